What follows belongs to an exercise in optimizing a design on an open flow for small area and a short achievable clock period; a production flow would make more cautious choices.
RTL that was checked went through simulation tests only; none was proved equivalent to the original.
Runs are listed by start time; runs that overlapped did not see each other's results, and the first one shown may already differ from the original design.
Some runs may be left out. An edit can pass the tests and still lose a function that they never use.
No functional check of the RTL was part of runs 2 to 5.

File: design.v
package avst_fifo_pkg;
    typedef enum logic [1:0] {
        REG_DATA   = 2'd0,
        REG_LEVEL  = 2'd1,
        REG_THRESH = 2'd2,
        REG_CTRL   = 2'd3
    } reg_addr_e;
    localparam int STAT_EMPTY    = 0;
    localparam int STAT_FULL     = 1;
    localparam int STAT_IRQ_PEND = 2;
    localparam int STAT_IRQ_EN   = 3;
    localparam int STATUS_W      = 4;
    localparam int CTRL_FLUSH  = 0;
    localparam int CTRL_IRQ_EN = 1;
endpackage
module sc_fifo_core #(
    parameter int DATA_W = 32,
    parameter int DEPTH  = 64,
    parameter int LVL_W  = $clog2(DEPTH) + 1
) (
    input  logic              clock,
    input  logic              reset_n,
    input  logic              push_i,
    input  logic              pop_i,
    input  logic              flush_i,
    input  logic [DATA_W-1:0] wdata_i,
    output logic [DATA_W-1:0] head_o,
    output logic [LVL_W-1:0]  level_o,
    output logic              empty_o,
    output logic              full_o
);
    localparam int AW = $clog2(DEPTH);
    logic [DATA_W-1:0] mem [DEPTH];
    logic [AW-1:0]    wr_ptr_q, wr_ptr_d;
    logic [AW-1:0]    rd_ptr_q, rd_ptr_d;
    logic [LVL_W-1:0] level_q,  level_d;
    always_comb begin
        wr_ptr_d = wr_ptr_q;
        rd_ptr_d = rd_ptr_q;
        level_d  = level_q;
        if (flush_i) begin
            wr_ptr_d = '0;
            rd_ptr_d = '0;
            level_d  = '0;
        end else begin
            if (push_i) begin
                wr_ptr_d = wr_ptr_q + AW'(1);
            end
            if (pop_i) begin
                rd_ptr_d = rd_ptr_q + AW'(1);
            end
            case ({push_i, pop_i})
                2'b10:   level_d = level_q + LVL_W'(1);
                2'b01:   level_d = level_q - LVL_W'(1);
                default: level_d = level_q;
            endcase
        end
    end
    always_ff @(posedge clock or negedge reset_n) begin
        if (!reset_n) begin
            wr_ptr_q <= '0;
            rd_ptr_q <= '0;
            level_q  <= '0;
        end else begin
            wr_ptr_q <= wr_ptr_d;
            rd_ptr_q <= rd_ptr_d;
            level_q  <= level_d;
        end
    end
    always_ff @(posedge clock) begin
        if (push_i && !flush_i) begin
            mem[wr_ptr_q] <= wdata_i;
        end
    end
    assign head_o  = mem[rd_ptr_q];
    assign level_o = level_q;
    assign empty_o = (level_q == '0);
    assign full_o  = (level_q == LVL_W'(DEPTH));
endmodule
module avst_to_avmm_fifo #(
    parameter int DATA_W = 32,
    parameter int DEPTH  = 64,
    parameter int LVL_W  = $clog2(DEPTH) + 1
) (
    input  logic              clock,
    input  logic              reset_n,
    input  logic [DATA_W-1:0] sink_data,
    input  logic              sink_valid,
    output logic              sink_ready,
    input  logic [1:0]        mm_address,
    input  logic              mm_read,
    input  logic              mm_write,
    input  logic [31:0]       mm_writedata,
    output logic [DATA_W-1:0] mm_readdata,
    output logic              mm_waitrequest,
    output logic              irq
);
    logic [DATA_W-1:0] head_data;
    logic [LVL_W-1:0]  level;
    logic              empty;
    logic              full;
    logic [LVL_W-1:0]  thresh_q, thresh_d;
    logic              irq_en_q, irq_en_d;
    logic              irq_pend_q, irq_pend_d;
    logic              ready_en_q;
    avst_fifo_pkg::reg_addr_e         addr;
    logic              rd_data;
    logic              wr_thresh;
    logic              wr_ctrl;
    logic              flush;
    logic              push;
    logic              pop;
    logic [DATA_W-1:0]   level_ext;
    logic [DATA_W-1:0]   thresh_ext;
    logic [avst_fifo_pkg::STATUS_W-1:0] status;
    logic                unused_wdata;
    assign addr = avst_fifo_pkg::reg_addr_e'(mm_address);
    always_comb begin
        rd_data        = mm_read && (addr == avst_fifo_pkg::REG_DATA);
        wr_thresh      = mm_write && (addr == avst_fifo_pkg::REG_THRESH);
        wr_ctrl        = mm_write && (addr == avst_fifo_pkg::REG_CTRL);
        flush          = wr_ctrl && mm_writedata[avst_fifo_pkg::CTRL_FLUSH];
        sink_ready     = ready_en_q && !full && !flush;
        push           = sink_valid && sink_ready;
        pop            = rd_data && !empty && !flush;
        mm_waitrequest = rd_data && empty;
    end
    sc_fifo_core #(
        .DATA_W (DATA_W),
        .DEPTH  (DEPTH),
        .LVL_W  (LVL_W)
    ) u_core (
        .clock   (clock),
        .reset_n (reset_n),
        .push_i  (push),
        .pop_i   (pop),
        .flush_i (flush),
        .wdata_i (sink_data),
        .head_o  (head_data),
        .level_o (level),
        .empty_o (empty),
        .full_o  (full)
    );
    always_comb begin
        thresh_d   = wr_thresh ? mm_writedata[LVL_W-1:0] : thresh_q;
        irq_en_d   = wr_ctrl ? mm_writedata[avst_fifo_pkg::CTRL_IRQ_EN] : irq_en_q;
        irq_pend_d = irq_pend_q;
        if (wr_thresh || flush) begin
            irq_pend_d = 1'b0;
        end else if ((thresh_q != '0) && (level >= thresh_q)) begin
            irq_pend_d = 1'b1;
        end
    end
    always_ff @(posedge clock or negedge reset_n) begin
        if (!reset_n) begin
            thresh_q   <= '0;
            irq_en_q   <= 1'b0;
            irq_pend_q <= 1'b0;
            ready_en_q <= 1'b0;
        end else begin
            thresh_q   <= thresh_d;
            irq_en_q   <= irq_en_d;
            irq_pend_q <= irq_pend_d;
            ready_en_q <= 1'b1;
        end
    end
    assign irq = irq_en_q && irq_pend_q;
    genvar gi;
    generate
        for (gi = 0; gi < DATA_W; gi++) begin : g_ext
            if (gi < LVL_W) begin : g_bit
                assign level_ext[gi]  = level[gi];
                assign thresh_ext[gi] = thresh_q[gi];
            end else begin : g_zero
                assign level_ext[gi]  = 1'b0;
                assign thresh_ext[gi] = 1'b0;
            end
        end
    endgenerate
    always_comb begin
        status                = '0;
        status[avst_fifo_pkg::STAT_EMPTY]    = empty;
        status[avst_fifo_pkg::STAT_FULL]     = full;
        status[avst_fifo_pkg::STAT_IRQ_PEND] = irq_pend_q;
        status[avst_fifo_pkg::STAT_IRQ_EN]   = irq_en_q;
    end
    always_comb begin
        mm_readdata = '0;
        if (mm_read) begin
            case (addr)
                avst_fifo_pkg::REG_DATA: begin
                    if (!empty) begin
                        mm_readdata = head_data;
                    end
                end
                avst_fifo_pkg::REG_LEVEL:  mm_readdata = level_ext;
                avst_fifo_pkg::REG_THRESH: mm_readdata = thresh_ext;
                avst_fifo_pkg::REG_CTRL:   mm_readdata[avst_fifo_pkg::STATUS_W-1:0] = status;
                default:    mm_readdata = '0;
            endcase
        end
    end
    assign unused_wdata = ^mm_writedata[31:LVL_W];
endmodule
File: run.sh
#!/bin/bash
# synth_recipe.tcl (not shown) runs the flow's synth.tcl, then flattens the netlist and writes it again
# the make line also repeats each setting of config.mk as NAME=value (left out here)
make -C /OpenROAD-flow-scripts/flow DESIGN_CONFIG=/design/flow/config.mk WORK_HOME=/design/flow/orfs CLKGATE_MAP_FILE= SYNTH_SCRIPT=/design/flow/synth_recipe.tcl finish
File: config.mk
export PLATFORM = sky130hd
export DESIGN_NAME = avst_to_avmm_fifo
export DESIGN_NICKNAME = avst_to_avmm_fifo
export VERILOG_FILES = /design/flow/design.v
export SDC_FILE = /design/flow/constraint.sdc
export NUM_CORES = 4
export LEC_CHECK = 0
export CAP_MARGIN = 20
export CORE_MARGIN = 2
export CORE_UTILIZATION = 40
export PLACE_DENSITY = 0.6
export SLEW_MARGIN = 20
File: constraint.sdc
create_clock -name core_clock -period 5.5 [get_ports {clock}]
set_input_delay 1.1000 -clock core_clock [delete_from_list [all_inputs] [get_ports {clock}]]
set_output_delay 1.1000 -clock core_clock [all_outputs]
set_load 0.01 [all_outputs]
==> results of run 1 <==
## flip-flops by register name, summed over array words and instances, names as in the netlist
| name | cells |
|---|---|
| irq_en_q | 1 |
| u_core.level_q | 7 |
| irq_pend_q | 1 |
| u_core.mem | 2048 |
| ready_en_q | 1 |
| u_core.rd_ptr_q | 6 |
| thresh_q | 7 |
| u_core.wr_ptr_q | 6 |
## critical path: stages (launching register included)
cell and delay (ns):
dfrtp_4 0.44, buf_12 0.16, buf_12 0.26, buf_4 0.29
mux4_2 0.52, mux2i_1 0.14, a22oi_1 0.16, nand3_1 0.38
o221ai_1 0.39, clkdlybuf4s50_1 0.60
## worst min-delay path by stage
stage	start	end	depth (start not counted)
global placement	irq_en_q	irq_en_q	1
finish	irq_en_q	irq_en_q	1
detailed placement	irq_en_q	irq_en_q	1
global route	irq_en_q	irq_en_q	1
CTS	irq_en_q	irq_en_q	1
floorplan	u_core.level_q[6]	u_core.level_q[6]	1
## routing by layer
metal  GRT usage, %  vias to the layer above
met3           2.89                      219
met2           32.5                     1343
li1               -                    15498
met4           4.78                        0
met5              0                        -
met1           27.7                    20797
## per-stage QoR
step	cells	setup WS, ns	util [%]
detailed placement	6249	0.356	43.1
global placement	6249	0.379	43.1
global route	6642	0.0658	46.4
finish	6644	0.130	46.4
floorplan	3508	1.37	-
CTS	6640	0.0371	46.3
## area by class of cell
type | instances | area (sq um) | share of cell area (%)
Sequential cell | 2077 | 62200 | 67.3
Clock buffer | 270 | 5490 | 5.93
Inverter | 64 | 240 | 0.260
Multi-Input combinational cell | 1182 | 17300 | 18.7
Clock inverter | 117 | 973 | 1.05
Antenna cell | 3 | 7.51 | 0.00811
Tap cell | 2656 | 3320 | 3.59
Timing Repair Buffer | 275 | 2950 | 3.18
## synth_stat cells, types with 10 or more instances
library cell     n  area [sq um]
o21ai_0         14          70.1
mux4_2         552         12400
o211ai_1        12          90.1
inv_1           63           236
nand2_1         63           236
buf_1           28           105
mux2i_1        141          1410
edfxtp_1      2048         61500
nor2b_1         10          62.6
buf_6           10           113
dfrtp_1         29           726
nor2_1         101           379
clkbuf_1        77           289
o221ai_1        24           210
ha_1            14           175
a22oi_1         62           465
nand4_1         10          62.6
nand3_1         54           270
a21oi_1         26           130
buf_2           43           215
buf_4           26           195
mux2_2          12           135
## kinds of logic (layout without fill, tap and decap cells)
| logic type | Yosys count | after routing |
|---|---|---|
| flip-flops | 2077 | 2077 |
| multiplexers | 705 | 705 |
| AND/OR/NAND/NOR | 270 | 270 |
| buffers and inverters | 249 | 726 |
| AO/OA/AOI/OAI | 179 | 179 |
| adder cells (fa/ha/maj) | 15 | 15 |
| XOR/XNOR | 12 | 12 |
| other | 1 | 4 |
## what timing repair did
item	in CTS	in global routing
resized for setup	2	0
endpoints found under the setup margin	29	0
setup buffers	4	0
## layout by cell type (no fill, tap or decap), types with 12 or more instances in the layout
master | Yosys | final
o211ai_1 | 12 | 12
a22oi_1 | 62 | 60
inv_1 | 63 | 63
nor2_1 | 101 | 34
nand2_1 | 63 | 63
edfxtp_1 | 2048 | 2048
clkinv_1 | 1 | 61
ha_1 | 14 | 14
dfrtp_1 | 29 | 25
o221ai_1 | 24 | 24
nor2_4 | 0 | 66
buf_2 | 43 | 12
o21ai_0 | 14 | 14
mux2_2 | 12 | 12
clkbuf_16 | 0 | 210
clkdlybuf4s50_1 | 0 | 48
nand3_1 | 54 | 54
mux2i_1 | 141 | 141
clkinv_2 | 0 | 31
a21oi_1 | 26 | 26
buf_4 | 26 | 152
clkbuf_1 | 77 | 59
mux4_2 | 552 | 552
buf_12 | 0 | 61
==> impl_metrics.py, run 1 <==
metrics = {
    "detailed_routing": {
        "first_pass_iters": 5,
        "met2_length_um": 99700,
        "top_layer_used": "met4",
        "drc": 0,
        "drtIter0Drc": 4441,
        "drt_wl_total_um": 201000,
        "wl_per_cell_um": 30.3,
        "vias_per_cell": 5.70,
        "vias": 37857,
        "ant_nets": 0,
        "met3_length_um": 12500,
        "drt-met1-wl_um": 84700,
    },
    "cts": {
        "clkSinkCount": 2077,
        "cts.clk_slew.worst_paths_ns": 0.06,
        "cts_tree": "done",
        "cts_made_buffers": 208,
        "root_buffer": "clkbuf_16",
        "htreeDepth": 4,
        "ctsHoldBuffers": 0,
        "clock_path_buffers": 3,
        "clkLatencyLatePin_ns": 0.86,
    },
    "floorplanning": {
        "io_pins": 106,
        "die_h_um": 452,
        "core_area_sq_um": 199000,
        "num_rows": 164,
        "die_area_sq_um": 204000,
        "initial_core_util_pct": 40.2,
        "die_width_um": 452,
    },
    "placed_design": {
        "gp_congestion": 0.794,
        "placed_area_sq_um": 85900,
        "dp_hpwl_um": 111000,
        "portBuffers": 80,
    },
    "final_layout": {
        "area_delta_synth_final_pct": 15.4,
        "nNetsFinal": 3894,
        "fillers": 16410,
        "layout-drive-gt1-share_pct": 28.5,
        "finalInstanceArea_sq_um": 92500,
    },
    "worst_setup_path": {
        "worstSetupPathType": "register to output port",
        "r2r_cells": 12,
        "cp-end-kind": "output port",
        "startpoint": "u_core.rd_ptr_q[0]",
        "r2r_slack_ns": 1.98,
        "cp.arrival_ns": 4.27,
        "cp-endpoint": "mm_readdata[17]",
        "path_max_fanout": 30,
        "cp.required_ns": 4.40,
        "rr_endpoint": "u_core.level_q[6]",
        "setup.worst_path.start_class": "register",
        "rr_startpoint": "u_core.level_q[1]",
    },
    "sta": {
        "tns_ns": 0,
        "holdWs_ns": 0.527,
        "fmaxAchievable_ghz": 0.186,
        "worstMarginPinSlew_ns": 1.19,
        "rsz0062_at_grt": "false",
        "slew_headroom_pct": 20.8,
        "slew_violations": 0,
        "period_share_pct": 97.6,
        "clock-skew-final_ns": 0.0413,
        "hold_viol": 0,
        "setup_viol": 0,
        "fin_crit_ns": 5.37,
    },
    "global_route": {
        "antenna_found_initial": 1,
        "grt_overflow": 0,
        "grt_usage_pct": 19.7,
        "grt_pass1_vias": 38242,
        "grt_max_degree": 65,
        "grt_pass1_wl_um": 286000,
    },
    "min_path": {
        "hold_class": "register to register",
    },
    "synth": {
        "synthSimpleGateAreaFrac_pct": 1.53,
        "ys_ff_latch": 2077,
        "synth_area_per_cell_sq_um": 22.9,
        "synth_edf_count": 2048,
        "ys.flop_type": "edfxtp_1",
        "synth.distinct_cells": 57,
        "yosysSeqAreaShare_pct": 77.6,
        "synth_warnings": 2,
        "async_flop_share_pct": 1.40,
        "synthAdderAreaFrac_pct": 0.243,
        "synth_compound_area_share_pct": 1.59,
        "synthCells": 3508,
        "synthXorXnorAreaFrac_pct": 0.131,
        "synth.mux.area_fraction_pct": 17.4,
        "syn_area_sq_um": 80200,
        "synth_comb_area_leader": "multiplexers",
    },
    "run_status": {
        "status": "no timing/DRC/antenna violations",
    },
    "run": {
        "drv_cap": 0,
    },
}
Power of run 1 is not shown: the default activity estimate is doubtful for this run.
==> run 2: changes to the inputs <==
==> design.v (replaced) <==
package avst_fifo_pkg;
    typedef enum logic [1:0] {
        REG_DATA   = 2'd0,
        REG_LEVEL  = 2'd1,
        REG_THRESH = 2'd2,
        REG_CTRL   = 2'd3
    } reg_addr_e;
    localparam int STAT_EMPTY    = 0;
    localparam int STAT_FULL     = 1;
    localparam int STAT_IRQ_PEND = 2;
    localparam int STAT_IRQ_EN   = 3;
    localparam int STATUS_W      = 4;
    localparam int CTRL_FLUSH  = 0;
    localparam int CTRL_IRQ_EN = 1;
endpackage
module sc_fifo_core #(
    parameter int DATA_W = 32,
    parameter int DEPTH  = 64,
    parameter int LVL_W  = $clog2(DEPTH) + 1
) (
    input  logic              clock,
    input  logic              reset_n,
    input  logic              push_i,
    input  logic              pop_i,
    input  logic              flush_i,
    input  logic [DATA_W-1:0] wdata_i,
    output logic [DATA_W-1:0] head_o,
    output logic [LVL_W-1:0]  level_o,
    output logic              empty_o,
    output logic              full_o
);
    localparam int MW = DEPTH - 1;           
    localparam logic [5:0] PTR_INIT = 6'd1;
    logic [DATA_W-1:0] mem [MW];
    logic [DATA_W-1:0] head_q;
    logic [5:0]        wr_ptr_q, rd_ptr_q;
    logic [LVL_W-1:0]  level_q, level_d;
    logic              empty_q;              
    logic              one_q;                
    logic              more_q;               
    logic              mem_wr;
    logic              mem_rd;
    logic              head_ld;
    logic [DATA_W-1:0] mem_head;
    function automatic logic [5:0] lfsr_next(input logic [5:0] p);
        lfsr_next = {p[4:0], p[5] ^ p[4]};
    endfunction
    function automatic logic [5:0] lfsr_state(input int k);
        logic [5:0] p;
        p = PTR_INIT;
        for (int j = 0; j < k; j++) p = {p[4:0], p[5] ^ p[4]};
        lfsr_state = p;
    endfunction
    assign mem_wr  = push_i && !empty_q && !(one_q && pop_i);
    assign mem_rd  = pop_i && more_q;
    assign head_ld = pop_i || empty_q;
    always_comb begin
        level_d = level_q;
        if (flush_i) begin
            level_d = '0;
        end else begin
            case ({push_i, pop_i})
                2'b10:   level_d = level_q + LVL_W'(1);
                2'b01:   level_d = level_q - LVL_W'(1);
                default: level_d = level_q;
            endcase
        end
    end
    always_ff @(posedge clock or negedge reset_n) begin
        if (!reset_n) begin
            level_q  <= '0;
            empty_q  <= 1'b1;
            one_q    <= 1'b0;
            more_q   <= 1'b0;
            wr_ptr_q <= PTR_INIT;
            rd_ptr_q <= PTR_INIT;
        end else begin
            level_q  <= level_d;
            empty_q  <= (level_d == LVL_W'(0));
            one_q    <= (level_d == LVL_W'(1));
            more_q   <= (level_d >  LVL_W'(1));
            if (flush_i) begin
                wr_ptr_q <= PTR_INIT;
                rd_ptr_q <= PTR_INIT;
            end else begin
                if (mem_wr) wr_ptr_q <= lfsr_next(wr_ptr_q);
                if (mem_rd) rd_ptr_q <= lfsr_next(rd_ptr_q);
            end
        end
    end
    always_comb begin
        mem_head = '0;
        for (int k = 0; k < MW; k++) begin
            mem_head = mem_head | ({DATA_W{rd_ptr_q == lfsr_state(k)}} & mem[k]);
        end
    end
    genvar gk;
    generate
        for (gk = 0; gk < MW; gk++) begin : g_word
            always_ff @(posedge clock) begin
                if (mem_wr && wr_ptr_q == lfsr_state(gk)) begin
                    mem[gk] <= wdata_i;
                end
            end
        end
    endgenerate
    always_ff @(posedge clock) begin
        if (head_ld) begin
            head_q <= more_q ? mem_head : wdata_i;
        end
    end
    assign head_o  = head_q;
    assign level_o = level_q;
    assign empty_o = empty_q;
    assign full_o  = level_q[LVL_W-1];
endmodule
module avst_to_avmm_fifo #(
    parameter int DATA_W = 32,
    parameter int DEPTH  = 64,
    parameter int LVL_W  = $clog2(DEPTH) + 1
) (
    input  logic              clock,
    input  logic              reset_n,
    input  logic [DATA_W-1:0] sink_data,
    input  logic              sink_valid,
    output logic              sink_ready,
    input  logic [1:0]        mm_address,
    input  logic              mm_read,
    input  logic              mm_write,
    input  logic [31:0]       mm_writedata,
    output logic [DATA_W-1:0] mm_readdata,
    output logic              mm_waitrequest,
    output logic              irq
);
    logic [DATA_W-1:0] head_data;
    logic [LVL_W-1:0]  level;
    logic              empty;
    logic              full;
    logic [LVL_W-1:0]  thresh_q, thresh_d;
    logic              irq_en_q, irq_en_d;
    logic              irq_pend_q, irq_pend_d;
    logic              blocked_q;
    logic              rd_data;
    logic              wr_thresh;
    logic              wr_ctrl;
    logic              flush;
    logic              push;
    logic              pop;
    logic              full_d;
    always_comb begin
        rd_data        = mm_read && (mm_address == avst_fifo_pkg::REG_DATA);
        wr_thresh      = mm_write && (mm_address == avst_fifo_pkg::REG_THRESH);
        wr_ctrl        = mm_write && (mm_address == avst_fifo_pkg::REG_CTRL);
        flush          = wr_ctrl && mm_writedata[avst_fifo_pkg::CTRL_FLUSH];
        sink_ready     = !blocked_q && !flush;
        push           = sink_valid && sink_ready;
        pop            = rd_data && !empty;
        mm_waitrequest = rd_data && empty;
    end
    sc_fifo_core #(
        .DATA_W (DATA_W),
        .DEPTH  (DEPTH),
        .LVL_W  (LVL_W)
    ) u_core (
        .clock   (clock),
        .reset_n (reset_n),
        .push_i  (push),
        .pop_i   (pop),
        .flush_i (flush),
        .wdata_i (sink_data),
        .head_o  (head_data),
        .level_o (level),
        .empty_o (empty),
        .full_o  (full)
    );
    always_comb begin
        thresh_d   = wr_thresh ? mm_writedata[LVL_W-1:0] : thresh_q;
        irq_en_d   = wr_ctrl ? mm_writedata[avst_fifo_pkg::CTRL_IRQ_EN] : irq_en_q;
        irq_pend_d = irq_pend_q;
        if (wr_thresh || flush) begin
            irq_pend_d = 1'b0;
        end else if ((thresh_q != '0) && (level >= thresh_q)) begin
            irq_pend_d = 1'b1;
        end
        full_d = !flush && ((full && !pop) ||
                            (level == LVL_W'(DEPTH - 1) && sink_valid && !blocked_q && !pop));
    end
    always_ff @(posedge clock or negedge reset_n) begin
        if (!reset_n) begin
            thresh_q   <= '0;
            irq_en_q   <= 1'b0;
            irq_pend_q <= 1'b0;
            blocked_q  <= 1'b1;
        end else begin
            thresh_q   <= thresh_d;
            irq_en_q   <= irq_en_d;
            irq_pend_q <= irq_pend_d;
            blocked_q  <= full_d;
        end
    end
    assign irq = irq_en_q && irq_pend_q;
    always_comb begin
        mm_readdata = '0;
        case (mm_address)
            avst_fifo_pkg::REG_DATA:   mm_readdata = head_data;
            avst_fifo_pkg::REG_LEVEL:  mm_readdata[LVL_W-1:0] = level;
            avst_fifo_pkg::REG_THRESH: mm_readdata[LVL_W-1:0] = thresh_q;
            default: begin
                mm_readdata[avst_fifo_pkg::STAT_EMPTY]    = empty;
                mm_readdata[avst_fifo_pkg::STAT_FULL]     = full;
                mm_readdata[avst_fifo_pkg::STAT_IRQ_PEND] = irq_pend_q;
                mm_readdata[avst_fifo_pkg::STAT_IRQ_EN]   = irq_en_q;
            end
        endcase
    end
endmodule
==> impl_metrics.py, run 2 <==
metrics = {
    "sta": {
        "period_share_pct": 85.3,
        "slew_violations": 0,
        "clock-skew-final_ns": 0.0523,
        "setup_ws_ns": 0.809,
        "hold_viol": 0,
        "holdWs_ns": 0.558,
        "fin_crit_ns": 4.69,
        "tns_ns": 0,
        "worstMarginPinSlew_ns": 1.31,
        "rsz0062_at_grt": "false",
        "setup_viol": 0,
        "fmaxAchievable_ghz": 0.213,
        "slew_headroom_pct": 12.7,
    },
    "synth": {
        "synthCells": 4218,
        "synth_compound_area_share_pct": 10.7,
        "synth_edf_count": 2048,
        "ys.flop_type": "edfxtp_1",
        "yosysTopAreaCell": "edfxtp_1",
        "synth.mux.area_fraction_pct": 0.298,
        "ys_ff_latch": 2080,
        "synthXorXnorAreaFrac_pct": 0.0571,
        "yosysMostFrequentCell": "edfxtp_1",
        "synth_top_cells_by_count": "2048 x edfxtp_1, 407 x a22oi_1, 215 x a221oi_1",
        "synth_comb_area_leader": "compound AO/OA/AOI/OAI gates",
        "synthSimpleGateAreaFrac_pct": 5.84,
        "synth_top_area_share_pct": 80.2,
        "ys_top_cells_by_area": "edfxtp_1 80%, a22oi_1 4.0%, a221oi_1 2.5%",
        "synth_warnings": 3,
        "yosysSeqAreaShare_pct": 81.2,
        "synth_area_per_cell_sq_um": 18.2,
        "syn_area_sq_um": 76700,
        "async_flop_share_pct": 1.54,
        "synth.distinct_cells": 67,
        "synthAdderAreaFrac_pct": 0.369,
    },
    "detailed_routing": {
        "drc": 0,
        "vias": 51813,
        "wl_per_cell_um": 45.7,
        "first_pass_iters": 6,
        "vias_per_cell": 7.11,
        "ant_nets": 0,
        "drtIter0Drc": 11808,
        "drt_wl_total_um": 333000,
    },
    "final_layout": {
        "nNetsFinal": 4660,
        "layout-drive-gt1-share_pct": 16.6,
        "largest_register_ff_count": 2016,
        "fillers": 15705,
        "final_cell_mix": "2048 x edfxtp_1, 407 x a22oi_1, 261 x buf_4",
        "layout_commonest_cell": "edfxtp_1",
        "area_delta_synth_final_pct": 17.3,
        "largestRegisters": "u_core.mem (2016), u_core.head_q (32)",
        "regMostFlops": "u_core.mem",
    },
    "cts": {
        "root_buffer": "clkbuf_16",
        "clkSinkCount": 2080,
        "clkLatencyLatePin_ns": 0.88,
        "cts-resized-gates": 0,
        "cts.clk_slew.worst_paths_ns": 0.06,
        "cts_tree": "done",
        "ctsHoldBuffers": 0,
        "post_cts_buffers": 0,
        "cts_made_buffers": 205,
        "htreeDepth": 4,
        "clock_path_buffers": 3,
    },
    "worst_setup_path": {
        "cp.arrival_ns": 5.21,
        "worstSetupPathType": "register to register",
        "cp.required_ns": 6.02,
        "path_max_fanout": 15,
        "cp-end-kind": "register",
        "cpMaxStageDelayCell": "a2111oi_0",
        "setup.worst_path.start_class": "register",
        "slowest_delay_ns": 1.05,
        "cp_cell_sequence": "inv_1, ha_1, nand2_1, nor2_4, a2111oi_0, buf_4, nand3_1, or4_1, o32a_1",
    },
    "floorplanning": {
        "die_h_um": 442,
        "die_width_um": 442,
        "die_area_sq_um": 195000,
        "num_rows": 160,
        "core_area_sq_um": 190000,
        "io_pins": 106,
        "initial_core_util_pct": 40.3,
    },
    "placed_design": {
        "gp_congestion": 0.918,
        "portBuffers": 80,
        "dp_worst_setup_slack_ns": 0.713,
        "dp_hpwl_um": 189000,
    },
    "global_route": {
        "grt_usage_pct": 33.2,
        "grt_overflow": 0,
        "antenna_found_initial": 39,
        "grt_pass1_wl_um": 433000,
        "grt_pass1_vias": 46291,
        "grt_max_degree": 65,
    },
    "min_path": {
        "hold_class": "register to register",
    },
    "run": {
        "drv_cap": 0,
    },
    "run_status": {
        "status": "no timing/DRC/antenna violations",
    },
}
## run 2: changes by cell type in the layout (fill, tap and decap cells not counted), sizes merged, moves of 50 or more
cell	change
mux4	-548
a22oi	+345
a221oi	+214
a22o	+199
and3	+199
mux2i	-135
buf	+110
nand4	+92
nand3	+81
a2111oi	+66
nor2	+50
## run 2: worst max-delay path: cells and delay by family (launching register included)
family | cells | cell delay [ns]
AND/OR/NAND/NOR | 4 | 1.66
AO/OA/AOI/OAI | 2 | 1.52
adder cells (fa/ha/maj) | 1 | 0.40
flip-flops | 1 | 0.44
buffers and inverters | 2 | 0.32
## run 2: per-stage QoR
| stage | util [%] | std cells | cell area [sq um] |
|---|---|---|---|
| after floorplan | - | 4218 | 76700 |
| after global placement | 43.7 | 6865 | 83300 |
| after detailed placement | 43.7 | 6866 | 83300 |
| after CTS | 47.2 | 7242 | 89800 |
| after global routing | 47.3 | 7257 | 90000 |
| final | 47.3 | 7283 | 90000 |
## run 2: final timing paths
check	from	to	cells past startpoint	slack, ns
setup / recovery	u_core.rd_ptr_q[4]	u_core.head_q[0]	9	0.81
max in group asynchronous	reset_n	u_core.more_q	2	4.48
min in group asynchronous	reset_n	thresh_q[3]	2	0.68
hold reg to reg	irq_en_q	irq_en_q	1	0.56
setup reg to reg	u_core.rd_ptr_q[4]	u_core.head_q[0]	9	0.81
hold / removal	irq_en_q	irq_en_q	1	0.56
## run 2: cell families (layout without fill, tap and decap cells)
family          after synthesis  count (layout)
flops                      2080            2080
compound gates             1020            1020
simple gates                813             813
buf+inv                     261             779
fa+ha+maj                    22              22
mux                          17              17
xor+xnor                      5               5
other cells                   0              36
## run 2: area by class of cell
cell class / instances / area [sq um] / share of cell area [%]
inverters: 18 / 67.6 / 0.0750
flip-flops and latches: 2080 / 62300 / 69.2
repair buffers: 385 / 3650 / 4.06
clock buffers: 258 / 5440 / 6.04
clock inverters: 118 / 1070 / 1.19
multi-input cells: 1877 / 14300 / 15.8
diodes: 36 / 90.1 / 0.100
well taps: 2511 / 3140 / 3.49
## run 2: per-layer routing
layer  up-vias  track usage [%]  wire, um
li1      18573                -         -
met1     26177             42.6    110000
met2      5749             48.1    142000
met3      1298             12.0     56600
met4        16             20.6     24900
met5         -            0.147       106
Power of run 2 is not shown: the default activity estimate is doubtful for this run.
==> run 3: changes to the inputs <==
--- a/config.mk
+++ b/config.mk
@@ -6,7 +6,9 @@
 export NUM_CORES = 4
 export LEC_CHECK = 0
+export ABC_CLOCK_PERIOD_IN_PS = 3000
 export CAP_MARGIN = 20
 export CORE_MARGIN = 2
 export CORE_UTILIZATION = 40
 export PLACE_DENSITY = 0.6
+export SETUP_SLACK_MARGIN = 2.5
 export SLEW_MARGIN = 20
==> impl_metrics.py, run 3 <==
metrics = {
    "worst_setup_path": {
        "worstSetupPathType": "register to register",
        "cp.required_ns": 6.09,
        "cpMaxStageDelayCell": "dfstp_4",
        "cp_cell_sequence": "buf_6, buf_12, or3b_4, buf_12, buf_6, o22ai_1, a221oi_2, nand4_1, or4_4, o32a_1",
        "r2r_slack_ns": 2.09,
        "setup.worst_path.start_class": "register",
        "path_max_fanout": 6,
        "slowest_delay_ns": 0.75,
        "cp-end-kind": "register",
        "cp.arrival_ns": 4.00,
    },
    "synth": {
        "synth.distinct_cells": 67,
        "ys.flop_type": "edfxtp_1",
        "ys_top_cells_by_area": "edfxtp_1 80%, a22oi_1 4.0%, a221oi_1 2.5%",
        "yosysTopAreaCell": "edfxtp_1",
        "synthCells": 4218,
        "syn_area_sq_um": 76700,
        "synth_top_area_share_pct": 80.2,
        "synth_top_cells_by_count": "2048 x edfxtp_1, 407 x a22oi_1, 215 x a221oi_1",
        "synth_area_per_cell_sq_um": 18.2,
        "yosysMostFrequentCell": "edfxtp_1",
        "yosysSeqAreaShare_pct": 81.2,
        "synth_warnings": 3,
        "ys_ff_latch": 2080,
        "synth_edf_count": 2048,
        "async_flop_share_pct": 1.54,
    },
    "final_layout": {
        "largestRegisters": "u_core.mem (2016), u_core.head_q (32)",
        "final_cell_mix": "2048 x edfxtp_1, 384 x buf_4, 334 x a22oi_1",
        "regMostFlops": "u_core.mem",
        "nNetsFinal": 5074,
        "largest_register_ff_count": 2016,
        "area_delta_synth_final_pct": 28.7,
        "layout-drive-gt1-share_pct": 30.4,
        "layout_commonest_cell": "edfxtp_1",
        "fillers": 14708,
        "final-instance-count-excl-fill": 7692,
    },
    "min_path": {
        "hold_class": "register to register",
    },
    "global_route": {
        "grt_pass1_wl_um": 456000,
        "grt_usage_pct": 35.0,
        "antenna_found_initial": 36,
        "grt_pass1_vias": 49058,
        "grt_overflow": 0,
        "grt_max_degree": 65,
    },
    "detailed_routing": {
        "drt_wl_total_um": 356000,
        "vias": 55211,
        "drtIter0Drc": 12459,
        "drc": 0,
        "wl_per_cell_um": 46.3,
        "ant_nets": 0,
        "first_pass_iters": 10,
        "vias_per_cell": 7.18,
    },
    "sta": {
        "period_share_pct": 62.1,
        "tns_ns": 0,
        "clock-skew-final_ns": 0.0741,
        "hold_viol": 0,
        "fin_crit_ns": 3.41,
        "slew_violations": 0,
        "worstMarginPinSlew_ns": 1.15,
        "rsz0062_at_grt": "true",
        "slew_headroom_pct": 23.5,
        "fmaxAchievable_ghz": 0.293,
        "setup_viol": 0,
    },
    "placed_design": {
        "gp_congestion": 0.892,
        "dp_cells": 6823,
        "dp_hpwl_um": 179000,
        "portBuffers": 80,
    },
    "floorplanning": {
        "die_h_um": 442,
        "die_width_um": 442,
        "initial_core_util_pct": 40.3,
        "die_area_sq_um": 195000,
        "io_pins": 106,
        "core_area_sq_um": 190000,
        "num_rows": 160,
    },
    "run_status": {
        "status": "no timing/DRC/antenna violations",
    },
    "run": {
        "drv_cap": 0,
    },
    "cts": {
        "htreeDepth": 4,
        "root_buffer": "clkbuf_16",
        "clock_path_buffers": 3,
        "cts.clk_slew.worst_paths_ns": 0.06,
        "clkLatencyLatePin_ns": 0.89,
        "clkSinkCount": 2080,
        "cts_tree": "done",
        "ctsHoldBuffers": 0,
        "cts_made_buffers": 199,
    },
}
[run 3: changes by cell type in the layout (fill, tap and decap cells not counted), sizes merged]
cell,change
inv,-6
diode,-1
nor2b,+2
and2,+3
clkinv,+2
dlygate4sd2,+2
clkdlybuf4s50,-40
clkinvlp,-4
bufbuf,+5
buf,+442
clkbuf,-3
bufinv,+3
clkdlybuf4s15,+2
dlymetal6s2s,+2
[run 3: area by class of cell]
class,count,area (sq um),area share (%)
Sequential cell,2080,62300,63.1
Multi-Input combinational cell,1882,17000,17.2
Timing Repair Buffer,800,9670,9.80
Clock buffer,253,5200,5.27
Tap cell,2511,3140,3.18
Clock inverter,113,1210,1.22
Antenna cell,35,87.6,0.0887
Inverter,18,71.3,0.0722
[run 3: worst paths after layout]
check / start / end / cells after the start
min reg2reg: irq_en_q / irq_en_q / 1
max in group asynchronous: reset_n / u_core.rd_ptr_q[1] / 2
min in group asynchronous: reset_n / u_core.level_q[1] / 2
max: u_core.rd_ptr_q[0] / u_core.head_q[17] / 10
min: irq_en_q / irq_en_q / 1
max reg2reg: u_core.rd_ptr_q[0] / u_core.head_q[17] / 10
[run 3: stage by stage]
stage               hold WS, ns  util [%]  setup slack, ns  area (sq um)
floorplan                 0.489         -             2.26         77400
global placement          0.506      43.8            0.650         83300
detailed placement        0.520      43.9            0.639         83500
CTS                       0.534      50.7             2.21         96400
global route              0.556      51.8             2.13         98700
finish                    0.534      51.9             2.09         98700
[run 3: repair_timing]
action | CTS | global route
endpoints found under the setup margin | 2090 | 665
pin swaps | 173 | 131
setup buffers | 352 | 92
gates resized for setup | 727 | 260
gates cloned | 22 | 0
[run 3: cell families (layout without fill, tap and decap cells)]
kind of cell,Yosys count,count (layout),synth area share [%]
AO/OA/AOI/OAI,1020,1020,10.7
adder cells (fa/ha/maj),22,22,0.369
AND/OR/NAND/NOR,813,818,5.84
other,0,35,0
multiplexers,17,17,0.298
flip-flops,2080,2080,81.2
buffers and inverters,261,1184,1.51
XOR/XNOR,5,5,0.0571
[run 3: routing by layer]
| metal | track usage (%) | part of all wire [%] | vias up |
|---|---|---|---|
| met5 | 0.855 | 0.050 | - |
| met4 | 24.1 | 8.8 | 12 |
| met3 | 15.2 | 18 | 1745 |
| met2 | 49.2 | 41 | 6644 |
| met1 | 43.4 | 32 | 27411 |
| li1 | - | - | 19399 |
[run 3: worst max-delay path: cells and delay by family, from the launching register on]
family                 cells  cell delay (ns)
AO/OA/AOI/OAI              3             0.83
flip-flops                 1             0.75
buffers and inverters      4             0.53
AND/OR/NAND/NOR            3             1.05
Power of run 3 is not shown: the default activity estimate is doubtful for this run.
==> run 4: changes to the inputs <==
--- a/design.v
+++ b/design.v
@@ -30,9 +30,11 @@
     output logic              full_o
 );
-    localparam int MW = DEPTH - 1;           
-    localparam logic [5:0] PTR_INIT = 6'd1;
+    localparam int LO = 9;
+    localparam int HI = 7;
+    localparam int MW = LO * HI;             
     logic [DATA_W-1:0] mem [MW];
     logic [DATA_W-1:0] head_q;
-    logic [5:0]        wr_ptr_q, rd_ptr_q;
+    logic [LO-1:0]     wr_lo_q, rd_lo_q;
+    logic [HI-1:0]     wr_hi_q, rd_hi_q;
     logic [LVL_W-1:0]  level_q, level_d;
     logic              empty_q;              
@@ -43,13 +45,4 @@
     logic              head_ld;
     logic [DATA_W-1:0] mem_head;
-    function automatic logic [5:0] lfsr_next(input logic [5:0] p);
-        lfsr_next = {p[4:0], p[5] ^ p[4]};
-    endfunction
-    function automatic logic [5:0] lfsr_state(input int k);
-        logic [5:0] p;
-        p = PTR_INIT;
-        for (int j = 0; j < k; j++) p = {p[4:0], p[5] ^ p[4]};
-        lfsr_state = p;
-    endfunction
     assign mem_wr  = push_i && !empty_q && !(one_q && pop_i);
     assign mem_rd  = pop_i && more_q;
@@ -69,21 +62,31 @@
     always_ff @(posedge clock or negedge reset_n) begin
         if (!reset_n) begin
-            level_q  <= '0;
-            empty_q  <= 1'b1;
-            one_q    <= 1'b0;
-            more_q   <= 1'b0;
-            wr_ptr_q <= PTR_INIT;
-            rd_ptr_q <= PTR_INIT;
+            level_q <= '0;
+            empty_q <= 1'b1;
+            one_q   <= 1'b0;
+            more_q  <= 1'b0;
+            wr_lo_q <= LO'(1);
+            wr_hi_q <= HI'(1);
+            rd_lo_q <= LO'(1);
+            rd_hi_q <= HI'(1);
         end else begin
-            level_q  <= level_d;
-            empty_q  <= (level_d == LVL_W'(0));
-            one_q    <= (level_d == LVL_W'(1));
-            more_q   <= (level_d >  LVL_W'(1));
+            level_q <= level_d;
+            empty_q <= (level_d == LVL_W'(0));
+            one_q   <= (level_d == LVL_W'(1));
+            more_q  <= (level_d >  LVL_W'(1));
             if (flush_i) begin
-                wr_ptr_q <= PTR_INIT;
-                rd_ptr_q <= PTR_INIT;
+                wr_lo_q <= LO'(1);
+                wr_hi_q <= HI'(1);
+                rd_lo_q <= LO'(1);
+                rd_hi_q <= HI'(1);
             end else begin
-                if (mem_wr) wr_ptr_q <= lfsr_next(wr_ptr_q);
-                if (mem_rd) rd_ptr_q <= lfsr_next(rd_ptr_q);
+                if (mem_wr) begin
+                    wr_lo_q <= {wr_lo_q[LO-2:0], wr_lo_q[LO-1]};
+                    if (wr_lo_q[LO-1]) wr_hi_q <= {wr_hi_q[HI-2:0], wr_hi_q[HI-1]};
+                end
+                if (mem_rd) begin
+                    rd_lo_q <= {rd_lo_q[LO-2:0], rd_lo_q[LO-1]};
+                    if (rd_lo_q[LO-1]) rd_hi_q <= {rd_hi_q[HI-2:0], rd_hi_q[HI-1]};
+                end
             end
         end
@@ -91,14 +94,18 @@
     always_comb begin
         mem_head = '0;
-        for (int k = 0; k < MW; k++) begin
-            mem_head = mem_head | ({DATA_W{rd_ptr_q == lfsr_state(k)}} & mem[k]);
-        end
-    end
-    genvar gk;
+        for (int h = 0; h < HI; h++) begin
+            for (int l = 0; l < LO; l++) begin
+                mem_head = mem_head | ({DATA_W{rd_hi_q[h] & rd_lo_q[l]}} & mem[h*LO+l]);
+            end
+        end
+    end
+    genvar gh, gl;
     generate
-        for (gk = 0; gk < MW; gk++) begin : g_word
-            always_ff @(posedge clock) begin
-                if (mem_wr && wr_ptr_q == lfsr_state(gk)) begin
-                    mem[gk] <= wdata_i;
+        for (gh = 0; gh < HI; gh++) begin : g_hi
+            for (gl = 0; gl < LO; gl++) begin : g_lo
+                always_ff @(posedge clock) begin
+                    if (mem_wr && wr_hi_q[gh] && wr_lo_q[gl]) begin
+                        mem[gh*LO+gl] <= wdata_i;
+                    end
                 end
             end
--- a/config.mk
+++ b/config.mk
@@ -6,9 +6,8 @@
 export NUM_CORES = 4
 export LEC_CHECK = 0
-export ABC_CLOCK_PERIOD_IN_PS = 3000
 export CAP_MARGIN = 20
 export CORE_MARGIN = 2
-export CORE_UTILIZATION = 40
-export PLACE_DENSITY = 0.6
-export SETUP_SLACK_MARGIN = 2.5
+export CORE_UTILIZATION = 55
+export PLACE_DENSITY = 0.65
+export SETUP_SLACK_MARGIN = 2.2
 export SLEW_MARGIN = 20
==> impl_metrics.py, run 4 <==
metrics = {
    "run_status": {
        "status": "no timing/DRC/antenna violations",
    },
    "synth": {
        "synth_edf_count": 2048,
        "synth_warnings": 3,
        "ys.flop_type": "edfxtp_1",
        "async_flop_share_pct": 2.48,
        "synthCells": 4353,
        "yosysTopAreaCell": "edfxtp_1",
        "yosysSeqAreaShare_pct": 80.6,
        "synth_top_area_share_pct": 79.0,
        "synth.distinct_cells": 68,
        "synth_area_per_cell_sq_um": 17.9,
        "synth_top_cells_by_count": "2048 x edfxtp_1, 579 x a22oi_1, 163 x clkbuf_1",
        "ys_ff_latch": 2100,
        "ys_top_cells_by_area": "edfxtp_1 79%, a22oi_1 5.6%, a22o_1 1.5%",
        "yosysMostFrequentCell": "edfxtp_1",
        "syn_area_sq_um": 77900,
    },
    "run": {
        "drv_cap": 0,
    },
    "worst_setup_path": {
        "path_max_fanout": 38,
        "setup.worst_path.start_class": "register",
        "worstSetupPathType": "register to register",
        "cp.arrival_ns": 4.09,
        "cp-end-kind": "register",
        "cp.required_ns": 6.01,
    },
    "detailed_routing": {
        "wl_per_cell_um": 45.2,
        "first_pass_iters": 9,
        "drc": 0,
        "vias_per_cell": 7.71,
        "drt_wl_total_um": 301000,
        "vias": 51456,
        "ant_nets": 0,
        "drtIter0Drc": 11972,
    },
    "final_layout": {
        "finalInstanceArea_sq_um": 89400,
        "area_delta_synth_final_pct": 14.8,
        "regMostFlops": "u_core.mem",
        "layout_commonest_cell": "edfxtp_1",
        "final_cell_mix": "2048 x edfxtp_1, 579 x a22oi_1, 208 x clkbuf_16",
        "largestRegisters": "u_core.mem (2016), u_core.head_q (32)",
        "layout-drive-gt1-share_pct": 16.2,
        "largest_register_ff_count": 2016,
        "final-instance-count-excl-fill": 6671,
        "nNetsFinal": 4686,
        "fillers": 9943,
    },
    "placed_design": {
        "dp_hpwl_um": 166000,
        "gp_congestion": 0.932,
        "portBuffers": 80,
        "placed_area_sq_um": 82400,
        "dp_cells": 6252,
    },
    "cts": {
        "root_buffer": "clkbuf_16",
        "htreeDepth": 4,
        "cts.clk_slew.worst_paths_ns": 0.06,
        "cts_made_buffers": 202,
        "cts_tree": "done",
        "clkLatencyLatePin_ns": 0.85,
        "clkSinkCount": 2100,
        "clock_path_buffers": 3,
        "ctsHoldBuffers": 0,
    },
    "sta": {
        "fin_crit_ns": 3.58,
        "period_share_pct": 65.1,
        "fmaxAchievable_ghz": 0.279,
        "holdWs_ns": 0.398,
        "tns_ns": 0,
        "slew_headroom_pct": 17.9,
        "slew_violations": 0,
        "rsz0062_at_grt": "true",
        "hold_viol": 0,
        "clock-skew-final_ns": 0.0295,
        "worstMarginPinSlew_ns": 1.23,
        "setup_viol": 0,
    },
    "floorplanning": {
        "die_h_um": 380,
        "num_rows": 138,
        "die_area_sq_um": 145000,
        "initial_core_util_pct": 55.2,
        "core_area_sq_um": 141000,
        "die_width_um": 380,
        "io_pins": 106,
    },
    "global_route": {
        "antenna_found_initial": 30,
        "grt_overflow": 0,
        "grt_max_degree": 75,
        "grt_pass1_wl_um": 402000,
        "grt_usage_pct": 41.1,
        "grt_pass1_vias": 47213,
    },
    "min_path": {
        "hold_class": "input pin to async pin",
    },
}
-- run 4: cell types whose count changed in the layout (fill, tap and decap cells not counted), sizes merged, moves of 57 or more --
| cell | change |
|---|---|
| a22o | -68 |
| and3 | -134 |
| nor2 | -57 |
| buf | -453 |
| a222oi | +111 |
| a21oi | +123 |
| nand4 | -66 |
| a22oi | +172 |
| o22ai | +81 |
| a221oi | -139 |
| nand3 | -101 |
-- run 4: cell families after synthesis --
| group | Yosys count | share of synthesized area, % |
|---|---|---|
| muxes | 30 | 0.461 |
| and+or+nand+nor | 478 | 3.21 |
| DFF | 2100 | 80.6 |
| xor gates and xnor gates | 5 | 0.0562 |
| AOI/OAI and AO/OA | 1383 | 13.6 |
| buffers and inverters | 343 | 1.80 |
| adders and majority gates | 14 | 0.235 |
-- run 4: through the flow --
step	setup WS, ns	utilization (%)
4_1_cts	2.11	63.2
5_1_grt	2.09	63.4
3_3_place_gp	0.718	58.4
3_5_place_dp	0.708	58.4
2_1_floorplan	2.08	-
6_report	1.92	63.4
-- run 4: cell type report --
type | count | area [sq um] | area share [%]
antenna | 15 | 37.5 | 0.0420
clock buffer | 265 | 5450 | 6.09
clock inverter | 104 | 857 | 0.958
inverter | 24 | 110 | 0.123
multi-input combinational | 1910 | 14000 | 15.6
sequential | 2100 | 62900 | 70.3
tap | 1890 | 2360 | 2.64
timing repair buffer | 363 | 3760 | 4.21
-- run 4: routing by layer --
metal  vias up  global-route usage (%)  share of wire (%)
met4        30                    22.9                6.5
met1     25819                    55.1                 33
met5         -                   0.298              0.078
met2      5609                    58.2                 43
li1      18919                       -                  -
met3      1079                    15.4                 18
-- run 4: path summary, 6_finish.rpt --
| kind | to | slack, ns | cells after the start | from |
|---|---|---|---|---|
| hold reg to reg | irq_en_q | 0.53 | 1 | irq_en_q |
| setup / recovery | u_core.head_q[24] | 1.92 | 5 | u_core.rd_lo_q[0] |
| setup reg to reg | u_core.head_q[24] | 1.92 | 5 | u_core.rd_lo_q[0] |
| hold / removal | thresh_q[3] | 0.40 | 2 | reset_n |
| max in group asynchronous | u_core.rd_lo_q[7] | 4.54 | 2 | reset_n |
| min in group core_clock | irq_en_q | 0.53 | 1 | irq_en_q |
-- run 4: what timing repair did --
action / in CTS / in global routing
setup endpoints to repair: 1819 / 34
cloned: 2 / 0
setup buffers: 22 / 10
gates resized for setup: 136 / 41
pin swaps: 2 / 2
-- run 4: critical path: stages (launching register included) --
cell,delay (ns)
dfstp_4,1.10
clkinv_2,0.65
o22a_1,0.39
nand4_1,0.12
nor4b_2,0.09
a31oi_1,0.81
Power of run 4 is not shown: the default activity estimate is doubtful for this run.
==> run 5: changes to the inputs <==
--- a/design.v
+++ b/design.v
@@ -37,4 +37,6 @@
     logic [LO-1:0]     wr_lo_q, rd_lo_q;
     logic [HI-1:0]     wr_hi_q, rd_hi_q;
+    logic [HI-1:0]     wr_row_q;             
+    logic [HI-1:0]     wr_hi_d;
     logic [LVL_W-1:0]  level_q, level_d;
     logic              empty_q;              
@@ -48,4 +50,7 @@
     assign mem_rd  = pop_i && more_q;
     assign head_ld = pop_i || empty_q;
+    logic [LVL_W-1:0] level_up, level_dn;
+    assign level_up = level_q + LVL_W'(1);
+    assign level_dn = level_q - LVL_W'(1);
     always_comb begin
         level_d = level_q;
@@ -54,7 +59,37 @@
         end else begin
             case ({push_i, pop_i})
-                2'b10:   level_d = level_q + LVL_W'(1);
-                2'b01:   level_d = level_q - LVL_W'(1);
+                2'b10:   level_d = level_up;
+                2'b01:   level_d = level_dn;
                 default: level_d = level_q;
+            endcase
+        end
+    end
+    logic empty_d, one_d, more_d;
+    logic two_now;
+    logic full_d;
+    assign full_d = !flush_i && !pop_i &&
+                    (level_q[LVL_W-1] || (push_i && level_q == LVL_W'(DEPTH - 1)));
+    assign two_now = (level_q == LVL_W'(2));
+    always_comb begin
+        empty_d = 1'b1;
+        one_d   = 1'b0;
+        more_d  = 1'b0;
+        if (!flush_i) begin
+            case ({push_i, pop_i})
+                2'b10: begin
+                    empty_d = 1'b0;
+                    one_d   = empty_q;
+                    more_d  = !empty_q;
+                end
+                2'b01: begin
+                    empty_d = one_q;
+                    one_d   = two_now;
+                    more_d  = more_q && !two_now;
+                end
+                default: begin
+                    empty_d = empty_q;
+                    one_d   = one_q;
+                    more_d  = more_q;
+                end
             endcase
         end
@@ -68,14 +103,16 @@
             wr_lo_q <= LO'(1);
             wr_hi_q <= HI'(1);
+            wr_row_q <= HI'(1);
             rd_lo_q <= LO'(1);
             rd_hi_q <= HI'(1);
         end else begin
+            wr_hi_q  <= wr_hi_d;
+            wr_row_q <= full_d ? '0 : wr_hi_d;
             level_q <= level_d;
-            empty_q <= (level_d == LVL_W'(0));
-            one_q   <= (level_d == LVL_W'(1));
-            more_q  <= (level_d >  LVL_W'(1));
+            empty_q <= empty_d;
+            one_q   <= one_d;
+            more_q  <= more_d;
             if (flush_i) begin
                 wr_lo_q <= LO'(1);
-                wr_hi_q <= HI'(1);
                 rd_lo_q <= LO'(1);
                 rd_hi_q <= HI'(1);
@@ -83,5 +120,4 @@
                 if (mem_wr) begin
                     wr_lo_q <= {wr_lo_q[LO-2:0], wr_lo_q[LO-1]};
-                    if (wr_lo_q[LO-1]) wr_hi_q <= {wr_hi_q[HI-2:0], wr_hi_q[HI-1]};
                 end
                 if (mem_rd) begin
@@ -90,4 +126,12 @@
                 end
             end
+        end
+    end
+    always_comb begin
+        wr_hi_d = wr_hi_q;
+        if (flush_i) begin
+            wr_hi_d = HI'(1);
+        end else if (mem_wr && wr_lo_q[LO-1]) begin
+            wr_hi_d = {wr_hi_q[HI-2:0], wr_hi_q[HI-1]};
         end
     end
@@ -105,5 +149,5 @@
             for (gl = 0; gl < LO; gl++) begin : g_lo
                 always_ff @(posedge clock) begin
-                    if (mem_wr && wr_hi_q[gh] && wr_lo_q[gl]) begin
+                    if (wr_row_q[gh] && wr_lo_q[gl]) begin
                         mem[gh*LO+gl] <= wdata_i;
                     end
==> flow/run.sh (new file) <==
#!/bin/bash
# The standard layout, with every port placed in one row on the bottom edge
# (flow/io.tcl), the Avalon-MM ports next to each other in the middle, and the
# port buffers made from plain buffers instead of delay cells.
set -euo pipefail
bash standard.sh IO_CONSTRAINTS="$PWD/flow/io.tcl" \
  BUFFER_PORTS_ARGS="-buffer_cell sky130_fd_sc_hd__buf_4" > standard.log 2>&1
==> flow/io.tcl (new file) <==
# Place every port on the bottom edge, in one row, the Avalon-MM and control
# ports in the middle next to each other.
set block [ord::get_db_block]
set die [$block getDieArea]
set dbu [$block getDbUnitsPerMicron]
set x0 [expr {double([$die xMin]) / $dbu}]
set x1 [expr {double([$die xMax]) / $dbu}]
set order {}
for {set i 31} {$i >= 7} {incr i -1} { lappend order "mm_writedata\[$i\]" }
for {set i 0} {$i < 32} {incr i} { lappend order "sink_data\[$i\]" }
lappend order clock reset_n sink_valid sink_ready mm_read {mm_address[0]} {mm_address[1]} mm_write
for {set i 0} {$i < 7} {incr i} { lappend order "mm_writedata\[$i\]" }
lappend order mm_waitrequest irq
for {set i 0} {$i < 32} {incr i} { lappend order "mm_readdata\[$i\]" }
set pitch 1.38
set n [llength $order]
set start [expr {($x0 + $x1) / 2.0 - $pitch * ($n - 1) / 2.0}]
set start [expr {0.23 + 0.46 * round(($start - 0.23) / 0.46)}]
set i 0
foreach p $order {
  place_pin -pin_name $p -layer met2 -location [list [expr {$start + $i * $pitch}] 0] -force_to_die_boundary
  incr i
}
==> standard.sh (new file) <==
#!/bin/bash
# synth_recipe.tcl (not shown) runs the flow's synth.tcl, then flattens the netlist and writes it again
# the make line also repeats each setting of config.mk as NAME=value (left out here)
make -C /OpenROAD-flow-scripts/flow DESIGN_CONFIG=/design/flow/config.mk WORK_HOME=/design/flow/orfs CLKGATE_MAP_FILE= SYNTH_SCRIPT=/design/flow/synth_recipe.tcl "${@:-finish}"
--- a/config.mk
+++ b/config.mk
@@ -10,4 +10,4 @@
 export CORE_UTILIZATION = 55
 export PLACE_DENSITY = 0.65
-export SETUP_SLACK_MARGIN = 2.2
+export SETUP_SLACK_MARGIN = 2.6
 export SLEW_MARGIN = 20
removed: run.sh
==> impl_metrics.py, run 5 <==
metrics = {
    "cts": {
        "clock_path_buffers": 3,
        "clkSinkCount": 2107,
        "cts_made_buffers": 199,
        "htreeDepth": 4,
        "ctsHoldBuffers": 0,
        "cts_tree": "done",
        "clkLatencyLatePin_ns": 0.85,
        "cts.clk_slew.worst_paths_ns": 0.06,
        "root_buffer": "clkbuf_16",
    },
    "floorplanning": {
        "initial_core_util_pct": 55.2,
        "die_area_sq_um": 145000,
        "core_area_sq_um": 141000,
        "io_pins": 106,
        "die_h_um": 380,
        "num_rows": 138,
        "die_width_um": 380,
    },
    "sta": {
        "rsz0062_at_grt": "true",
        "slew_violations": 0,
        "setup_viol": 0,
        "worstMarginPinSlew_ns": 1.27,
        "clock-skew-final_ns": 0.0332,
        "tns_ns": 0,
        "fin_crit_ns": 3.13,
        "period_share_pct": 56.9,
        "fmaxAchievable_ghz": 0.319,
        "hold_viol": 0,
        "slew_headroom_pct": 15.4,
    },
    "worst_setup_path": {
        "critPathBufInv": 1,
        "cpMaxStageDelayCell": "edfxtp_1",
        "worstSetupPathType": "register to output port",
        "cp-end-kind": "output port",
        "path_max_fanout": 1,
        "setup.worst_path.start_class": "register",
        "cp.required_ns": 4.40,
        "slowest_delay_ns": 0.86,
        "cp_cell_sequence": "and2_1, buf_4",
        "crit_family": "flip-flops",
        "cp.arrival_ns": 2.03,
    },
    "min_path": {
        "hold_class": "input pin to async pin",
    },
    "final_layout": {
        "largestRegisters": "u_core.mem (2016), u_core.head_q (32)",
        "final_cell_mix": "2048 x edfxtp_1, 593 x a22oi_1, 247 x buf_4",
        "area_delta_synth_final_pct": 13.7,
        "layout_commonest_cell": "edfxtp_1",
        "regMostFlops": "u_core.mem",
        "largest_register_ff_count": 2016,
        "nNetsFinal": 4682,
        "layout-drive-gt1-share_pct": 15.7,
        "final-instance-count-excl-fill": 6668,
    },
    "synth": {
        "synthAdderAreaFrac_pct": 0.218,
        "ys_top_cells_by_area": "edfxtp_1 79%, a22oi_1 5.7%, a222oi_1 1.7%",
        "synth.mux.area_fraction_pct": 0.384,
        "synth.distinct_cells": 70,
        "synth_warnings": 3,
        "synth_top_cells_by_count": "2048 x edfxtp_1, 594 x a22oi_1, 169 x a21oi_1",
        "ys_ff_latch": 2107,
        "yosysSeqAreaShare_pct": 80.8,
        "synth_top_area_share_pct": 78.9,
        "async_flop_share_pct": 2.80,
        "yosysMostFrequentCell": "edfxtp_1",
        "ys.flop_type": "edfxtp_1",
        "synth_area_per_cell_sq_um": 17.7,
        "synth_edf_count": 2048,
        "synth_compound_area_share_pct": 13.0,
        "synthSimpleGateAreaFrac_pct": 3.64,
        "synthCells": 4402,
        "synthXorXnorAreaFrac_pct": 0.0562,
        "synth_comb_area_leader": "compound AO/OA/AOI/OAI gates",
        "syn_area_sq_um": 77900,
        "yosysTopAreaCell": "edfxtp_1",
    },
    "detailed_routing": {
        "drc": 0,
        "drtIter0Drc": 12510,
        "drt_wl_total_um": 309000,
        "vias_per_cell": 7.79,
        "first_pass_iters": 9,
        "vias": 51936,
        "ant_nets": 0,
        "wl_per_cell_um": 46.4,
    },
    "global_route": {
        "antenna_found_initial": 40,
        "grt_pass1_wl_um": 410000,
        "grt_usage_pct": 42.1,
        "grt_max_degree": 92,
        "grt_pass1_vias": 47353,
        "grt_overflow": 0,
    },
    "run_status": {
        "status": "no timing/DRC/antenna violations",
    },
    "run": {
        "drv_cap": 0,
    },
    "placed_design": {
        "gp_congestion": 0.898,
        "portBuffers": 80,
        "dp_hpwl_um": 154000,
        "dp_cells": 6211,
    },
}
[run 5: changes by cell type after synthesis, moves of 27 or more]
cell / previous run / this run
a221oi_1: 73 / 46
nand3_1: 34 / 82
and3_1: 69 / 8
a22o_1: 132 / 55
o22ai_1: 96 / 132
and2_1: 63 / 115
[run 5: per-layer routing]
layer	routed length [um]	share of wire [%]	up-vias	track usage, %
met4	24700	8.0	24	28.4
met5	169	0.055	-	0
li1	-	-	18933	-
met1	99700	32	25916	56.1
met2	130000	42	5889	58.8
met3	54200	18	1174	14.3
[run 5: final timing paths]
check / startpoint / endpoint / slack (ns) / cells after the start
setup / recovery: u_core.head_q[12] / mm_readdata[12] / 2.37 / 2
min in group core_clock: mm_writedata[2] / thresh_q[2] / 0.52 / 2
setup reg to reg: u_core.rd_lo_q[7] / u_core.head_q[3] / 2.45 / 6
max in group asynchronous: reset_n / u_core.rd_lo_q[5] / 4.53 / 1
hold reg to reg: u_core.wr_hi_q[6] / u_core.wr_hi_q[0] / 0.54 / 2
hold / removal: reset_n / u_core.one_q / 0.35 / 1
[run 5: per-stage QoR]
step	util, %	hold slack [ns]	area, sq um	worst slack, ns
final	62.8	0.355	88600	2.37
after global routing	62.8	0.418	88600	2.39
after CTS	62.5	0.364	88100	2.39
after detailed placement	57.5	0.529	81100	1.79
after global placement	57.5	0.507	81100	1.80
after floorplan	-	0.486	78000	2.54
[run 5: logic make-up (layout without fill, tap and decap cells)]
kind of cell / after synthesis / count (layout)
multiplexers: 24 / 24
flip-flops: 2107 / 2107
other: 0 / 24
XOR/XNOR: 5 / 5
buffers and inverters: 348 / 699
AO/OA/AOI/OAI: 1361 / 1361
adder cells (fa/ha/maj): 13 / 13
AND/OR/NAND/NOR: 544 / 545
[run 5: layout make-up]
| type | instances | area, sq um |
|---|---|---|
| clock inverters | 88 | 586 |
| diodes | 24 | 60.1 |
| multi-input cells | 1948 | 13900 |
| inverters | 26 | 135 |
| fillers | 9878 | 52500 |
| repair buffers | 316 | 3060 |
| flip-flops and latches | 2107 | 63100 |
| well taps | 1890 | 2360 |
| clock buffers | 269 | 5380 |
[run 5: what timing repair did]
item,CTS,global route
setup endpoints to repair,65,47
resized for setup,96,35
cloned,2,1
setup buffers,46,27
pin swaps,6,11
Power of run 5 is not shown: the default activity estimate is doubtful for this run.
==> run 6: changes to the inputs <==
--- a/design.v
+++ b/design.v
@@ -34,5 +34,5 @@
     localparam int MW = LO * HI;             
     logic [DATA_W-1:0] mem [MW];
-    logic [DATA_W-1:0] head_q;
+    logic [DATA_W-1:0] head_n_q;             
     logic [LO-1:0]     wr_lo_q, rd_lo_q;
     logic [HI-1:0]     wr_hi_q, rd_hi_q;
@@ -158,8 +158,8 @@
     always_ff @(posedge clock) begin
         if (head_ld) begin
-            head_q <= more_q ? mem_head : wdata_i;
-        end
-    end
-    assign head_o  = head_q;
+            head_n_q <= ~(more_q ? mem_head : wdata_i);
+        end
+    end
+    assign head_o  = ~head_n_q;
     assign level_o = level_q;
     assign empty_o = empty_q;
--- a/config.mk
+++ b/config.mk
@@ -9,4 +9,6 @@
 export CORE_MARGIN = 2
 export CORE_UTILIZATION = 55
+export CTS_CLUSTER_DIAMETER = 80
+export CTS_CLUSTER_SIZE = 30
 export PLACE_DENSITY = 0.65
 export SETUP_SLACK_MARGIN = 2.6
==> impl_metrics.py, run 6 <==
metrics = {
    "synth": {
        "yosysSeqAreaShare_pct": 80.7,
        "ys_top_cells_by_area": "edfxtp_1 79%, a22oi_1 6.0%, dfrtp_1 1.7%",
        "synth_top_cells_by_count": "2048 x edfxtp_1, 623 x a22oi_1, 169 x a21oi_1",
        "ys_ff_latch": 2107,
        "syn_area_sq_um": 78000,
        "async_flop_share_pct": 2.80,
        "ys.flop_type": "edfxtp_1",
        "synth_edf_count": 2048,
        "yosysTopAreaCell": "edfxtp_1",
        "synth.distinct_cells": 71,
        "synth_warnings": 3,
        "yosysMostFrequentCell": "edfxtp_1",
        "synth_top_area_share_pct": 78.8,
        "synth_area_per_cell_sq_um": 17.7,
        "synthCells": 4412,
    },
    "worst_setup_path": {
        "cp-end-kind": "output port",
        "slowest_delay_ns": 0.56,
        "cp.arrival_ns": 1.91,
        "setup.worst_path.start_class": "register",
        "cpMaxStageDelayCell": "edfxtp_1",
        "worstSetupPathType": "register to output port",
        "r2r_slack_ns": 2.53,
        "cp_cell_sequence": "nor2_2, a21oi_2, o21ai_1, buf_4",
        "cp.required_ns": 4.40,
        "path_max_fanout": 1,
    },
    "cts": {
        "clock_path_buffers": 3,
        "htreeDepth": 3,
        "cts_made_buffers": 88,
        "cts.clk_slew.worst_paths_ns": 0.11,
        "ctsHoldBuffers": 0,
        "root_buffer": "clkbuf_16",
        "clkSinkCount": 2107,
        "cts_tree": "done",
        "clkLatencyLatePin_ns": 0.77,
    },
    "placed_design": {
        "dp_hpwl_um": 160000,
        "gp_congestion": 0.913,
        "portBuffers": 80,
        "dp_worst_setup_slack_ns": 1.91,
        "dp_cells": 6236,
    },
    "final_layout": {
        "multi_input_comb_area_sq_um": 14200,
        "nNetsFinal": 4614,
        "largestRegisters": "u_core.mem (2016), u_core.head_n_q (32)",
        "layout_commonest_cell": "edfxtp_1",
        "largest_register_ff_count": 2016,
        "regArea_sq_um": 63100,
        "fillers": 10290,
        "regMostFlops": "u_core.mem",
        "area_delta_synth_final_pct": 10.3,
        "final_cell_mix": "2048 x edfxtp_1, 623 x a22oi_1, 265 x buf_4",
        "layout-drive-gt1-share_pct": 15.0,
        "final-instance-count-excl-fill": 6496,
    },
    "global_route": {
        "grt_pass1_vias": 45865,
        "grt_usage_pct": 42.0,
        "grt_max_degree": 72,
        "antenna_found_initial": 28,
        "grt_pass1_wl_um": 409000,
        "grt_overflow": 0,
    },
    "sta": {
        "worstMarginPinSlew_ns": 1.30,
        "hold_viol": 0,
        "fin_crit_ns": 3.01,
        "setup_ws_ns": 2.49,
        "fmaxAchievable_ghz": 0.332,
        "rsz0062_at_grt": "true",
        "period_share_pct": 54.7,
        "slew_headroom_pct": 13.7,
        "setup_viol": 0,
        "slew_violations": 0,
        "clock-skew-final_ns": 0.0493,
        "tns_ns": 0,
    },
    "detailed_routing": {
        "vias": 51262,
        "drtIter0Drc": 12937,
        "first_pass_iters": 9,
        "ant_nets": 0,
        "vias_per_cell": 7.89,
        "drc": 0,
        "wl_per_cell_um": 47.7,
        "drt_wl_total_um": 310000,
    },
    "floorplanning": {
        "core_area_sq_um": 141000,
        "die_width_um": 381,
        "io_pins": 106,
        "die_h_um": 381,
        "die_area_sq_um": 145000,
        "num_rows": 138,
        "initial_core_util_pct": 55.2,
    },
    "run": {
        "drv_cap": 0,
    },
    "min_path": {
        "hold_class": "input pin to async pin",
    },
    "run_status": {
        "status": "no timing/DRC/antenna violations",
    },
}
run 6: changes by cell type in the layout (fill, tap and decap cells not counted), moves of 18 or more:
cell / before / now
clkinv_2: 27 / 4
a22o_1: 55 / 119
nor2_1: 111 / 92
nand2_1: 71 / 94
nor2_4: 3 / 23
clkbuf_1: 63 / 8
clkinv_1: 46 / 2
a31oi_1: 35 / 8
clkbuf_16: 206 / 91
a222oi_1: 130 / 94
a22oi_1: 593 / 623
nand3_1: 82 / 38
buf_4: 247 / 265
run 6: per-layer routing:
metal | global-route usage, % | share of wire, % | vias up
li1 | - | - | 18652
met1 | 56.8 | 32 | 25792
met4 | 27.0 | 7.7 | 6
met5 | 0.0661 | 0.021 | -
met3 | 12.6 | 17 | 1095
met2 | 59.5 | 43 | 5717
run 6: cell type report:
| type | instances | share of cell area (%) |
|---|---|---|
| antenna | 29 | 0.0843 |
| tap | 1890 | 2.75 |
| clock inverter | 38 | 0.577 |
| sequential | 2107 | 73.2 |
| inverter | 32 | 0.185 |
| multi-input combinational | 1955 | 16.5 |
| clock buffer | 99 | 2.68 |
| timing repair buffer | 346 | 3.94 |
run 6: critical path: cells and delay by family, from the launching register on:
family,cells,cell delay [ns]
compound gates,2,0.24
buf+inv,1,0.16
flops,1,0.56
simple gates,1,0.18
run 6: path summary, 6_finish.rpt:
path,end,start,cells past startpoint
max,mm_readdata[6],u_core.head_n_q[6],4
min,irq_en_q,reset_n,1
max reg2reg,u_core.head_n_q[28],u_core.rd_hi_q[0],6
min reg2reg,irq_en_q,irq_en_q,1
max in group asynchronous,u_core.rd_hi_q[1],reset_n,1
min in group core_clock,irq_en_q,irq_en_q,1
run 6: timing repair:
item	CTS	global route
hold endpoints to repair	0	0
pin swaps	8	10
setup endpoints to repair	65	45
cloned	7	0
gates resized for setup	135	41
setup buffers	68	18
run 6: metrics by stage:
stage	hold slack [ns]	cell area, sq um	util (%)
after floorplan	0.486	78200	-
after global placement	0.512	81500	57.7
after detailed placement	0.521	81500	57.7
after CTS	0.422	85600	60.6
after global routing	0.443	86100	60.9
final	0.395	86100	61.0
run 6: cells by family (layout without fill, tap and decap cells):
| kind of cell | after synthesis | count (layout) | synth area share, % |
|---|---|---|---|
| muxes | 23 | 23 | 0.370 |
| adders and majority gates | 13 | 13 | 0.218 |
| other | 0 | 29 | 0 |
| AOI/OAI and AO/OA | 1416 | 1416 | 13.6 |
| DFF | 2107 | 2107 | 80.7 |
| buffers and inverters | 353 | 515 | 1.82 |
| and+or+nand+nor | 494 | 497 | 3.20 |
| xor gates and xnor gates | 6 | 6 | 0.0673 |
Power of run 6 is not shown: the default activity estimate is doubtful for this run.
==> run 7: changes to the inputs <==
--- a/design.v
+++ b/design.v
@@ -25,5 +25,5 @@
     input  logic              flush_i,
     input  logic [DATA_W-1:0] wdata_i,
-    output logic [DATA_W-1:0] head_o,
+    output logic [DATA_W-1:0] head_x_o,      
     output logic [LVL_W-1:0]  level_o,
     output logic              empty_o,
@@ -34,5 +34,6 @@
     localparam int MW = LO * HI;             
     logic [DATA_W-1:0] mem [MW];
-    logic [DATA_W-1:0] head_n_q;             
+    localparam logic [DATA_W-1:0] HEAD_MASK = {{(DATA_W-LVL_W){1'b1}}, {LVL_W{1'b0}}};
+    logic [DATA_W-1:0] head_x_q;
     logic [LO-1:0]     wr_lo_q, rd_lo_q;
     logic [HI-1:0]     wr_hi_q, rd_hi_q;
@@ -46,11 +47,10 @@
     logic              mem_rd;
     logic              head_ld;
-    logic [DATA_W-1:0] mem_head;
+    logic [DATA_W-1:0] head_d;
     assign mem_wr  = push_i && !empty_q && !(one_q && pop_i);
     assign mem_rd  = pop_i && more_q;
     assign head_ld = pop_i || empty_q;
     logic [LVL_W-1:0] level_up, level_dn;
-    assign level_up = level_q + LVL_W'(1);
-    assign level_dn = level_q - LVL_W'(1);
+    avst_lvl_step #(.W(LVL_W)) u_step (.level(level_q), .up(level_up), .dn(level_dn));
     always_comb begin
         level_d = level_q;
@@ -136,12 +136,38 @@
         end
     end
+    logic [MW-1:0] rd_sel;
     always_comb begin
-        mem_head = '0;
         for (int h = 0; h < HI; h++) begin
             for (int l = 0; l < LO; l++) begin
-                mem_head = mem_head | ({DATA_W{rd_hi_q[h] & rd_lo_q[l]}} & mem[h*LO+l]);
+                rd_sel[h*LO+l] = rd_hi_q[h] & rd_lo_q[l];
             end
         end
     end
+    localparam int NG = MW / 3;              
+    localparam int NU = NG / 3;              
+    genvar gb, gg;
+    generate
+        for (gb = 0; gb < DATA_W; gb++) begin : g_rdb
+            logic [NG-1:0] t_n;              
+            logic [NU-1:0] u;                
+            logic [3:0]    v_n;              
+            for (gg = 0; gg < NG; gg++) begin : g_t
+                avst_aoi222 u_t (
+                    .a1(rd_sel[3*gg]),   .b1(mem[3*gg][gb]),
+                    .a2(rd_sel[3*gg+1]), .b2(mem[3*gg+1][gb]),
+                    .a3(rd_sel[3*gg+2]), .b3(mem[3*gg+2][gb]),
+                    .y(t_n[gg]));
+            end
+            for (gg = 0; gg < NU; gg++) begin : g_u
+                avst_nand3 u_u (.a(t_n[3*gg]), .b(t_n[3*gg+1]), .c(t_n[3*gg+2]), .y(u[gg]));
+            end
+            avst_nor2 u_v0 (.a(u[0]), .b(u[1]), .y(v_n[0]));
+            avst_nor2 u_v1 (.a(u[2]), .b(u[3]), .y(v_n[1]));
+            avst_nor2 u_v2 (.a(u[4]), .b(u[5]), .y(v_n[2]));
+            avst_inv  u_v3 (.a(u[6]), .y(v_n[3]));
+            avst_head_d #(.INV(HEAD_MASK[gb])) u_hd (
+                .v_n(v_n), .w(wdata_i[gb]), .more(more_q), .y(head_d[gb]));
+        end
+    endgenerate
     genvar gh, gl;
     generate
@@ -158,12 +184,56 @@
     always_ff @(posedge clock) begin
         if (head_ld) begin
-            head_n_q <= ~(more_q ? mem_head : wdata_i);
+            head_x_q <= head_d;
         end
     end
-    assign head_o  = ~head_n_q;
+    assign head_x_o = head_x_q;
     assign level_o = level_q;
     assign empty_o = empty_q;
     assign full_o  = level_q[LVL_W-1];
 endmodule
+module avst_lvl_step #(
+    parameter int W = 7
+) (
+    input  logic [W-1:0] level,
+    output logic [W-1:0] up,
+    output logic [W-1:0] dn
+);
+    assign up = level + W'(1);
+    assign dn = level - W'(1);
+endmodule
+module avst_aoi222 (
+    input  logic a1, b1, a2, b2, a3, b3,
+    output logic y
+);
+    assign y = ~((a1 & b1) | (a2 & b2) | (a3 & b3));
+endmodule
+module avst_nand3 (
+    input  logic a, b, c,
+    output logic y
+);
+    assign y = ~(a & b & c);
+endmodule
+module avst_nor2 (
+    input  logic a, b,
+    output logic y
+);
+    assign y = ~(a | b);
+endmodule
+module avst_head_d #(
+    parameter bit INV = 1'b0
+) (
+    input  logic [3:0] v_n,
+    input  logic       w,
+    input  logic       more,
+    output logic       y
+);
+    assign y = (more ? ~&v_n : w) ^ INV;
+endmodule
+module avst_inv (
+    input  logic a,
+    output logic y
+);
+    assign y = ~a;
+endmodule
 module avst_to_avmm_fifo #(
     parameter int DATA_W = 32,
@@ -184,5 +254,5 @@
     output logic              irq
 );
-    logic [DATA_W-1:0] head_data;
+    logic [DATA_W-1:0] head_x;       
     logic [LVL_W-1:0]  level;
     logic              empty;
@@ -204,9 +274,11 @@
         wr_ctrl        = mm_write && (mm_address == avst_fifo_pkg::REG_CTRL);
         flush          = wr_ctrl && mm_writedata[avst_fifo_pkg::CTRL_FLUSH];
-        sink_ready     = !blocked_q && !flush;
-        push           = sink_valid && sink_ready;
+        push           = sink_valid && !blocked_q && !flush;
         pop            = rd_data && !empty;
-        mm_waitrequest = rd_data && empty;
     end
+    avst_ready u_ready (.blocked(blocked_q), .wr(mm_write), .a0(mm_address[0]),
+                        .a1(mm_address[1]), .d0(mm_writedata[0]), .y(sink_ready));
+    avst_wait  u_wait  (.rd(mm_read), .a0(mm_address[0]), .a1(mm_address[1]),
+                        .empty(empty), .y(mm_waitrequest));
     sc_fifo_core #(
         .DATA_W (DATA_W),
@@ -220,5 +292,5 @@
         .flush_i (flush),
         .wdata_i (sink_data),
-        .head_o  (head_data),
+        .head_x_o(head_x),
         .level_o (level),
         .empty_o (empty),
@@ -251,17 +323,58 @@
     end
     assign irq = irq_en_q && irq_pend_q;
-    always_comb begin
-        mm_readdata = '0;
-        case (mm_address)
-            avst_fifo_pkg::REG_DATA:   mm_readdata = head_data;
-            avst_fifo_pkg::REG_LEVEL:  mm_readdata[LVL_W-1:0] = level;
-            avst_fifo_pkg::REG_THRESH: mm_readdata[LVL_W-1:0] = thresh_q;
-            default: begin
-                mm_readdata[avst_fifo_pkg::STAT_EMPTY]    = empty;
-                mm_readdata[avst_fifo_pkg::STAT_FULL]     = full;
-                mm_readdata[avst_fifo_pkg::STAT_IRQ_PEND] = irq_pend_q;
-                mm_readdata[avst_fifo_pkg::STAT_IRQ_EN]   = irq_en_q;
+    logic [LVL_W-1:0]  lvl_bits;
+    logic [LVL_W-1:0]  thr_bits;
+    logic [LVL_W-1:0]  sts_bits;
+    assign lvl_bits = level;
+    assign thr_bits = thresh_q;
+    assign sts_bits = LVL_W'({irq_en_q, irq_pend_q, full, empty});
+    genvar gb;
+    generate
+        for (gb = 0; gb < DATA_W; gb++) begin : g_rd
+            if (gb < LVL_W) begin : g_reg
+                logic x0, x1;
+                avst_mux2i u_m0 (.s(mm_address[0]), .a(head_x[gb]), .b(lvl_bits[gb]), .y(x0));
+                avst_mux2i u_m1 (.s(mm_address[0]), .a(thr_bits[gb]), .b(sts_bits[gb]), .y(x1));
+                avst_mux2i u_m2 (.s(mm_address[1]), .a(x0), .b(x1), .y(mm_readdata[gb]));
+            end else begin : g_data
+                avst_nor3 u_n (.a(mm_address[0]), .b(mm_address[1]), .c(head_x[gb]),
+                               .y(mm_readdata[gb]));
             end
-        endcase
-    end
+        end
+    endgenerate
+endmodule
+module avst_mux2i (
+    input  logic s,
+    input  logic a,
+    input  logic b,
+    output logic y
+);
+    assign y = ~(s ? b : a);
+endmodule
+module avst_nor3 (
+    input  logic a,
+    input  logic b,
+    input  logic c,
+    output logic y
+);
+    assign y = ~(a | b | c);
+endmodule
+module avst_ready (
+    input  logic blocked,
+    input  logic wr,
+    input  logic a0,
+    input  logic a1,
+    input  logic d0,
+    output logic y
+);
+    assign y = ~(blocked | (wr & a0 & a1 & d0));
+endmodule
+module avst_wait (
+    input  logic rd,
+    input  logic a0,
+    input  logic a1,
+    input  logic empty,
+    output logic y
+);
+    assign y = rd & ~a0 & ~a1 & empty;
 endmodule
--- a/config.mk
+++ b/config.mk
@@ -12,4 +12,6 @@
 export CTS_CLUSTER_SIZE = 30
 export PLACE_DENSITY = 0.65
-export SETUP_SLACK_MARGIN = 2.6
+export SETUP_SLACK_MARGIN = 2.7
 export SLEW_MARGIN = 20
+export SYNTH_HIERARCHICAL = 1
+export SYNTH_MINIMUM_KEEP_SIZE = 0
==> impl_metrics.py, run 7 <==
metrics = {
    "synth": {
        "yosysMostFrequentCell": "edfxtp_1",
        "synth_warnings": 10,
        "yosysSeqAreaShare_pct": 84.2,
        "syn_area_sq_um": 74800,
        "synth_top_area_share_pct": 82.2,
        "synthCells": 3640,
        "synth.distinct_cells": 59,
        "synth_edf_count": 2048,
        "ys_ff_latch": 2107,
        "synth_area_per_cell_sq_um": 20.6,
        "yosysTopAreaCell": "edfxtp_1",
        "synth_top_cells_by_count": "2048 x edfxtp_1, 672 x a222oi_1, 242 x nand3_1",
        "async_flop_share_pct": 2.80,
        "ys_top_cells_by_area": "edfxtp_1 82%, a222oi_1 9.0%, dfrtp_1 1.7%",
        "ys.flop_type": "edfxtp_1",
    },
    "floorplanning": {
        "io_pins": 106,
        "die_h_um": 373,
        "core_area_sq_um": 135000,
        "die_width_um": 373,
        "num_rows": 135,
        "die_area_sq_um": 139000,
        "initial_core_util_pct": 55.3,
    },
    "sta": {
        "tns_ns": 0,
        "fin_crit_ns": 2.96,
        "worstMarginPinSlew_ns": 1.08,
        "clock-skew-final_ns": 0.0620,
        "slew_headroom_pct": 27.8,
        "period_share_pct": 53.8,
        "slew_violations": 0,
        "hold_viol": 0,
        "fmaxAchievable_ghz": 0.338,
        "rsz0062_at_grt": "true",
        "setup_viol": 0,
    },
    "final_layout": {
        "layout-drive-gt1-share_pct": 13.7,
        "regMostFlops": "u_core.mem",
        "largestRegisters": "u_core.mem (2016), u_core.head_x_q (32)",
        "area_delta_synth_final_pct": 9.50,
        "final_cell_mix": "2048 x edfxtp_1, 672 x a222oi_1, 230 x nand3_1",
        "largest_register_ff_count": 2016,
        "final-instance-count-excl-fill": 5717,
        "layout_commonest_cell": "edfxtp_1",
        "nNetsFinal": 3957,
    },
    "cts": {
        "cts_tree": "done",
        "clkSinkCount": 2107,
        "cts_made_buffers": 90,
        "cts.clk_slew.worst_paths_ns": 0.11,
        "clock_path_buffers": 3,
        "clkLatencyLatePin_ns": 0.77,
        "htreeDepth": 3,
        "ctsHoldBuffers": 0,
        "root_buffer": "clkbuf_16",
    },
    "worst_setup_path": {
        "cp_cell_sequence": "mux2i_1, mux2i_1, buf_4",
        "path_max_fanout": 3,
        "worstSetupPathType": "register to output port",
        "critical_path.most_common_cell": "mux2i_1",
        "cpMaxStageDelayCell": "dfstp_2",
        "cp-end-kind": "output port",
        "setup.worst_path.start_class": "register",
        "slowest_delay_ns": 0.59,
        "cp.required_ns": 4.40,
        "cp.arrival_ns": 1.86,
    },
    "global_route": {
        "antenna_found_initial": 18,
        "grt_usage_pct": 28.0,
        "grt_max_degree": 65,
        "grt_overflow": 0,
        "grt_pass1_wl_um": 276000,
        "grt_pass1_vias": 36788,
    },
    "detailed_routing": {
        "drtIter0Drc": 8295,
        "vias_per_cell": 7.11,
        "drt_wl_total_um": 200000,
        "ant_nets": 0,
        "drc": 0,
        "vias": 40648,
        "wl_per_cell_um": 35.0,
        "first_pass_iters": 7,
    },
    "placed_design": {
        "gp_congestion": 0.873,
        "portBuffers": 80,
        "dp_hpwl_um": 105000,
        "dp_cells": 5546,
    },
    "min_path": {
        "hold_class": "input pin to async pin",
    },
    "run_status": {
        "status": "no timing/DRC/antenna violations",
    },
    "run": {
        "drv_cap": 0,
    },
}
==> run 7: cell types whose count changed after synthesis, moves of 54 or more <==
| cell | delta |
|---|---|
| a22oi_1 | -618 |
| a222oi_1 | +578 |
| nand3_1 | +202 |
| clkbuf_1 | -151 |
| a21oi_1 | -136 |
| o22ai_1 | -124 |
| a22o_1 | -119 |
| buf_1 | -97 |
| nand2_1 | -54 |
==> run 7: layout make-up <==
cell class                      count  area, sq um
Tap cell                         1781         2230
Sequential cell                  2107        63000
Clock buffer                       96         2290
Multi-Input combinational cell   1460        12100
Clock inverter                     50          653
Inverter                           48          180
Timing Repair Buffer              170         1470
Antenna cell                        5         12.5
Fill cell                        9544        53400
==> run 7: logic make-up (layout without fill, tap and decap cells) <==
family                   count (synthesis)  count (layout)  share of synthesized area, %
flip-flops                            2107            2107                          84.2
XOR/XNOR                                11              11                         0.139
multiplexers                            58              58                         0.789
AO/OA/AOI/OAI                          754             754                          9.72
AND/OR/NAND/NOR                        625             625                          4.58
other                                    1               8                       0.00501
adder cells (fa/ha/maj)                  9               9                         0.151
buffers and inverters                   75             364                         0.441
==> run 7: worst paths after layout <==
check | from | slack, ns | end | depth (start not counted)
setup / recovery | u_core.empty_q | 2.54 | mm_readdata[0] | 3
hold / removal | reset_n | 0.40 | thresh_q[2] | 1
setup reg to reg | u_core.rd_lo_q[6] | 2.60 | u_core.head_x_q[30] | 7
hold reg to reg | irq_en_q | 0.56 | irq_en_q | 1
max in group asynchronous | reset_n | 4.52 | u_core.rd_lo_q[2] | 1
min in group core_clock | irq_en_q | 0.56 | irq_en_q | 1
==> run 7: per-stage QoR <==
step | utilization [%] | area [sq um] | hold WS (ns) | worst slack (ns)
after detailed placement | 57.7 | 78100 | 0.521 | 1.83
final | 60.6 | 81900 | 0.400 | 2.54
after CTS | 60.4 | 81700 | 0.389 | 2.52
after global placement | 57.7 | 78100 | 0.508 | 1.83
after floorplan | - | 74800 | 0.494 | 2.70
after global routing | 60.6 | 81900 | 0.431 | 2.49
==> run 7: worst max-delay path: cells and delay by family (launching register included) <==
family,cells,cell delay [ns]
buf+inv,1,0.17
flops,1,0.59
mux,2,0.33
==> run 7: per-module statistics from Yosys (local to each module, per instance), a selection <==
module,cell area (sq um),flops+latches
avst_nor3,10.0,0
avst_inv,3.75,0
avst_aoi222,10.0,0
avst_to_avmm_fifo,648,10
avst_nand3,5.00,0
avst_mux2i,10.0,0
avst_nor2,3.75,0
avst_wait,12.5,0
avst_ready,16.3,0
==> run 7: routing by layer <==
metal	up-vias	track usage [%]	part of all wire, %
met2	2446	43.8	47
met1	21118	40.1	38
met4	6	10.9	4.3
met3	294	4.24	11
met5	-	0	0.014
li1	16784	-	-
==> run 7: what timing repair did <==
| action | CTS | global route |
|---|---|---|
| pin swaps | 23 | 26 |
| endpoints found under the setup margin | 71 | 40 |
| gates resized for setup | 119 | 55 |
| gates cloned | 4 | 0 |
| setup buffers | 12 | 4 |
Power of run 7 is not shown: the default activity estimate is doubtful for this run.
==> run 8: changes to the inputs <==
--- a/design.v
+++ b/design.v
@@ -21,7 +21,10 @@
     input  logic              clock,
     input  logic              reset_n,
-    input  logic              push_i,
-    input  logic              pop_i,
-    input  logic              flush_i,
+    input  logic              rd_i,         
+    input  logic              wr_i,         
+    input  logic [1:0]        addr_i,       
+    input  logic              d0_i,         
+    input  logic              valid_i,      
+    input  logic              blocked_i,    
     input  logic [DATA_W-1:0] wdata_i,
     output logic [DATA_W-1:0] head_x_o,      
@@ -38,5 +41,5 @@
     logic [LO-1:0]     wr_lo_q, rd_lo_q;
     logic [HI-1:0]     wr_hi_q, rd_hi_q;
-    logic [HI-1:0]     wr_row_q;             
+    logic              room_q;               
     logic [HI-1:0]     wr_hi_d;
     logic [LVL_W-1:0]  level_q, level_d;
@@ -46,9 +49,28 @@
     logic              mem_wr;
     logic              mem_rd;
-    logic              head_ld;
     logic [DATA_W-1:0] head_d;
-    assign mem_wr  = push_i && !empty_q && !(one_q && pop_i);
-    assign mem_rd  = pop_i && more_q;
-    assign head_ld = pop_i || empty_q;
+    logic push_i, pop_i, flush_i;            
+    logic flush_w, flush_r;                  
+    logic head_ld_lo, head_ld_hi;            
+    avst_ctl u_c_lvl (.r(rd_i), .w(wr_i), .a0(addr_i[0]), .a1(addr_i[1]), .d0(d0_i),
+        .sv(valid_i), .blk(blocked_i), .e(empty_q), .one(one_q), .more(more_q),
+        .push(push_i), .pop(pop_i), .flush(flush_i), .mem_wr(), .mem_rd(), .head_ld(),
+        .wr_th(), .wr_ct());
+    avst_ctl u_c_wp (.r(rd_i), .w(wr_i), .a0(addr_i[0]), .a1(addr_i[1]), .d0(d0_i),
+        .sv(valid_i), .blk(blocked_i), .e(empty_q), .one(one_q), .more(more_q),
+        .push(), .pop(), .flush(flush_w), .mem_wr(mem_wr), .mem_rd(), .head_ld(),
+        .wr_th(), .wr_ct());
+    avst_ctl u_c_rp (.r(rd_i), .w(wr_i), .a0(addr_i[0]), .a1(addr_i[1]), .d0(d0_i),
+        .sv(valid_i), .blk(blocked_i), .e(empty_q), .one(one_q), .more(more_q),
+        .push(), .pop(), .flush(flush_r), .mem_wr(), .mem_rd(mem_rd), .head_ld(),
+        .wr_th(), .wr_ct());
+    avst_ctl u_c_h0 (.r(rd_i), .w(wr_i), .a0(addr_i[0]), .a1(addr_i[1]), .d0(d0_i),
+        .sv(valid_i), .blk(blocked_i), .e(empty_q), .one(one_q), .more(more_q),
+        .push(), .pop(), .flush(), .mem_wr(), .mem_rd(), .head_ld(head_ld_lo),
+        .wr_th(), .wr_ct());
+    avst_ctl u_c_h1 (.r(rd_i), .w(wr_i), .a0(addr_i[0]), .a1(addr_i[1]), .d0(d0_i),
+        .sv(valid_i), .blk(blocked_i), .e(empty_q), .one(one_q), .more(more_q),
+        .push(), .pop(), .flush(), .mem_wr(), .mem_rd(), .head_ld(head_ld_hi),
+        .wr_th(), .wr_ct());
     logic [LVL_W-1:0] level_up, level_dn;
     avst_lvl_step #(.W(LVL_W)) u_step (.level(level_q), .up(level_up), .dn(level_dn));
@@ -103,26 +125,25 @@
             wr_lo_q <= LO'(1);
             wr_hi_q <= HI'(1);
-            wr_row_q <= HI'(1);
+            room_q   <= 1'b1;
             rd_lo_q <= LO'(1);
             rd_hi_q <= HI'(1);
         end else begin
             wr_hi_q  <= wr_hi_d;
-            wr_row_q <= full_d ? '0 : wr_hi_d;
+            room_q   <= !full_d;
             level_q <= level_d;
             empty_q <= empty_d;
             one_q   <= one_d;
             more_q  <= more_d;
-            if (flush_i) begin
+            if (flush_w) begin
                 wr_lo_q <= LO'(1);
+            end else if (mem_wr) begin
+                wr_lo_q <= {wr_lo_q[LO-2:0], wr_lo_q[LO-1]};
+            end
+            if (flush_r) begin
                 rd_lo_q <= LO'(1);
                 rd_hi_q <= HI'(1);
-            end else begin
-                if (mem_wr) begin
-                    wr_lo_q <= {wr_lo_q[LO-2:0], wr_lo_q[LO-1]};
-                end
-                if (mem_rd) begin
-                    rd_lo_q <= {rd_lo_q[LO-2:0], rd_lo_q[LO-1]};
-                    if (rd_lo_q[LO-1]) rd_hi_q <= {rd_hi_q[HI-2:0], rd_hi_q[HI-1]};
-                end
+            end else if (mem_rd) begin
+                rd_lo_q <= {rd_lo_q[LO-2:0], rd_lo_q[LO-1]};
+                if (rd_lo_q[LO-1]) rd_hi_q <= {rd_hi_q[HI-2:0], rd_hi_q[HI-1]};
             end
         end
@@ -130,5 +151,5 @@
     always_comb begin
         wr_hi_d = wr_hi_q;
-        if (flush_i) begin
+        if (flush_w) begin
             wr_hi_d = HI'(1);
         end else if (mem_wr && wr_lo_q[LO-1]) begin
@@ -175,5 +196,5 @@
             for (gl = 0; gl < LO; gl++) begin : g_lo
                 always_ff @(posedge clock) begin
-                    if (wr_row_q[gh] && wr_lo_q[gl]) begin
+                    if (room_q && wr_hi_q[gh] && wr_lo_q[gl]) begin
                         mem[gh*LO+gl] <= wdata_i;
                     end
@@ -182,7 +203,13 @@
         end
     endgenerate
+    localparam int HB = DATA_W / 2;
     always_ff @(posedge clock) begin
-        if (head_ld) begin
-            head_x_q <= head_d;
+        if (head_ld_lo) begin
+            head_x_q[HB-1:0] <= head_d[HB-1:0];
+        end
+    end
+    always_ff @(posedge clock) begin
+        if (head_ld_hi) begin
+            head_x_q[DATA_W-1:HB] <= head_d[DATA_W-1:HB];
         end
     end
@@ -236,4 +263,35 @@
     assign y = ~a;
 endmodule
+module avst_ctl (
+    input  logic r,          
+    input  logic w,          
+    input  logic a0,
+    input  logic a1,
+    input  logic d0,         
+    input  logic sv,         
+    input  logic blk,        
+    input  logic e,          
+    input  logic one,        
+    input  logic more,       
+    output logic push,
+    output logic pop,
+    output logic flush,
+    output logic mem_wr,     
+    output logic mem_rd,     
+    output logic head_ld,    
+    output logic wr_th,      
+    output logic wr_ct       
+);
+    logic rdd;
+    assign rdd     = r & ~a0 & ~a1;
+    assign wr_th   = w & a1 & ~a0;
+    assign wr_ct   = w & a1 & a0;
+    assign flush   = wr_ct & d0;
+    assign push    = sv & ~blk & ~flush;
+    assign pop     = rdd & ~e;
+    assign mem_wr  = push & ~e & ~(one & rdd);
+    assign mem_rd  = rdd & more;
+    assign head_ld = rdd | e;
+endmodule
 module avst_to_avmm_fifo #(
     parameter int DATA_W = 32,
@@ -262,5 +320,4 @@
     logic              irq_pend_q, irq_pend_d;
     logic              blocked_q;
-    logic              rd_data;
     logic              wr_thresh;
     logic              wr_ctrl;
@@ -269,12 +326,9 @@
     logic              pop;
     logic              full_d;
-    always_comb begin
-        rd_data        = mm_read && (mm_address == avst_fifo_pkg::REG_DATA);
-        wr_thresh      = mm_write && (mm_address == avst_fifo_pkg::REG_THRESH);
-        wr_ctrl        = mm_write && (mm_address == avst_fifo_pkg::REG_CTRL);
-        flush          = wr_ctrl && mm_writedata[avst_fifo_pkg::CTRL_FLUSH];
-        push           = sink_valid && !blocked_q && !flush;
-        pop            = rd_data && !empty;
-    end
+    avst_ctl u_ctl (.r(mm_read), .w(mm_write), .a0(mm_address[0]), .a1(mm_address[1]),
+        .d0(mm_writedata[avst_fifo_pkg::CTRL_FLUSH]), .sv(sink_valid), .blk(blocked_q),
+        .e(empty), .one(1'b0), .more(1'b0),
+        .push(push), .pop(pop), .flush(flush), .mem_wr(), .mem_rd(), .head_ld(),
+        .wr_th(wr_thresh), .wr_ct(wr_ctrl));
     avst_ready u_ready (.blocked(blocked_q), .wr(mm_write), .a0(mm_address[0]),
                         .a1(mm_address[1]), .d0(mm_writedata[0]), .y(sink_ready));
@@ -288,7 +342,10 @@
         .clock   (clock),
         .reset_n (reset_n),
-        .push_i  (push),
-        .pop_i   (pop),
-        .flush_i (flush),
+        .rd_i     (mm_read),
+        .wr_i     (mm_write),
+        .addr_i   (mm_address),
+        .d0_i     (mm_writedata[avst_fifo_pkg::CTRL_FLUSH]),
+        .valid_i  (sink_valid),
+        .blocked_i(blocked_q),
         .wdata_i (sink_data),
         .head_x_o(head_x),
--- a/config.mk
+++ b/config.mk
@@ -9,6 +9,6 @@
 export CORE_MARGIN = 2
 export CORE_UTILIZATION = 55
-export CTS_CLUSTER_DIAMETER = 80
-export CTS_CLUSTER_SIZE = 30
+export CTS_CLUSTER_DIAMETER = 70
+export CTS_CLUSTER_SIZE = 28
 export PLACE_DENSITY = 0.65
 export SETUP_SLACK_MARGIN = 2.7
==> impl_metrics.py, run 8 <==
metrics = {
    "sta": {
        "setup_viol": 0,
        "fmaxAchievable_ghz": 0.346,
        "period_share_pct": 52.6,
        "holdWs_ns": 0.356,
        "hold_viol": 0,
        "setup_ws_ns": 2.61,
        "slew_violations": 0,
        "tns_ns": 0,
        "slew_headroom_pct": 28.4,
        "worstMarginPinSlew_ns": 1.07,
        "rsz0062_at_grt": "true",
        "clock-skew-final_ns": 0.0428,
        "fin_crit_ns": 2.89,
    },
    "final_layout": {
        "largest_register_ff_count": 2016,
        "layout-drive-gt1-share_pct": 15.1,
        "final_cell_mix": "2048 x edfxtp_1, 672 x a222oi_1, 225 x nand3_1",
        "regMostFlops": "u_core.mem",
        "multi_input_comb_area_sq_um": 11900,
        "regArea_sq_um": 62900,
        "area_delta_synth_final_pct": 10.8,
        "fillers": 9383,
        "nNetsFinal": 3962,
        "largestRegisters": "u_core.mem (2016), u_core.head_x_q (32)",
        "layout_commonest_cell": "edfxtp_1",
    },
    "placed_design": {
        "gp_congestion": 0.882,
        "dp_worst_setup_slack_ns": 2.02,
        "dp_hpwl_um": 106000,
        "portBuffers": 80,
    },
    "worst_setup_path": {
        "path_max_fanout": 3,
        "cp.required_ns": 4.40,
        "setup.worst_path.start_class": "register",
        "cp.arrival_ns": 1.79,
        "cp-end-kind": "output port",
        "worstSetupPathType": "register to output port",
    },
    "synth": {
        "synthCells": 3627,
        "syn_area_sq_um": 74600,
        "synth_area_per_cell_sq_um": 20.6,
        "synth_warnings": 10,
    },
    "cts": {
        "clkSinkCount": 2101,
        "cts_made_buffers": 112,
        "htreeDepth": 3,
        "clkLatencyLatePin_ns": 0.78,
        "clock_path_buffers": 3,
        "cts_tree": "done",
        "cts.clk_slew.worst_paths_ns": 0.10,
        "root_buffer": "clkbuf_16",
    },
    "global_route": {
        "grt_max_degree": 65,
        "grt_pass1_wl_um": 278000,
        "antenna_found_initial": 11,
        "grt_pass1_vias": 37212,
        "grt_overflow": 0,
        "grt_usage_pct": 28.5,
    },
    "detailed_routing": {
        "first_pass_iters": 9,
        "drc": 0,
        "drt_wl_total_um": 200000,
        "vias": 40774,
        "ant_nets": 0,
        "wl_per_cell_um": 34.8,
        "drtIter0Drc": 8195,
        "vias_per_cell": 7.07,
    },
    "floorplanning": {
        "die_area_sq_um": 139000,
        "io_pins": 106,
        "die_width_um": 372,
        "num_rows": 135,
        "initial_core_util_pct": 55.3,
        "core_area_sq_um": 135000,
        "die_h_um": 372,
    },
    "min_path": {
        "hold_class": "input pin to async pin",
    },
    "run_status": {
        "status": "no timing/DRC/antenna violations",
    },
    "run": {
        "drv_cap": 0,
    },
}
run 8: layout make-up:
type                       instances  area share [%]
multi-input combinational       1448            14.4
sequential                      2101            76.1
timing repair buffer             173            1.78
tap                             1781            2.70
clock buffer                     119            3.50
clock inverter                    87            1.27
antenna                           10          0.0303
inverter                          46           0.209
run 8: repair_timing:
action | 4_1_cts | 5_1_grt
resized for setup | 114 | 56
pin swaps | 14 | 31
setup buffers | 6 | 18
gates cloned | 4 | 0
hold buffers | 0 | 0
setup endpoints to repair | 66 | 32
run 8: worst paths after layout:
| kind | startpoint | cells past startpoint | end | slack [ns] |
|---|---|---|---|---|
| max in group asynchronous | reset_n | 1 | u_core.rd_lo_q[3] | 4.59 |
| worst max-delay path | u_core.empty_q | 3 | mm_readdata[0] | 2.61 |
| worst min register to register | thresh_q[5] | 2 | thresh_q[5] | 0.59 |
| worst min-delay path | reset_n | 1 | irq_en_q | 0.36 |
| min in group core_clock | mm_writedata[4] | 3 | thresh_q[4] | 0.54 |
| worst max register to register | u_core.rd_lo_q[1] | 7 | u_core.head_x_q[9] | 2.61 |
run 8: layer usage:
metal	track usage (%)	routed length (um)
met1	41.0	75600
met2	44.5	95000
met3	4.57	22400
met4	10.6	7340
met5	0	0
run 8: through the flow:
step           cells  cell area [sq um]  utilization (%)
3_3_place_gp    5521              77800             57.7
2_1_floorplan   3629              74600                -
6_report        5765              82600             61.2
4_1_cts         5737              82300             61.0
3_5_place_dp    5521              77800             57.7
5_1_grt         5761              82600             61.2
run 8: critical path, stage by stage, from the launching register on:
cell	delay [ns]
dfstp_2	0.57
mux2i_1	0.08
mux2i_1	0.22
buf_4	0.17
Power of run 8 is not shown: the default activity estimate is doubtful for this run.
==> run 9: changes to the inputs <==
--- a/config.mk
+++ b/config.mk
@@ -8,8 +8,8 @@
 export CAP_MARGIN = 20
 export CORE_MARGIN = 2
-export CORE_UTILIZATION = 55
+export CORE_UTILIZATION = 65
 export CTS_CLUSTER_DIAMETER = 70
 export CTS_CLUSTER_SIZE = 28
-export PLACE_DENSITY = 0.65
+export PLACE_DENSITY = 0.75
 export SETUP_SLACK_MARGIN = 2.7
 export SLEW_MARGIN = 20
==> impl_metrics.py, run 9 <==
metrics = {
    "final_layout": {
        "final-instance-count-excl-fill": 5447,
        "area_delta_synth_final_pct": 9.46,
        "final_cell_mix": "2048 x edfxtp_1, 672 x a222oi_1, 226 x nand3_1",
        "largestRegisters": "u_core.mem (2016), u_core.head_x_q (32)",
        "layout-drive-gt1-share_pct": 14.1,
        "multi_input_comb_area_sq_um": 11900,
        "final_util_pct": 71.6,
        "fillers": 6675,
        "largest_register_ff_count": 2016,
        "layout_commonest_cell": "edfxtp_1",
        "regMostFlops": "u_core.mem",
        "nNetsFinal": 3937,
        "regArea_sq_um": 62900,
    },
    "worst_setup_path": {
        "r2r_cells": 7,
        "cp.required_ns": 6.06,
        "setup.worst_path.start_class": "register",
        "worstSetupPathType": "register to register",
        "cp-endpoint": "u_core.head_x_q[9]",
        "cpMaxStageDelayCell": "dfrtp_2",
        "cp-end-kind": "register",
        "slowest_delay_ns": 0.55,
        "startpoint": "u_core.rd_lo_q[6]",
        "cp.arrival_ns": 3.49,
        "critPathBufInv": 1,
        "cp_cell_sequence": "and2_1, buf_4, a222oi_1, nand3_1, nor2_1, nand4_1, mux2i_1",
        "path_max_fanout": 32,
        "rr_startpoint": "u_core.rd_lo_q[6]",
        "cp.depth": 7,
        "r2r_slack_ns": 2.57,
        "rr_endpoint": "u_core.head_x_q[9]",
        "crit_family": "simple AND/OR/NAND/NOR gates",
    },
    "floorplanning": {
        "initial_core_util_pct": 65.4,
        "die_h_um": 343,
        "core_area_sq_um": 114000,
        "num_rows": 124,
        "die_width_um": 343,
        "die_area_sq_um": 117000,
        "io_pins": 106,
    },
    "synth": {
        "synth_warnings": 10,
        "syn_area_sq_um": 74600,
        "synthCells": 3627,
        "synth_area_per_cell_sq_um": 20.6,
    },
    "min_path": {
        "hold_class": "input pin to async pin",
    },
    "sta": {
        "worstMarginPinSlew_ns": 1.08,
        "slew_violations": 0,
        "fmaxAchievable_ghz": 0.341,
        "setup_viol": 0,
        "slew_headroom_pct": 28.1,
        "fin_crit_ns": 2.93,
        "period_share_pct": 53.4,
        "rsz0062_at_grt": "true",
        "tns_ns": 0,
        "clock-skew-final_ns": 0.0431,
        "holdWs_ns": 0.403,
        "hold_viol": 0,
    },
    "placed_design": {
        "dp_hpwl_um": 104000,
        "gp_congestion": 0.926,
        "dp_cells": 5251,
        "portBuffers": 80,
    },
    "detailed_routing": {
        "first_pass_iters": 15,
        "ant_nets": 0,
        "wl_per_cell_um": 36.2,
        "drc": 0,
        "vias": 41294,
        "vias_per_cell": 7.58,
        "drtIter0Drc": 9700,
        "drt_wl_total_um": 197000,
    },
    "global_route": {
        "grt_pass1_vias": 38452,
        "grt_max_degree": 65,
        "grt_usage_pct": 33.2,
        "grt_pass1_wl_um": 276000,
        "antenna_found_initial": 15,
        "grt_overflow": 0,
    },
    "cts": {
        "cts.clk_slew.worst_paths_ns": 0.10,
        "root_buffer": "clkbuf_16",
        "htreeDepth": 3,
        "clkSinkCount": 2101,
        "clock_path_buffers": 3,
        "ctsHoldBuffers": 0,
        "cts_made_buffers": 101,
        "cts_tree": "done",
        "clkLatencyLatePin_ns": 0.73,
    },
    "run_status": {
        "status": "no timing/DRC/antenna violations",
    },
    "run": {
        "drv_cap": 0,
    },
}
run 9: final cells by class:
cell class	count	share of cell area, %
sequential	2101	77.0
timing repair buffer	159	1.64
clock buffer	108	3.21
tap	1512	2.32
multi-input combinational	1448	14.6
antenna	9	0.0276
clock inverter	64	0.966
inverter	46	0.212
run 9: worst min path at each step:
stage / startpoint / to / slack (ns) / cells past startpoint
4_1_cts: reset_n / thresh_q[1] / 0.41 / 1
6_report: reset_n / u_core.level_q[2] / 0.40 / 1
3_3_place_gp: irq_en_q / irq_en_q / 0.52 / 1
5_1_grt: reset_n / u_core.level_q[5] / 0.44 / 1
3_5_place_dp: irq_en_q / irq_en_q / 0.55 / 1
2_1_floorplan: irq_en_q / irq_en_q / 0.50 / 1
run 9: layer usage:
layer | global-route usage (%) | routed length, um | up-vias
li1 | - | - | 16756
met1 | 45.8 | 67400 | 20941
met2 | 51.5 | 92500 | 3159
met3 | 7.18 | 26200 | 436
met4 | 16.2 | 11200 | 2
met5 | 0 | 13 | -
run 9: through the flow:
stage	instance area (sq um)	setup slack (ns)
finish	81600	2.57
global route	81600	2.59
CTS	81300	2.60
detailed placement	77500	2.00
global placement	77500	2.03
floorplan	74600	2.97
run 9: what timing repair did:
| action | CTS | global route |
|---|---|---|
| setup buffers | 4 | 7 |
| gates cloned | 4 | 0 |
| endpoints found under the setup margin | 66 | 37 |
| endpoints found under the hold margin | 0 | 0 |
| pin swaps | 12 | 15 |
| gates resized for setup | 98 | 68 |
Power of run 9 is not shown: the default activity estimate is doubtful for this run.
==> run 10: changes to the inputs <==
--- a/design.v
+++ b/design.v
@@ -31,4 +31,5 @@
     output logic [LVL_W-1:0]  level_o,
     output logic              empty_o,
+    output logic              nonempty_o,
     output logic              full_o
 );
@@ -44,5 +45,6 @@
     logic [HI-1:0]     wr_hi_d;
     logic [LVL_W-1:0]  level_q, level_d;
-    logic              empty_q;              
+    logic              nonempty_q;           
+    logic              empty_q;
     logic              one_q;                
     logic              more_q;               
@@ -54,21 +56,21 @@
     logic head_ld_lo, head_ld_hi;            
     avst_ctl u_c_lvl (.r(rd_i), .w(wr_i), .a0(addr_i[0]), .a1(addr_i[1]), .d0(d0_i),
-        .sv(valid_i), .blk(blocked_i), .e(empty_q), .one(one_q), .more(more_q),
+        .sv(valid_i), .blk(blocked_i), .ne(nonempty_q), .one(one_q), .more(more_q),
         .push(push_i), .pop(pop_i), .flush(flush_i), .mem_wr(), .mem_rd(), .head_ld(),
         .wr_th(), .wr_ct());
     avst_ctl u_c_wp (.r(rd_i), .w(wr_i), .a0(addr_i[0]), .a1(addr_i[1]), .d0(d0_i),
-        .sv(valid_i), .blk(blocked_i), .e(empty_q), .one(one_q), .more(more_q),
+        .sv(valid_i), .blk(blocked_i), .ne(nonempty_q), .one(one_q), .more(more_q),
         .push(), .pop(), .flush(flush_w), .mem_wr(mem_wr), .mem_rd(), .head_ld(),
         .wr_th(), .wr_ct());
     avst_ctl u_c_rp (.r(rd_i), .w(wr_i), .a0(addr_i[0]), .a1(addr_i[1]), .d0(d0_i),
-        .sv(valid_i), .blk(blocked_i), .e(empty_q), .one(one_q), .more(more_q),
+        .sv(valid_i), .blk(blocked_i), .ne(nonempty_q), .one(one_q), .more(more_q),
         .push(), .pop(), .flush(flush_r), .mem_wr(), .mem_rd(mem_rd), .head_ld(),
         .wr_th(), .wr_ct());
     avst_ctl u_c_h0 (.r(rd_i), .w(wr_i), .a0(addr_i[0]), .a1(addr_i[1]), .d0(d0_i),
-        .sv(valid_i), .blk(blocked_i), .e(empty_q), .one(one_q), .more(more_q),
+        .sv(valid_i), .blk(blocked_i), .ne(nonempty_q), .one(one_q), .more(more_q),
         .push(), .pop(), .flush(), .mem_wr(), .mem_rd(), .head_ld(head_ld_lo),
         .wr_th(), .wr_ct());
     avst_ctl u_c_h1 (.r(rd_i), .w(wr_i), .a0(addr_i[0]), .a1(addr_i[1]), .d0(d0_i),
-        .sv(valid_i), .blk(blocked_i), .e(empty_q), .one(one_q), .more(more_q),
+        .sv(valid_i), .blk(blocked_i), .ne(nonempty_q), .one(one_q), .more(more_q),
         .push(), .pop(), .flush(), .mem_wr(), .mem_rd(), .head_ld(head_ld_hi),
         .wr_th(), .wr_ct());
@@ -120,5 +122,5 @@
         if (!reset_n) begin
             level_q <= '0;
-            empty_q <= 1'b1;
+            nonempty_q <= 1'b0;
             one_q   <= 1'b0;
             more_q  <= 1'b0;
@@ -132,5 +134,5 @@
             room_q   <= !full_d;
             level_q <= level_d;
-            empty_q <= empty_d;
+            nonempty_q <= !empty_d;
             one_q   <= one_d;
             more_q  <= more_d;
@@ -216,5 +218,7 @@
     assign head_x_o = head_x_q;
     assign level_o = level_q;
+    assign empty_q = !nonempty_q;
     assign empty_o = empty_q;
+    assign nonempty_o = nonempty_q;
     assign full_o  = level_q[LVL_W-1];
 endmodule
@@ -271,5 +275,5 @@
     input  logic sv,         
     input  logic blk,        
-    input  logic e,          
+    input  logic ne,         
     input  logic one,        
     input  logic more,       
@@ -283,5 +287,6 @@
     output logic wr_ct       
 );
-    logic rdd;
+    logic rdd, e;
+    assign e       = ~ne;
     assign rdd     = r & ~a0 & ~a1;
     assign wr_th   = w & a1 & ~a0;
@@ -315,4 +320,5 @@
     logic [LVL_W-1:0]  level;
     logic              empty;
+    logic              nonempty;
     logic              full;
     logic [LVL_W-1:0]  thresh_q, thresh_d;
@@ -328,5 +334,5 @@
     avst_ctl u_ctl (.r(mm_read), .w(mm_write), .a0(mm_address[0]), .a1(mm_address[1]),
         .d0(mm_writedata[avst_fifo_pkg::CTRL_FLUSH]), .sv(sink_valid), .blk(blocked_q),
-        .e(empty), .one(1'b0), .more(1'b0),
+        .ne(nonempty), .one(1'b0), .more(1'b0),
         .push(push), .pop(pop), .flush(flush), .mem_wr(), .mem_rd(), .head_ld(),
         .wr_th(wr_thresh), .wr_ct(wr_ctrl));
@@ -334,5 +340,5 @@
                         .a1(mm_address[1]), .d0(mm_writedata[0]), .y(sink_ready));
     avst_wait  u_wait  (.rd(mm_read), .a0(mm_address[0]), .a1(mm_address[1]),
-                        .empty(empty), .y(mm_waitrequest));
+                        .ne(nonempty), .y(mm_waitrequest));
     sc_fifo_core #(
         .DATA_W (DATA_W),
@@ -352,4 +358,5 @@
         .level_o (level),
         .empty_o (empty),
+        .nonempty_o(nonempty),
         .full_o  (full)
     );
@@ -431,7 +438,7 @@
     input  logic a0,
     input  logic a1,
-    input  logic empty,
+    input  logic ne,         
     output logic y
 );
-    assign y = rd & ~a0 & ~a1 & empty;
+    assign y = rd & ~a0 & ~a1 & ~ne;
 endmodule
--- a/config.mk
+++ b/config.mk
@@ -8,8 +8,8 @@
 export CAP_MARGIN = 20
 export CORE_MARGIN = 2
-export CORE_UTILIZATION = 65
+export CORE_UTILIZATION = 55
 export CTS_CLUSTER_DIAMETER = 70
 export CTS_CLUSTER_SIZE = 28
-export PLACE_DENSITY = 0.75
+export PLACE_DENSITY = 0.65
 export SETUP_SLACK_MARGIN = 2.7
 export SLEW_MARGIN = 20
==> impl_metrics.py, run 10 <==
metrics = {
    "floorplanning": {
        "die_h_um": 372,
        "initial_core_util_pct": 55.3,
        "num_rows": 135,
        "die_area_sq_um": 139000,
        "io_pins": 106,
        "die_width_um": 372,
        "core_area_sq_um": 135000,
    },
    "worst_setup_path": {
        "slowest_delay_ns": 0.51,
        "cp-end-kind": "register",
        "cp_cell_sequence": "and2_1, buf_4, a222oi_1, nand3_1, nor2_4, nand4_1, mux2i_1",
        "setup.worst_path.start_class": "register",
        "cpMaxStageDelayCell": "dfstp_2",
        "path_max_fanout": 32,
        "cp.required_ns": 6.09,
        "cp.arrival_ns": 3.47,
        "worstSetupPathType": "register to register",
        "r2r_cells": 7,
    },
    "run": {
        "drv_cap": 0,
    },
    "placed_design": {
        "portBuffers": 80,
        "dp_hpwl_um": 105000,
        "dp_worst_setup_slack_ns": 2.00,
        "dp_cells": 5523,
        "gp_congestion": 0.864,
    },
    "final_layout": {
        "nNetsFinal": 3957,
        "layout_commonest_cell": "edfxtp_1",
        "area_delta_synth_final_pct": 11.0,
        "largestRegisters": "u_core.mem (2016), u_core.head_x_q (32)",
        "largest_register_ff_count": 2016,
        "regMostFlops": "u_core.mem",
        "final-instance-count-excl-fill": 5756,
        "layout-drive-gt1-share_pct": 15.1,
        "final_cell_mix": "2048 x edfxtp_1, 672 x a222oi_1, 225 x nand3_1",
    },
    "sta": {
        "fin_crit_ns": 2.88,
        "period_share_pct": 52.4,
        "fmaxAchievable_ghz": 0.347,
        "tns_ns": 0,
        "clock-skew-final_ns": 0.0386,
        "slew_headroom_pct": 29.3,
        "worstMarginPinSlew_ns": 1.06,
        "setup_viol": 0,
        "setup_ws_ns": 2.62,
        "hold_viol": 0,
        "slew_violations": 0,
        "rsz0062_at_grt": "true",
    },
    "cts": {
        "cts_tree": "done",
        "ctsHoldBuffers": 0,
        "root_buffer": "clkbuf_16",
        "clock_path_buffers": 3,
        "htreeDepth": 3,
        "cts_made_buffers": 113,
        "clkSinkCount": 2101,
        "cts.clk_slew.worst_paths_ns": 0.10,
        "clkLatencyLatePin_ns": 0.77,
    },
    "synth": {
        "synth_warnings": 10,
        "syn_area_sq_um": 74600,
        "synthCells": 3627,
        "synth_area_per_cell_sq_um": 20.6,
    },
    "global_route": {
        "grt_pass1_wl_um": 277000,
        "grt_overflow": 0,
        "grt_max_degree": 65,
        "grt_usage_pct": 28.4,
        "grt_pass1_vias": 36962,
        "antenna_found_initial": 8,
    },
    "detailed_routing": {
        "drt_wl_total_um": 199000,
        "vias_per_cell": 7.04,
        "wl_per_cell_um": 34.5,
        "first_pass_iters": 14,
        "drc": 0,
        "ant_nets": 0,
        "drtIter0Drc": 8036,
        "vias": 40525,
    },
    "run_status": {
        "status": "no timing/DRC/antenna violations",
    },
    "min_path": {
        "hold_class": "input pin to async pin",
    },
}
[run 10: metrics by stage]
| step | hold WS (ns) | utilization [%] | area [sq um] |
|---|---|---|---|
| 4_1_cts | 0.353 | 61.1 | 82500 |
| 2_1_floorplan | 0.495 | - | 74600 |
| 5_1_grt | 0.402 | 61.3 | 82700 |
| 6_report | 0.355 | 61.3 | 82700 |
| 3_5_place_dp | 0.537 | 57.7 | 77800 |
| 3_3_place_gp | 0.530 | 57.7 | 77800 |
[run 10: what timing repair did]
| item | in CTS | in global routing |
|---|---|---|
| gates cloned | 4 | 0 |
| pin swaps | 8 | 12 |
| gates resized for setup | 110 | 61 |
| setup buffers | 14 | 0 |
| setup endpoints to repair | 66 | 45 |
[run 10: worst paths after layout]
kind                                             to  slack [ns]         startpoint
worst min-delay path                       irq_en_q        0.35            reset_n
min in group core_clock                 thresh_q[3]        0.53    mm_writedata[3]
max in group asynchronous         u_core.rd_hi_q[2]        4.57            reset_n
worst max register to register  u_core.head_x_q[22]        2.62  u_core.rd_lo_q[0]
worst min register to register             irq_en_q        0.57           irq_en_q
worst max-delay path            u_core.head_x_q[22]        2.62  u_core.rd_lo_q[0]
[run 10: critical path, delay by kind of cell (launching register included)]
family / cells / cell delay, ns
AO/OA/AOI/OAI: 1 / 0.43
buffers and inverters: 1 / 0.26
flip-flops: 1 / 0.51
multiplexers: 1 / 0.28
AND/OR/NAND/NOR: 4 / 1.18
[run 10: cell type report]
type | count | area [sq um]
diodes | 6 | 15.0
clock buffers | 117 | 2890
clock inverters | 92 | 1230
fillers | 9374 | 52200
inverters | 47 | 176
multi-input cells | 1448 | 12000
flip-flops and latches | 2101 | 62900
well taps | 1781 | 2230
repair buffers | 164 | 1370
[run 10: layer usage]
metal	vias up	track usage [%]	part of all wire, %
li1	16824	-	-
met1	21022	40.9	38
met2	2388	44.5	48
met3	289	4.28	11
met4	2	10.5	3.8
met5	-	0	0.010
Power of run 10 is not shown: the default activity estimate is doubtful for this run.
==> run 11: changes to the inputs <==
--- a/config.mk
+++ b/config.mk
@@ -12,5 +12,5 @@
 export CTS_CLUSTER_SIZE = 28
 export PLACE_DENSITY = 0.65
-export SETUP_SLACK_MARGIN = 2.7
+export SETUP_SLACK_MARGIN = 2.85
 export SLEW_MARGIN = 20
 export SYNTH_HIERARCHICAL = 1
==> impl_metrics.py, run 11 <==
metrics = {
    "run_status": {
        "status": "no timing/DRC/antenna violations",
    },
    "floorplanning": {
        "die_h_um": 372,
        "io_pins": 106,
        "die_width_um": 372,
        "die_area_sq_um": 139000,
        "initial_core_util_pct": 55.3,
        "num_rows": 135,
        "core_area_sq_um": 135000,
    },
    "sta": {
        "clock-skew-final_ns": 0.0386,
        "setup_viol": 0,
        "hold_viol": 0,
        "slew_violations": 0,
        "slew_headroom_pct": 32.4,
        "period_share_pct": 51.7,
        "setup_ws_ns": 2.66,
        "tns_ns": 0,
        "worstMarginPinSlew_ns": 1.01,
        "fmaxAchievable_ghz": 0.352,
        "fin_crit_ns": 2.84,
        "rsz0062_at_grt": "true",
    },
    "worst_setup_path": {
        "path_max_fanout": 7,
        "cp.arrival_ns": 1.74,
        "cp-end-kind": "output port",
        "worstSetupPathType": "input pin to output port",
        "cp.required_ns": 4.40,
        "setup.worst_path.start_class": "input pin",
    },
    "min_path": {
        "hold_class": "input pin to async pin",
    },
    "detailed_routing": {
        "first_pass_iters": 9,
        "vias_per_cell": 7.07,
        "vias": 40954,
        "drc": 0,
        "ant_nets": 0,
        "drt_wl_total_um": 203000,
        "drtIter0Drc": 8043,
        "wl_per_cell_um": 35.1,
    },
    "cts": {
        "cts_tree": "done",
        "clock_path_buffers": 3,
        "cts_made_buffers": 113,
        "clkLatencyLatePin_ns": 0.77,
        "cts.clk_slew.worst_paths_ns": 0.10,
        "root_buffer": "clkbuf_16",
        "htreeDepth": 3,
        "clkSinkCount": 2101,
    },
    "synth": {
        "synthCells": 3627,
        "synth_warnings": 10,
        "synth_area_per_cell_sq_um": 20.6,
        "syn_area_sq_um": 74600,
    },
    "final_layout": {
        "nNetsFinal": 3991,
        "largest_register_ff_count": 2016,
        "final_cell_mix": "2048 x edfxtp_1, 672 x a222oi_1, 198 x nand3_1",
        "layout_commonest_cell": "edfxtp_1",
        "layout-drive-gt1-share_pct": 17.3,
        "area_delta_synth_final_pct": 13.0,
        "largestRegisters": "u_core.mem (2016), u_core.head_x_q (32)",
        "regMostFlops": "u_core.mem",
        "final-instance-count-excl-fill": 5790,
    },
    "global_route": {
        "grt_max_degree": 65,
        "grt_overflow": 0,
        "grt_pass1_vias": 37197,
        "grt_pass1_wl_um": 280000,
        "antenna_found_initial": 10,
        "grt_usage_pct": 28.8,
    },
    "placed_design": {
        "dp_worst_setup_slack_ns": 2.00,
        "portBuffers": 80,
        "gp_congestion": 0.864,
        "dp_cells": 5523,
        "dp_hpwl_um": 105000,
    },
    "run": {
        "drv_cap": 0,
    },
}
-- run 11: final cells by class --
type | count | area (sq um)
multi-input combinational | 1448 | 12600
clock buffer | 117 | 2890
tap | 1781 | 2230
clock inverter | 92 | 1230
inverter | 47 | 176
fill | 9191 | 50700
antenna | 6 | 15.0
timing repair buffer | 198 | 2300
sequential | 2101 | 62900
-- run 11: worst paths after layout --
path / startpoint / end / slack, ns / cells past startpoint
setup / recovery: mm_address[0] / mm_readdata[1] / 2.66 / 4
hold / removal: reset_n / irq_en_q / 0.37 / 1
setup reg to reg: u_core.rd_lo_q[0] / u_core.head_x_q[10] / 2.78 / 8
hold reg to reg: irq_en_q / irq_en_q / 0.56 / 1
max in group asynchronous: reset_n / u_core.more_q / 4.55 / 1
min in group core_clock: mm_writedata[3] / thresh_q[3] / 0.53 / 3
-- run 11: layer usage --
layer | part of all wire (%) | GRT usage, % | vias to the layer above
li1 | - | - | 16917
met1 | 38 | 41.3 | 21226
met2 | 47 | 45.2 | 2497
met3 | 11 | 4.51 | 308
met4 | 4.1 | 10.8 | 6
met5 | 0.020 | 0 | -
-- run 11: through the flow --
stage | util (%) | hold slack [ns] | cell area [sq um]
floorplan | - | 0.495 | 74600
global placement | 57.7 | 0.530 | 77800
detailed placement | 57.7 | 0.537 | 77800
CTS | 61.9 | 0.353 | 83500
global route | 62.4 | 0.394 | 84300
finish | 62.4 | 0.367 | 84300
-- run 11: repair_timing --
action	4_1_cts	5_1_grt
pin swaps	78	93
cloned	13	5
hold buffers	0	0
gates resized for setup	270	175
endpoints found under the setup margin	69	1548
setup buffers	29	5
-- run 11: critical path: stages --
cell and delay, ns:
buf_16 0.12, mux2i_2 0.15, mux2i_2 0.20, buf_4 0.16
Power of run 11 is not shown: the default activity estimate is doubtful for this run.
==> run 12: changes to the inputs <==
--- a/config.mk
+++ b/config.mk
@@ -9,8 +9,8 @@
 export CORE_MARGIN = 2
 export CORE_UTILIZATION = 55
-export CTS_CLUSTER_DIAMETER = 70
-export CTS_CLUSTER_SIZE = 28
+export CTS_CLUSTER_DIAMETER = 75
+export CTS_CLUSTER_SIZE = 30
 export PLACE_DENSITY = 0.65
-export SETUP_SLACK_MARGIN = 2.85
+export SETUP_SLACK_MARGIN = 2.8
 export SLEW_MARGIN = 20
 export SYNTH_HIERARCHICAL = 1
==> impl_metrics.py, run 12 <==
metrics = {
    "final_layout": {
        "final-instance-count-excl-fill": 5717,
        "layout-drive-gt1-share_pct": 14.8,
        "largest_register_ff_count": 2016,
        "nNetsFinal": 3948,
        "final_cell_mix": "2048 x edfxtp_1, 672 x a222oi_1, 211 x nand3_1",
        "final_util_pct": 61.1,
        "area_delta_synth_final_pct": 10.5,
        "layout_commonest_cell": "edfxtp_1",
        "largestRegisters": "u_core.mem (2016), u_core.head_x_q (32)",
        "regMostFlops": "u_core.mem",
    },
    "detailed_routing": {
        "wl_per_cell_um": 34.8,
        "drc": 0,
        "vias_per_cell": 7.06,
        "vias": 40360,
        "drt_wl_total_um": 199000,
        "drtIter0Drc": 7833,
        "first_pass_iters": 9,
        "ant_nets": 0,
    },
    "floorplanning": {
        "die_h_um": 372,
        "initial_core_util_pct": 55.3,
        "io_pins": 106,
        "die_area_sq_um": 139000,
        "core_area_sq_um": 135000,
        "num_rows": 135,
        "die_width_um": 372,
    },
    "worst_setup_path": {
        "cp-end-kind": "output port",
        "worstSetupPathType": "input pin to output port",
        "setup.worst_path.start_class": "input pin",
        "cp.arrival_ns": 1.74,
        "path_max_fanout": 7,
        "cp.required_ns": 4.40,
    },
    "sta": {
        "fmaxAchievable_ghz": 0.352,
        "clock-skew-final_ns": 0.0486,
        "period_share_pct": 51.6,
        "tns_ns": 0,
        "hold_viol": 0,
        "setup_viol": 0,
        "slew_headroom_pct": 27.6,
        "worstMarginPinSlew_ns": 1.09,
        "setup_ws_ns": 2.66,
        "fin_crit_ns": 2.84,
        "slew_violations": 0,
        "rsz0062_at_grt": "true",
    },
    "run_status": {
        "status": "no timing/DRC/antenna violations",
    },
    "min_path": {
        "hold_class": "input pin to async pin",
    },
    "cts": {
        "cts.clk_slew.worst_paths_ns": 0.11,
        "clkSinkCount": 2101,
        "clock_path_buffers": 3,
        "cts_tree": "done",
        "clkLatencyLatePin_ns": 0.76,
        "htreeDepth": 3,
        "root_buffer": "clkbuf_16",
        "cts_made_buffers": 97,
        "ctsHoldBuffers": 0,
    },
    "placed_design": {
        "dp_cells": 5523,
        "gp_congestion": 0.864,
        "portBuffers": 80,
        "dp_hpwl_um": 105000,
        "dp_worst_setup_slack_ns": 2.00,
    },
    "run": {
        "drv_cap": 0,
    },
    "synth": {
        "synthCells": 3627,
        "synth_warnings": 10,
        "syn_area_sq_um": 74600,
        "synth_area_per_cell_sq_um": 20.6,
    },
    "global_route": {
        "grt_max_degree": 65,
        "antenna_found_initial": 10,
        "grt_pass1_wl_um": 276000,
        "grt_pass1_vias": 36823,
        "grt_overflow": 0,
        "grt_usage_pct": 28.3,
    },
}
[run 12: worst max-delay path: stages]
cell	delay (ns)
buf_16	0.12
mux2i_1	0.13
mux2i_2	0.22
buf_4	0.17
[run 12: stage by stage]
stage	cell area (sq um)	hold WS (ns)
final	82400	0.367
after global routing	82400	0.396
after CTS	82100	0.356
after detailed placement	77800	0.537
after global placement	77800	0.530
after floorplan	74600	0.495
[run 12: repair_timing]
item,in CTS,in global routing
gates resized for setup,173,78
pin swaps,30,32
setup buffers,19,1
gates cloned,5,0
setup endpoints to repair,66,280
endpoints found under the hold margin,0,0
[run 12: routing by layer]
metal | global-route usage (%) | part of all wire (%) | routed length [um] | vias up
met5 | 0 | 0 | 0 | -
met4 | 9.82 | 3.4 | 6670 | 0
met3 | 4.34 | 11 | 21300 | 236
met2 | 44.7 | 48 | 95100 | 2341
met1 | 40.7 | 38 | 75800 | 21029
li1 | - | - | - | 16754
[run 12: final cells by class]
type	instances	area (sq um)
tap	1781	2230
multi-input combinational	1448	12200
timing repair buffer	171	1520
inverter	47	176
clock inverter	63	946
antenna	7	17.5
sequential	2101	62900
clock buffer	99	2430
fill	9407	52600
[run 12: path summary, 6_finish.rpt]
path,startpoint,to,slack (ns),cells after the start
setup / recovery,mm_address[0],mm_readdata[0],2.66,4
hold / removal,reset_n,u_core.level_q[3],0.37,1
setup reg to reg,u_core.rd_lo_q[8],u_core.head_x_q[7],2.73,7
hold reg to reg,irq_en_q,irq_en_q,0.58,1
max in group asynchronous,reset_n,u_core.rd_lo_q[4],4.55,1
min in group core_clock,mm_writedata[3],thresh_q[3],0.55,3
Power of run 12 is not shown: the default activity estimate is doubtful for this run.
==> run 13: changes to the inputs <==
--- a/config.mk
+++ b/config.mk
@@ -9,6 +9,6 @@
 export CORE_MARGIN = 2
 export CORE_UTILIZATION = 55
-export CTS_CLUSTER_DIAMETER = 75
-export CTS_CLUSTER_SIZE = 30
+export CTS_CLUSTER_DIAMETER = 80
+export CTS_CLUSTER_SIZE = 32
 export PLACE_DENSITY = 0.65
 export SETUP_SLACK_MARGIN = 2.8
==> impl_metrics.py, run 13 <==
metrics = {
    "run_status": {
        "status": "no timing/DRC/antenna violations",
    },
    "floorplanning": {
        "die_width_um": 372,
        "core_area_sq_um": 135000,
        "initial_core_util_pct": 55.3,
        "die_area_sq_um": 139000,
        "die_h_um": 372,
        "num_rows": 135,
        "io_pins": 106,
    },
    "cts": {
        "ctsHoldBuffers": 0,
        "cts.clk_slew.worst_paths_ns": 0.11,
        "clkSinkCount": 2101,
        "cts_tree": "done",
        "clkLatencyLatePin_ns": 0.74,
        "root_buffer": "clkbuf_16",
        "htreeDepth": 3,
        "cts_made_buffers": 86,
        "clock_path_buffers": 3,
    },
    "global_route": {
        "grt_overflow": 0,
        "antenna_found_initial": 13,
        "grt_max_degree": 65,
        "grt_pass1_vias": 36705,
        "grt_usage_pct": 28.3,
        "grt_pass1_wl_um": 276000,
    },
    "worst_setup_path": {
        "cp-end-kind": "output port",
        "path_max_fanout": 7,
        "slowest_delay_ns": 0.18,
        "cpMaxStageDelayCell": "mux2i_4",
        "worstSetupPathType": "input pin to output port",
        "cp.arrival_ns": 1.75,
        "setup.worst_path.start_class": "input pin",
        "cp.required_ns": 4.40,
        "cp_cell_sequence": "buf_16, mux2i_4, mux2i_2, buf_4",
        "critPathBufInv": 2,
        "crit_family": "multiplexers",
    },
    "sta": {
        "worstMarginPinSlew_ns": 1.09,
        "setup_viol": 0,
        "tns_ns": 0,
        "rsz0062_at_grt": "true",
        "hold_viol": 0,
        "slew_headroom_pct": 27.4,
        "fmaxAchievable_ghz": 0.350,
        "clock-skew-final_ns": 0.0499,
        "fin_crit_ns": 2.85,
        "period_share_pct": 51.9,
        "slew_violations": 0,
    },
    "detailed_routing": {
        "drtIter0Drc": 7833,
        "first_pass_iters": 10,
        "vias_per_cell": 7.08,
        "drc": 0,
        "wl_per_cell_um": 34.9,
        "drt_wl_total_um": 199000,
        "ant_nets": 0,
        "vias": 40392,
    },
    "placed_design": {
        "dp_hpwl_um": 105000,
        "portBuffers": 80,
        "gp_congestion": 0.864,
    },
    "final_layout": {
        "layout_commonest_cell": "edfxtp_1",
        "largestRegisters": "u_core.mem (2016), u_core.head_x_q (32)",
        "area_delta_synth_final_pct": 10.1,
        "final_cell_mix": "2048 x edfxtp_1, 672 x a222oi_1, 208 x nand3_1",
        "regMostFlops": "u_core.mem",
        "layout-drive-gt1-share_pct": 14.7,
        "nNetsFinal": 3949,
        "fillers": 9441,
        "largest_register_ff_count": 2016,
    },
    "run": {
        "drv_cap": 0,
    },
    "min_path": {
        "hold_class": "input pin to async pin",
    },
    "synth": {
        "syn_area_sq_um": 74600,
        "synth_area_per_cell_sq_um": 20.6,
        "synth_warnings": 10,
        "synthCells": 3627,
    },
}
==> run 13: path summary, 6_finish.rpt <==
path / end / slack, ns / depth (start not counted) / startpoint
max in group asynchronous: u_core.rd_hi_q[2] / 4.54 / 1 / reset_n
hold reg to reg: irq_en_q / 0.58 / 1 / irq_en_q
hold / removal: u_core.level_q[3] / 0.39 / 1 / reset_n
min in group core_clock: thresh_q[3] / 0.57 / 3 / mm_writedata[3]
setup / recovery: mm_readdata[1] / 2.65 / 4 / mm_address[0]
setup reg to reg: u_core.head_x_q[19] / 2.72 / 8 / u_core.rd_lo_q[6]
==> run 13: what timing repair did <==
action | CTS | global route
setup endpoints to repair | 67 | 345
cloned | 5 | 2
pin swaps | 35 | 59
setup buffers | 23 | 7
gates resized for setup | 174 | 113
==> run 13: layer usage <==
| layer | up-vias | wire length [um] | global-route usage [%] |
|---|---|---|---|
| met5 | - | 23 | 0 |
| met4 | 4 | 7000 | 10.0 |
| met3 | 269 | 20800 | 4.21 |
| met2 | 2297 | 95200 | 44.6 |
| met1 | 21093 | 76400 | 40.8 |
| li1 | 16729 | - | - |
==> run 13: area by class of cell <==
type,instances,area [sq um],share of cell area (%)
clock inverters,43,508,0.619
repair buffers,183,1720,2.09
clock buffers,99,2290,2.78
inverters,47,176,0.215
flip-flops and latches,2101,62900,76.6
well taps,1781,2230,2.71
diodes,7,17.5,0.0213
multi-input cells,1448,12300,15.0
==> run 13: per-stage QoR <==
step,instance area (sq um),hold WS [ns],cells,util [%],worst slack (ns)
floorplan,74600,0.495,3629,-,2.95
global placement,77800,0.530,5523,57.7,2.02
detailed placement,77800,0.537,5523,57.7,2.00
CTS,81600,0.385,5693,60.4,2.64
global route,82100,0.415,5706,60.8,2.63
finish,82100,0.388,5709,60.8,2.65
==> run 13: worst register-to-register path: stages (launching register included) <==
cell	delay [ns]
dfrtp_2	0.52
buf_4	0.19
and2_4	0.16
buf_12	0.16
a222oi_1	0.46
nand3_2	0.26
nor2_4	0.20
nand4_1	0.33
mux2i_2	0.31
Power of run 13 is not shown: the default activity estimate is doubtful for this run.
==> run 14: changes to the inputs <==
--- a/flow/run.sh
+++ b/flow/run.sh
@@ -5,3 +5,3 @@
 set -euo pipefail
 bash standard.sh IO_CONSTRAINTS="$PWD/flow/io.tcl" \
-  BUFFER_PORTS_ARGS="-buffer_cell sky130_fd_sc_hd__buf_4" > standard.log 2>&1
+  BUFFER_PORTS_ARGS="-buffer_cell sky130_fd_sc_hd__buf_2" > standard.log 2>&1
--- a/config.mk
+++ b/config.mk
@@ -9,6 +9,6 @@
 export CORE_MARGIN = 2
 export CORE_UTILIZATION = 55
-export CTS_CLUSTER_DIAMETER = 80
-export CTS_CLUSTER_SIZE = 32
+export CTS_CLUSTER_DIAMETER = 75
+export CTS_CLUSTER_SIZE = 30
 export PLACE_DENSITY = 0.65
 export SETUP_SLACK_MARGIN = 2.8
==> impl_metrics.py, run 14 <==
metrics = {
    "run_status": {
        "status": "no timing/DRC/antenna violations",
    },
    "worst_setup_path": {
        "slowest_delay_ns": 0.23,
        "setup.worst_path.start_class": "input pin",
        "cpMaxStageDelayCell": "mux2i_1",
        "cp.required_ns": 4.40,
        "cp_cell_sequence": "buf_16, buf_16, mux2i_1, mux2i_1, buf_2",
        "path_max_fanout": 6,
        "cp.arrival_ns": 1.83,
        "cp-end-kind": "output port",
        "crit_family": "buffers and inverters",
        "worstSetupPathType": "input pin to output port",
        "critPathBufInv": 3,
    },
    "synth": {
        "synth_warnings": 10,
        "synthCells": 3627,
        "synth_area_per_cell_sq_um": 20.6,
        "syn_area_sq_um": 74600,
    },
    "global_route": {
        "grt_usage_pct": 28.9,
        "grt_pass1_vias": 37277,
        "grt_pass1_wl_um": 281000,
        "antenna_found_initial": 8,
        "grt_overflow": 0,
        "grt_max_degree": 65,
    },
    "floorplanning": {
        "die_width_um": 372,
        "io_pins": 106,
        "initial_core_util_pct": 55.3,
        "core_area_sq_um": 135000,
        "die_h_um": 372,
        "num_rows": 135,
        "die_area_sq_um": 139000,
    },
    "cts": {
        "cts_tree": "done",
        "cts.clk_slew.worst_paths_ns": 0.11,
        "htreeDepth": 3,
        "clock_path_buffers": 3,
        "root_buffer": "clkbuf_16",
        "cts_made_buffers": 97,
        "clkSinkCount": 2101,
        "clkLatencyLatePin_ns": 0.77,
    },
    "placed_design": {
        "portBuffers": 80,
        "dp_hpwl_um": 107000,
        "gp_congestion": 0.889,
    },
    "sta": {
        "rsz0062_at_grt": "true",
        "fmaxAchievable_ghz": 0.341,
        "setup_viol": 0,
        "worstMarginPinSlew_ns": 1.06,
        "hold_viol": 0,
        "clock-skew-final_ns": 0.0466,
        "period_share_pct": 53.3,
        "slew_violations": 0,
        "fin_crit_ns": 2.93,
        "tns_ns": 0,
        "slew_headroom_pct": 29.1,
    },
    "detailed_routing": {
        "drc": 0,
        "vias_per_cell": 7.10,
        "drt_wl_total_um": 205000,
        "first_pass_iters": 10,
        "drtIter0Drc": 8613,
        "vias": 41025,
        "ant_nets": 0,
        "wl_per_cell_um": 35.6,
    },
    "final_layout": {
        "regMostFlops": "u_core.mem",
        "nNetsFinal": 4013,
        "largest_register_ff_count": 2016,
        "multi_input_comb_area_sq_um": 12500,
        "largestRegisters": "u_core.mem (2016), u_core.head_x_q (32)",
        "area_delta_synth_final_pct": 11.6,
        "final_cell_mix": "2048 x edfxtp_1, 672 x a222oi_1, 201 x nand3_1",
        "fillers": 9377,
        "n_antenna_cell": 0,
        "regArea_sq_um": 62900,
        "layout_commonest_cell": "edfxtp_1",
        "layout-drive-gt1-share_pct": 16.6,
    },
    "min_path": {
        "hold_class": "input pin to async pin",
    },
    "run": {
        "drv_cap": 0,
    },
}
==> run 14: path summary, 6_finish.rpt <==
| path | to | slack (ns) | cells after the start | from |
|---|---|---|---|---|
| worst max-delay path | mm_readdata[5] | 2.57 | 5 | mm_address[0] |
| worst min-delay path | irq_en_q | 0.45 | 2 | reset_n |
| min in group core_clock | thresh_q[4] | 0.55 | 3 | mm_writedata[4] |
| worst min register to register | irq_en_q | 0.56 | 1 | irq_en_q |
| max in group asynchronous | u_core.rd_lo_q[1] | 4.45 | 2 | reset_n |
| worst max register to register | u_core.head_x_q[9] | 2.70 | 8 | u_core.rd_lo_q[8] |
==> run 14: repair_timing <==
item,in CTS,in global routing
gates resized for setup,200,172
setup buffers,27,15
pin swaps,54,95
endpoints found under the setup margin,76,1529
cloned,10,6
hold buffers,0,0
==> run 14: final cells by class <==
cell class / instances / area share, %
clock buffers: 100 / 2.96
clock inverters: 62 / 0.899
inverters: 47 / 0.212
multi-input cells: 1448 / 15.0
flip-flops and latches: 2101 / 75.6
well taps: 1781 / 2.68
repair buffers: 236 / 2.71
==> run 14: per-layer routing <==
metal	global-route usage, %	vias to the layer above	part of all wire [%]
li1	-	16894	-
met4	10.8	6	4.0
met2	46.1	2557	48
met5	0	-	0.023
met3	4.46	291	11
met1	40.9	21277	37
==> run 14: metrics by stage <==
step	utilization (%)	area [sq um]	worst slack [ns]	instances	hold slack (ns)
after global routing	61.7	83200	2.57	5775	0.502
after CTS	61.0	82300	2.59	5754	0.441
after floorplan	-	74600	2.95	3629	0.495
after detailed placement	57.7	77900	1.74	5555	0.520
after global placement	57.7	77900	1.77	5555	0.516
final	61.7	83200	2.57	5775	0.447
Power of run 14 is not shown: the default activity estimate is doubtful for this run.

## static timing again, ports no longer ideal
How much do the figures lean on ideal ports? The routed layouts below were timed once more, with nothing changed but the port constraints.
Step 1 assumes that a clkbuf_16 drives the clock port and a buf_2 every other input.
Step 2 times the ports against the registers' clock, not the clock port: input delays grow and output delays shrink by t, the midpoint of the rising clock arrivals with the driver on.
Slacks: ideal ports / drivers / drivers and shift; pairs: ideal ports / drivers.
run | t (ns) | setup slack, ns | worst slew at a driven data input, ns | cell pins on the clock port's net
run 1 | 0.926 | 0.130 / 0.040 / 0.259 | 0.09 | 1
run 2 | 0.948 | 0.809 / 0.809 / 0.653 | 0.26 | 1
run 3 | 0.951 | 2.087 / 2.087 / 1.542 | 0.26 | 1
run 4 | 0.917 | 1.919 / 1.919 / 1.409 | 0.20 | 1
run 5 | 0.902 | 2.369 / 2.295 / 1.799 | 0.42 | 1
run 6 | 0.812 | 2.492 / 2.354 / 1.831 | 0.30 | 1
run 7 | 0.804 | 2.541 / 2.403 / 1.973 | 0.33 | 1
run 8 | 0.818 | 2.609 / 2.383 / 2.035 | 0.32 | 1
run 9 | 0.768 | 2.566 / 2.388 / 2.105 | 0.33 | 1
run 10 | 0.809 | 2.617 / 2.383 / 2.233 | 0.34 | 1
run 11 | 0.814 | 2.656 / 2.223 / 1.937 | 0.52 | 1
run 12 | 0.800 | 2.660 / 2.384 / 2.249 | 0.33 | 1
run 13 | 0.780 | 2.646 / 2.397 / 2.066 | 0.35 | 1
run 14 | 0.810 | 2.570 / 2.370 / 2.295 | 0.26 | 1
After both steps setup and hold are still met in every run listed. The setup slack of run 11, which loses most, moves by -0.433 ns with the drivers and by -0.719 ns with both steps.
